From an optimization exercise on the open Yosys and OpenROAD flow, aimed at a short achievable clock period and few clock cycles; shortcuts taken in it are not production practice. In this exercise RTL edits were held to simulation tests only and were not proved equivalent to the original. The runs stand in the order in which they began. Some may have run side by side, so a run need not build on the results above it, and the first need not be the original design. Some runs may be left out. An edit can pass the tests and still lose a function that they never use. Power is estimated from default activity; no workload was simulated.

==> flow/config.mk <==
export PLATFORM = sky130hd
export DESIGN_NAME = rv_core
export DESIGN_NICKNAME = rv_core
export VERILOG_FILES = /design/flow/design.v
export SDC_FILE = /design/flow/constraint.sdc
export NUM_CORES = 4
export LEC_CHECK = 0
export CAP_MARGIN = 20
export CORE_MARGIN = 2
export CORE_UTILIZATION = 40
export SLEW_MARGIN = 20
==> flow/constraint.sdc <==
create_clock -name core_clock -period 8.0 [get_ports {CLK}]
set_input_delay 1.6000 -clock core_clock [delete_from_list [all_inputs] [get_ports {CLK}]]
set_output_delay 1.6000 -clock core_clock [all_outputs]
set_load 0.01 [all_outputs]
==> flow/design.v <==
package core_pkg;
  typedef logic [31:0] word_t;
  typedef logic [4:0] reg_addr_t;
  typedef logic [31:0] imm_t;
  typedef enum logic [3:0] {
    ALU_ADD,
    ALU_SUB,
    ALU_AND,
    ALU_OR,
    ALU_XOR,
    ALU_SLT,
    ALU_SLTU,
    ALU_SLL,
    ALU_SRL,
    ALU_SRA,
    ALU_PASS_B
  } alu_op_t;
  typedef enum logic [2:0] {
    BR_NONE,
    BR_BEQ,
    BR_BNE,
    BR_BLT,
    BR_BGE,
    BR_JAL
  } branch_op_t;
  typedef enum logic {
    FWD_NONE,
    FWD_WB
  } fwd_sel_t;
endpackage
module fetch_unit (
  input  logic            CLK,
  input  logic            RST,
  input  logic            redirect_i,
  input  core_pkg::word_t target_i,
  input  logic            flush_i,
  input  core_pkg::word_t fetch_insn_i,
  output core_pkg::word_t fetch_addr_o,
  output logic            id_valid_o,
  output core_pkg::word_t id_pc_o,
  output core_pkg::word_t id_insn_o
);
  core_pkg::word_t ret_pc_q;
  logic  ret_valid_q;
  always_ff @(posedge CLK) begin
    if (RST) begin
      fetch_addr_o <= 32'h0000_0000;
    end else if (redirect_i) begin
      fetch_addr_o <= target_i;
    end else begin
      fetch_addr_o <= fetch_addr_o + 32'd4;
    end
  end
  always_ff @(posedge CLK) begin
    if (RST) begin
      ret_valid_q <= 1'b0;
      id_valid_o  <= 1'b0;
    end else begin
      ret_valid_q <= !flush_i;
      id_valid_o  <= ret_valid_q && !flush_i;
    end
  end
  always_ff @(posedge CLK) begin
    ret_pc_q  <= fetch_addr_o;
    id_pc_o   <= ret_pc_q;
    id_insn_o <= fetch_insn_i;
  end
endmodule
module pipeline_control (
  input  core_pkg::reg_addr_t id_rs1_addr_i,
  input  core_pkg::reg_addr_t id_rs2_addr_i,
  input  core_pkg::reg_addr_t ex_rs1_addr_i,
  input  core_pkg::reg_addr_t ex_rs2_addr_i,
  input  core_pkg::reg_addr_t wb_rd_addr_i,
  input  logic                wb_valid_i,
  input  logic                redirect_i,
  output core_pkg::fwd_sel_t  fwd_a_o,
  output core_pkg::fwd_sel_t  fwd_b_o,
  output logic                bypass_a_o,
  output logic                bypass_b_o,
  output logic                flush_o
);
  logic wb_writes;
  assign wb_writes = wb_valid_i && (wb_rd_addr_i != '0);
  always_comb begin
    fwd_a_o = core_pkg::FWD_NONE;
    fwd_b_o = core_pkg::FWD_NONE;
    if (wb_writes && (ex_rs1_addr_i == wb_rd_addr_i)) begin
      fwd_a_o = core_pkg::FWD_WB;
    end
    if (wb_writes && (ex_rs2_addr_i == wb_rd_addr_i)) begin
      fwd_b_o = core_pkg::FWD_WB;
    end
  end
  assign bypass_a_o = wb_writes && (id_rs1_addr_i == wb_rd_addr_i);
  assign bypass_b_o = wb_writes && (id_rs2_addr_i == wb_rd_addr_i);
  assign flush_o = redirect_i;
endmodule
module regfile (
  input  logic                CLK,
  input  logic                RST,
  input  core_pkg::reg_addr_t rs1_addr_i,
  input  core_pkg::reg_addr_t rs2_addr_i,
  output core_pkg::word_t     rs1_rdata_o,
  output core_pkg::word_t     rs2_rdata_o,
  input  core_pkg::reg_addr_t rd_addr_i,
  input  core_pkg::word_t     rd_wdata_i,
  input  logic                we_i
);
  core_pkg::word_t regs [32];
  always_ff @(posedge CLK) begin
    if (RST) begin
      for (int i = 0; i < 32; i++) begin
        regs[i] <= '0;
      end
    end else if (we_i && rd_addr_i != '0) begin
      regs[rd_addr_i] <= rd_wdata_i;
    end
  end
  assign rs1_rdata_o = regs[rs1_addr_i];
  assign rs2_rdata_o = regs[rs2_addr_i];
endmodule
module decode_stage (
  input  logic                   CLK,
  input  logic                   RST,
  input  logic                   flush_i,
  input  logic                   id_valid_i,
  input  core_pkg::word_t        id_pc_i,
  input  core_pkg::word_t        id_insn_i,
  output core_pkg::reg_addr_t    rs1_addr_o,
  output core_pkg::reg_addr_t    rs2_addr_o,
  input  core_pkg::word_t        rs1_rdata_i,
  input  core_pkg::word_t        rs2_rdata_i,
  input  logic                   bypass_a_i,
  input  logic                   bypass_b_i,
  input  core_pkg::word_t        wb_wdata_i,
  output logic                   ex_valid_o,
  output core_pkg::word_t        ex_pc_o,
  output core_pkg::reg_addr_t    ex_rs1_addr_o,
  output core_pkg::reg_addr_t    ex_rs2_addr_o,
  output core_pkg::reg_addr_t    ex_rd_addr_o,
  output core_pkg::word_t        ex_rs1_o,
  output core_pkg::word_t        ex_rs2_o,
  output core_pkg::imm_t         ex_imm_o,
  output core_pkg::alu_op_t      ex_alu_op_o,
  output core_pkg::branch_op_t   ex_branch_op_o,
  output logic                   ex_use_imm_o
);
  localparam logic [6:0] OPC_OP     = 7'b0110011;
  localparam logic [6:0] OPC_OP_IMM = 7'b0010011;
  localparam logic [6:0] OPC_LUI    = 7'b0110111;
  localparam logic [6:0] OPC_BRANCH = 7'b1100011;
  localparam logic [6:0] OPC_JAL    = 7'b1101111;
  logic [6:0] opcode;
  logic [2:0] funct3;
  logic       rs1_used;
  logic       rs2_used;
  logic       rd_used;
  core_pkg::alu_op_t    alu_op;
  core_pkg::branch_op_t branch_op;
  logic       use_imm;
  core_pkg::imm_t       imm;
  core_pkg::word_t      rs1_val;
  core_pkg::word_t      rs2_val;
  function automatic logic [3:0] alu_decode(input logic [2:0] f3, input logic alt);
    case (f3)
      3'b000:  alu_decode = alt ? core_pkg::ALU_SUB : core_pkg::ALU_ADD;
      3'b001:  alu_decode = core_pkg::ALU_SLL;
      3'b010:  alu_decode = core_pkg::ALU_SLT;
      3'b011:  alu_decode = core_pkg::ALU_SLTU;
      3'b100:  alu_decode = core_pkg::ALU_XOR;
      3'b101:  alu_decode = alt ? core_pkg::ALU_SRA : core_pkg::ALU_SRL;
      3'b110:  alu_decode = core_pkg::ALU_OR;
      default: alu_decode = core_pkg::ALU_AND;
    endcase
  endfunction
  assign opcode = id_insn_i[6:0];
  assign funct3 = id_insn_i[14:12];
  always_comb begin
    rs1_used  = 1'b0;
    rs2_used  = 1'b0;
    rd_used   = 1'b0;
    alu_op    = core_pkg::ALU_ADD;
    branch_op = core_pkg::BR_NONE;
    use_imm   = 1'b0;
    imm       = '0;
    case (opcode)
      OPC_OP: begin
        rs1_used = 1'b1;
        rs2_used = 1'b1;
        rd_used  = 1'b1;
        alu_op   = core_pkg::alu_op_t'(alu_decode(funct3, id_insn_i[30]));
      end
      OPC_OP_IMM: begin
        rs1_used = 1'b1;
        rd_used  = 1'b1;
        use_imm  = 1'b1;
        alu_op   = core_pkg::alu_op_t'(alu_decode(funct3, id_insn_i[30] && funct3 == 3'b101));
        imm      = {{20{id_insn_i[31]}}, id_insn_i[31:20]};
      end
      OPC_LUI: begin
        rd_used = 1'b1;
        use_imm = 1'b1;
        alu_op  = core_pkg::ALU_PASS_B;
        imm     = {id_insn_i[31:12], 12'b0};
      end
      OPC_BRANCH: begin
        rs1_used = 1'b1;
        rs2_used = 1'b1;
        imm      = {{19{id_insn_i[31]}}, id_insn_i[31], id_insn_i[7],
                    id_insn_i[30:25], id_insn_i[11:8], 1'b0};
        case (funct3)
          3'b000:  branch_op = core_pkg::BR_BEQ;
          3'b001:  branch_op = core_pkg::BR_BNE;
          3'b100:  branch_op = core_pkg::BR_BLT;
          3'b101:  branch_op = core_pkg::BR_BGE;
          default: branch_op = core_pkg::BR_NONE;
        endcase
      end
      OPC_JAL: begin
        rd_used   = 1'b1;
        branch_op = core_pkg::BR_JAL;
        imm       = {{11{id_insn_i[31]}}, id_insn_i[31], id_insn_i[19:12],
                     id_insn_i[20], id_insn_i[30:21], 1'b0};
      end
      default: ;
    endcase
  end
  assign rs1_addr_o = rs1_used ? id_insn_i[19:15] : '0;
  assign rs2_addr_o = rs2_used ? id_insn_i[24:20] : '0;
  assign rs1_val = bypass_a_i ? wb_wdata_i : rs1_rdata_i;
  assign rs2_val = bypass_b_i ? wb_wdata_i : rs2_rdata_i;
  always_ff @(posedge CLK) begin
    if (RST || flush_i || !id_valid_i) begin
      ex_valid_o     <= 1'b0;
      ex_rs1_addr_o  <= '0;
      ex_rs2_addr_o  <= '0;
      ex_rd_addr_o   <= '0;
      ex_branch_op_o <= core_pkg::BR_NONE;
    end else begin
      ex_valid_o     <= 1'b1;
      ex_rs1_addr_o  <= rs1_addr_o;
      ex_rs2_addr_o  <= rs2_addr_o;
      ex_rd_addr_o   <= rd_used ? id_insn_i[11:7] : '0;
      ex_branch_op_o <= branch_op;
    end
  end
  always_ff @(posedge CLK) begin
    ex_pc_o      <= id_pc_i;
    ex_rs1_o     <= rs1_val;
    ex_rs2_o     <= rs2_val;
    ex_imm_o     <= imm;
    ex_alu_op_o  <= alu_op;
    ex_use_imm_o <= use_imm;
  end
endmodule
module execute_stage (
  input  logic                 CLK,
  input  logic                 RST,
  input  logic                 ex_valid_i,
  input  core_pkg::word_t      ex_pc_i,
  input  core_pkg::reg_addr_t  ex_rd_addr_i,
  input  core_pkg::word_t      ex_rs1_i,
  input  core_pkg::word_t      ex_rs2_i,
  input  core_pkg::imm_t       ex_imm_i,
  input  core_pkg::alu_op_t    ex_alu_op_i,
  input  core_pkg::branch_op_t ex_branch_op_i,
  input  logic                 ex_use_imm_i,
  input  core_pkg::fwd_sel_t   fwd_a_i,
  input  core_pkg::fwd_sel_t   fwd_b_i,
  output logic                 redirect_o,
  output core_pkg::word_t      target_o,
  output logic                 wb_valid_o,
  output core_pkg::word_t      wb_pc_o,
  output core_pkg::reg_addr_t  wb_rd_addr_o,
  output core_pkg::word_t      wb_wdata_o
);
  core_pkg::word_t rs1_val;
  core_pkg::word_t rs2_val;
  core_pkg::word_t op_b;
  core_pkg::word_t alu_result;
  core_pkg::word_t result;
  logic  taken;
  function automatic logic [31:0] fwd_mux(input logic sel, input logic [31:0] stage_val,
                                        input logic [31:0] wb_val);
    fwd_mux = (sel == core_pkg::FWD_WB) ? wb_val : stage_val;
  endfunction
  assign rs1_val = fwd_mux(fwd_a_i, ex_rs1_i, wb_wdata_o);
  assign rs2_val = fwd_mux(fwd_b_i, ex_rs2_i, wb_wdata_o);
  assign op_b    = ex_use_imm_i ? ex_imm_i : rs2_val;
  always_comb begin
    case (ex_alu_op_i)
      core_pkg::ALU_SUB:    alu_result = rs1_val - op_b;
      core_pkg::ALU_AND:    alu_result = rs1_val & op_b;
      core_pkg::ALU_OR:     alu_result = rs1_val | op_b;
      core_pkg::ALU_XOR:    alu_result = rs1_val ^ op_b;
      core_pkg::ALU_SLT:    alu_result = {31'b0, $signed(rs1_val) < $signed(op_b)};
      core_pkg::ALU_SLTU:   alu_result = {31'b0, rs1_val < op_b};
      core_pkg::ALU_SLL:    alu_result = rs1_val << op_b[4:0];
      core_pkg::ALU_SRL:    alu_result = rs1_val >> op_b[4:0];
      core_pkg::ALU_SRA:    alu_result = $signed(rs1_val) >>> op_b[4:0];
      core_pkg::ALU_PASS_B: alu_result = op_b;
      default:    alu_result = rs1_val + op_b;
    endcase
  end
  always_comb begin
    case (ex_branch_op_i)
      core_pkg::BR_BEQ:  taken = rs1_val == rs2_val;
      core_pkg::BR_BNE:  taken = rs1_val != rs2_val;
      core_pkg::BR_BLT:  taken = $signed(rs1_val) < $signed(rs2_val);
      core_pkg::BR_BGE:  taken = $signed(rs1_val) >= $signed(rs2_val);
      core_pkg::BR_JAL:  taken = 1'b1;
      default: taken = 1'b0;
    endcase
  end
  assign redirect_o = ex_valid_i && taken;
  assign target_o   = ex_pc_i + ex_imm_i;
  assign result = (ex_branch_op_i == core_pkg::BR_JAL) ? ex_pc_i + 32'd4 : alu_result;
  always_ff @(posedge CLK) begin
    if (RST) begin
      wb_valid_o   <= 1'b0;
      wb_rd_addr_o <= '0;
    end else begin
      wb_valid_o   <= ex_valid_i;
      wb_rd_addr_o <= ex_valid_i ? ex_rd_addr_i : '0;
    end
  end
  always_ff @(posedge CLK) begin
    wb_pc_o    <= ex_pc_i;
    wb_wdata_o <= (ex_valid_i && ex_rd_addr_i != '0) ? result : '0;
  end
endmodule
module rv_core (
  input  logic               CLK,
  input  logic               RST,
  output core_pkg::word_t     fetch_addr_o,
  input  core_pkg::word_t     fetch_insn_i,
  output logic               retire_valid_o,
  output core_pkg::word_t     retire_pc_o,
  output core_pkg::reg_addr_t retire_rd_addr_o,
  output core_pkg::word_t     retire_rd_wdata_o
);
  logic       id_valid;
  core_pkg::word_t      id_pc;
  core_pkg::word_t      id_insn;
  core_pkg::reg_addr_t  rs1_addr;
  core_pkg::reg_addr_t  rs2_addr;
  core_pkg::word_t      rs1_rdata;
  core_pkg::word_t      rs2_rdata;
  logic       bypass_a;
  logic       bypass_b;
  logic       ex_valid;
  core_pkg::word_t      ex_pc;
  core_pkg::reg_addr_t  ex_rs1_addr;
  core_pkg::reg_addr_t  ex_rs2_addr;
  core_pkg::reg_addr_t  ex_rd_addr;
  core_pkg::word_t      ex_rs1;
  core_pkg::word_t      ex_rs2;
  core_pkg::imm_t       ex_imm;
  core_pkg::alu_op_t    ex_alu_op;
  core_pkg::branch_op_t ex_branch_op;
  logic       ex_use_imm;
  core_pkg::fwd_sel_t   fwd_a;
  core_pkg::fwd_sel_t   fwd_b;
  logic       redirect;
  core_pkg::word_t      target;
  logic       flush;
  logic       wb_valid;
  core_pkg::word_t      wb_pc;
  core_pkg::reg_addr_t  wb_rd_addr;
  core_pkg::word_t      wb_wdata;
  fetch_unit fetch_unit_i (
    .CLK          (CLK),
    .RST          (RST),
    .redirect_i   (redirect),
    .target_i     (target),
    .flush_i      (flush),
    .fetch_insn_i (fetch_insn_i),
    .fetch_addr_o (fetch_addr_o),
    .id_valid_o   (id_valid),
    .id_pc_o      (id_pc),
    .id_insn_o    (id_insn)
  );
  decode_stage decode_stage_i (
    .CLK            (CLK),
    .RST            (RST),
    .flush_i        (flush),
    .id_valid_i     (id_valid),
    .id_pc_i        (id_pc),
    .id_insn_i      (id_insn),
    .rs1_addr_o     (rs1_addr),
    .rs2_addr_o     (rs2_addr),
    .rs1_rdata_i    (rs1_rdata),
    .rs2_rdata_i    (rs2_rdata),
    .bypass_a_i     (bypass_a),
    .bypass_b_i     (bypass_b),
    .wb_wdata_i     (wb_wdata),
    .ex_valid_o     (ex_valid),
    .ex_pc_o        (ex_pc),
    .ex_rs1_addr_o  (ex_rs1_addr),
    .ex_rs2_addr_o  (ex_rs2_addr),
    .ex_rd_addr_o   (ex_rd_addr),
    .ex_rs1_o       (ex_rs1),
    .ex_rs2_o       (ex_rs2),
    .ex_imm_o       (ex_imm),
    .ex_alu_op_o    (ex_alu_op),
    .ex_branch_op_o (ex_branch_op),
    .ex_use_imm_o   (ex_use_imm)
  );
  regfile regfile_i (
    .CLK         (CLK),
    .RST         (RST),
    .rs1_addr_i  (rs1_addr),
    .rs2_addr_i  (rs2_addr),
    .rs1_rdata_o (rs1_rdata),
    .rs2_rdata_o (rs2_rdata),
    .rd_addr_i   (wb_rd_addr),
    .rd_wdata_i  (wb_wdata),
    .we_i        (wb_valid)
  );
  execute_stage execute_stage_i (
    .CLK            (CLK),
    .RST            (RST),
    .ex_valid_i     (ex_valid),
    .ex_pc_i        (ex_pc),
    .ex_rd_addr_i   (ex_rd_addr),
    .ex_rs1_i       (ex_rs1),
    .ex_rs2_i       (ex_rs2),
    .ex_imm_i       (ex_imm),
    .ex_alu_op_i    (ex_alu_op),
    .ex_branch_op_i (ex_branch_op),
    .ex_use_imm_i   (ex_use_imm),
    .fwd_a_i        (fwd_a),
    .fwd_b_i        (fwd_b),
    .redirect_o     (redirect),
    .target_o       (target),
    .wb_valid_o     (wb_valid),
    .wb_pc_o        (wb_pc),
    .wb_rd_addr_o   (wb_rd_addr),
    .wb_wdata_o     (wb_wdata)
  );
  pipeline_control pipeline_control_i (
    .id_rs1_addr_i (rs1_addr),
    .id_rs2_addr_i (rs2_addr),
    .ex_rs1_addr_i (ex_rs1_addr),
    .ex_rs2_addr_i (ex_rs2_addr),
    .wb_rd_addr_i  (wb_rd_addr),
    .wb_valid_i    (wb_valid),
    .redirect_i    (redirect),
    .fwd_a_o       (fwd_a),
    .fwd_b_o       (fwd_b),
    .bypass_a_o    (bypass_a),
    .bypass_b_o    (bypass_b),
    .flush_o       (flush)
  );
  assign retire_valid_o    = wb_valid;
  assign retire_pc_o       = wb_pc;
  assign retire_rd_addr_o  = wb_rd_addr;
  assign retire_rd_wdata_o = wb_wdata;
endmodule
==> flow/run.sh <==
#!/bin/bash
# synth_recipe.tcl (not shown) runs the flow's synth.tcl, then flattens the netlist and writes it again
# the make line also repeats each setting of config.mk as NAME=value (left out here)
make -C /OpenROAD-flow-scripts/flow DESIGN_CONFIG=/design/flow/config.mk WORK_HOME=/design/flow/orfs CLKGATE_MAP_FILE= SYNTH_SCRIPT=/design/flow/synth_recipe.tcl finish
==> results.py, run 1 <==
metrics = {
    "global_route": {
        "grt_pass1_vias": 64092,
        "grt_use_total": 0.341,
        "grt_max_degree": 164,
        "grt_overflow": 0,
        "antenna_found_initial": 39,
        "grt_pass1_wl_um": 488000,
    },
    "cells_and_area": {
        "drive_above_1_share": 0.111,
        "nNetsFinal": 7694,
        "area_growth_pct": 11.5,
        "fin_util": 0.449,
        "fin_area_mm2": 0.0877,
        "multi_input_area_mm2": 0.0377,
        "nFillCells": 18160,
        "seqCellArea_mm2": 0.0378,
    },
    "clocking": {
        "clk_latency_ps": 840,
        "cts_resized": 0,
        "clkTransAtPathRegs_ps": 60,
        "numCtsBuffers": 155,
        "root_buffer": "clkbuf_16",
        "htreeDepth": 4,
        "clock_path_buffers": 3,
        "holdBufCountCts": 0,
        "cts_tree": "done",
        "clock-sinks": 1376,
        "cts_setup_buffers": 0,
    },
    "timing": {
        "fmaxAchievable_ghz": 0.138,
        "fin_crit_sh": 0.904,
        "whs_ps": 314,
        "fin_setup_tns_ps": 0,
        "setup_viol": 0,
        "worst_pin_slew_ps": 1190,
        "relSlewSlack": 0.185,
        "rsz0062_at_grt": "no",
        "finalCriticalPeriod_ps": 7230,
        "fin_worst_skew_ps": 35.3,
        "final_max_slew_viol_count": 0,
        "hold_violations": 0,
    },
    "logic_synthesis": {
        "post-synth-top-count-cell": "edfxtp_1",
        "ys_types": 100,
        "synth_top_area_share": 0.391,
        "synth_comb_area_leader": "simple AND/OR/NAND/NOR gates",
        "synthAdderAreaFrac": 0.0265,
        "yosysSeqAreaShare": 0.481,
        "synthXorXnorAreaFrac": 0.0149,
        "synth.area.mux_share": 0.0842,
        "async_flop_share": 0,
        "yosysWarnings": 5,
        "synth_area_per_cell_um2": 10.2,
        "synth_edf_count": 1024,
        "yosys.area_share.simple": 0.184,
        "netlist_area_mm2": 0.0786,
        "synth_compound_area_frac": 0.165,
        "yosys-top-cells-area": "edfxtp_1 39%, dfxtp_1 9.0%, and2_1 7.2%",
        "syn_inst": 7738,
        "ys_ff_latch": 1376,
        "synth_ff_type": "edfxtp_1",
        "synth_common_cells": "1024 x edfxtp_1, 903 x and2_1, 827 x nand2_1",
        "synth_top_area_cell": "edfxtp_1",
    },
    "floorplanning": {
        "core-area_mm2": 0.195,
        "num_rows": 162,
        "io-pin-count": 136,
        "start_util": 0.403,
        "die_w_um": 447,
        "die_area_mm2": 0.200,
        "die_y_um": 447,
    },
    "drt": {
        "vias": 67309,
        "antenna_left": 0,
        "drc_errors": 0,
        "wl_per_cell_um": 34.1,
        "finalWirelength_um": 350000,
        "vias_per_cell": 6.56,
        "drtPass1Iterations": 6,
        "initialDrtViolationCount": 9880,
    },
    "critical_path": {
        "cp-end-kind": "flop",
        "required_ps": 8730,
        "path_class": "flop to flop",
        "setup.worst_path.start_class": "flop",
        "cp.arrival_ps": 7960,
        "critPathMaxFanout": 19,
    },
    "worst_hold_path": {
        "hold_path.class": "flop to flop",
    },
    "pwr": {
        "finalPower_uw": 17800,
        "power_frac_seq": 0.456,
        "p_switching_uw": 4880,
        "p_int_uw": 12900,
        "p_leak_uw": 0.0318,
        "ir_worst_vdd_uv": 228,
        "switching_share": 0.275,
        "cellPowerDensity_mw_per_mm2": 202,
        "p_clk_frac": 0.418,
        "comb_power_share": 0.126,
    },
    "place": {
        "io_buffers": 135,
        "placed_area_mm2": 0.0824,
        "hpwlAfterDp_um": 227000,
        "place_congestion": 1.05,
    },
    "run": {
        "maxCapViolCount": 0,
    },
    "outcome": {
        "status": "no timing/DRC/antenna violations",
    },
}
## state kept, by name, summed over array words and instances (netlist names), 32 cells and up
signal and flops:
decode_stage_i.ex_imm_o 32, regfile_i.regs 1024, fetch_unit_i.id_pc_o 32, decode_stage_i.ex_rs1_o 32, fetch_unit_i.id_insn_o 32, execute_stage_i.wb_wdata_o 32
fetch_unit_i.ret_pc_q 32, decode_stage_i.ex_rs2_o 32, execute_stage_i.wb_pc_o 32, decode_stage_i.ex_pc_o 32, fetch_unit_i.fetch_addr_o 32
## cell usage in the layout, fill, tap and decap left out, types with 36 or more instances in the layout
cell type        count
ha_1               162
o221ai_1           340
nor3_1             169
and3_1              50
buf_4              203
mux2_2              70
a211oi_1            91
dfxtp_1            352
xnor2_1             89
o211ai_1           124
nor2b_1             36
a31oi_1            107
o21ai_0            431
edfxtp_1          1024
mux2i_1            143
nand2_1            817
a21oi_1            183
clkbuf_16          164
clkbuf_1            38
nor2_1             302
inv_1              104
o22ai_1            238
and2_1             899
a21o_1              66
xor2_1              45
nand3_1            392
clkdlybuf4s50_1    134
mux4_2             193
## routing by layer
layer,up-vias,wire length [µm],GRT usage
met2,4528,156000,0.520
met1,33512,133000,0.440
met3,873,38200,0.0826
li1,28372,-,-
met5,-,157,0
met4,24,22400,0.203
## metrics by stage
stage / worst slack (ps) / instances
4_1_cts: 946 / 10238
3_3_place_gp: 1180 / 9959
5_1_grt: 467 / 10240
2_1_floorplan: 2120 / 7769
6_report: 769 / 10267
3_5_place_dp: 973 / 9961
## power groups by stage
stage | combinational, µW | clock (µW) | sequential, µW
after floorplan | 1330 | 0 | 8110
after global placement | 2150 | 0 | 8220
after detailed placement | 2140 | 0 | 8230
after CTS | 2150 | 7490 | 8080
after global routing | 2330 | 7750 | 8100
final | 2230 | 7430 | 8090
## logic make-up (layout without fill, tap and decap cells)
| group | after synthesis | after routing |
|---|---|---|
| AOI/OAI and AO/OA | 1883 | 1883 |
| xor gates and xnor gates | 134 | 134 |
| adders and majority gates | 165 | 165 |
| buffers and inverters | 901 | 747 |
| DFF | 1376 | 1376 |
| muxes | 411 | 411 |
| other | 1 | 60 |
| and+or+nand+nor | 2867 | 2867 |
## worst max-delay path, stage by stage (launching register included)
cell,delay [ps]
dfxtp_1,620
or3_1,760
o31a_1,470
nand3_2,620
buf_4,460
nand2_1,140
nand2_1,220
ha_1,430
nand4_1,220
or4_1,510
or4_1,560
nor3_1,440
mux2i_1,330
o2111ai_4,170
nor3b_2,850
nor4b_1,310
## worst paths after layout
| kind | startpoint | endpoint | slack (ps) | cells after the start |
|---|---|---|---|---|
| setup / recovery | execute_stage_i.wb_rd_addr_o[2] | decode_stage_i.ex_branch_op_o[1] | 770 | 15 |
| setup reg to reg | execute_stage_i.wb_rd_addr_o[2] | decode_stage_i.ex_branch_op_o[1] | 770 | 15 |
| hold reg to reg | fetch_unit_i.id_pc_o[2] | decode_stage_i.ex_pc_o[2] | 310 | 0 |
| hold / removal | fetch_unit_i.id_pc_o[2] | decode_stage_i.ex_pc_o[2] | 310 | 0 |
## cell type report
class	instances	share of cell area
sequential	1376	0.431
timing repair buffer	355	0.0367
clock inverter	64	0.00914
tap	2624	0.0374
clock buffer	213	0.0501
antenna	28	0.000799
multi-input combinational	5492	0.430
inverter	115	0.00512
Testbench counts, summed over its fixed seeds: cycles 75,728.
==> run 2: changes to the inputs <==
==> flow/design.v (replaced) <==
package core_pkg;
  typedef logic [31:0] word_t;
  typedef logic [4:0] reg_addr_t;
  typedef logic [31:0] imm_t;
  typedef enum logic [3:0] {
    ALU_ADD,
    ALU_SUB,
    ALU_AND,
    ALU_OR,
    ALU_XOR,
    ALU_SLT,
    ALU_SLTU,
    ALU_SLL,
    ALU_SRL,
    ALU_SRA,
    ALU_PASS_B
  } alu_op_t;
  typedef enum logic [2:0] {
    BR_NONE,
    BR_BEQ,
    BR_BNE,
    BR_BLT,
    BR_BGE,
    BR_JAL
  } branch_op_t;
  typedef enum logic {
    FWD_NONE,
    FWD_WB
  } fwd_sel_t;
endpackage
module rv_core (
  input  logic               CLK,
  input  logic               RST,
  output core_pkg::word_t     fetch_addr_o,
  input  core_pkg::word_t     fetch_insn_i,
  output logic               retire_valid_o,
  output core_pkg::word_t     retire_pc_o,
  output core_pkg::reg_addr_t retire_rd_addr_o,
  output core_pkg::word_t     retire_rd_wdata_o
);
  localparam int NB = 8;    
  localparam logic [6:0] OPC_OP     = 7'b0110011;
  localparam logic [6:0] OPC_OP_IMM = 7'b0010011;
  localparam logic [6:0] OPC_LUI    = 7'b0110111;
  localparam logic [6:0] OPC_BRANCH = 7'b1100011;
  localparam logic [6:0] OPC_JAL    = 7'b1101111;
  logic [31:0] pc_f;
  logic [NB-1:0] bt_v;
  logic [29:0]   bt_tag [NB];
  logic [29:0]   bt_tgt [NB];
  logic [1:0]    bt_ctr [NB];
  logic [2:0]    bt_rr;
  logic          m_valid;
  logic [31:0]   m_pc;
  logic          m_pred;
  logic          m_hit;
  logic [NB-1:0] m_match;
  logic          d_valid;
  logic [31:0]   d_pc;
  logic [31:0]   d_ir;
  logic          d_pred;
  logic          d_hit;
  logic [NB-1:0] d_match;
  logic [31:0]   d_sel1;
  logic [31:0]   d_sel2;
  logic          x_valid;
  logic [31:0]   x_pc;
  logic [4:0]    x_rd;
  logic [31:0]   x_a;
  logic [31:0]   x_b;
  logic          x_fa;
  logic          x_fb;
  logic          x_sub;
  logic          x_sra;
  logic          x_s_add, x_s_sll, x_s_slt, x_s_sltu, x_s_xor, x_s_shr, x_s_or, x_s_and, x_s_b;
  logic          x_beq, x_bne, x_blt, x_bge, x_jal, x_cbr;
  logic          x_pred;
  logic          x_hit;
  logic [NB-1:0] x_match;
  logic [31:0]   x_alt;
  logic [31:0]   x_tgt;
  logic          w_valid;
  logic [31:0]   w_pc;
  logic [4:0]    w_rd;
  logic [31:0]   w_res;
  logic [31:0]   w_data;
  logic [31:0]   rf [32];
  logic [31:0]   rf_ok;
  logic [NB-1:0] f_match;
  logic          f_hit;
  logic [1:0]    f_ctr;
  logic [29:0]   f_tgt;
  logic          f_pred;
  always_comb begin
    f_ctr = '0;
    f_tgt = '0;
    for (int k = 0; k < NB; k++) begin
      f_match[k] = bt_v[k] && (bt_tag[k] == pc_f[31:2]);
      f_ctr = f_ctr | ({2{f_match[k]}} & bt_ctr[k]);
      f_tgt = f_tgt | ({30{f_match[k]}} & bt_tgt[k]);
    end
  end
  assign f_hit  = |f_match;
  assign f_pred = f_hit && f_ctr[1];
  logic        d_redir;
  logic [31:0] d_tgt;
  logic        x_misp;
  logic [31:0] pc_seq;
  assign pc_seq = f_pred ? {f_tgt, 2'b00} : pc_f + 32'd4;
  always_ff @(posedge CLK) begin
    if (RST)          pc_f <= 32'h0000_0000;
    else if (x_misp)  pc_f <= x_alt;
    else if (d_redir) pc_f <= d_tgt;
    else              pc_f <= pc_seq;
  end
  assign fetch_addr_o = pc_f;
  always_ff @(posedge CLK) begin
    if (RST) m_valid <= 1'b0;
    else     m_valid <= !x_misp && !d_redir;
    m_pc    <= pc_f;
    m_pred  <= f_pred;
    m_hit   <= f_hit;
    m_match <= f_match;
  end
  always_ff @(posedge CLK) begin
    if (RST) d_valid <= 1'b0;
    else     d_valid <= m_valid && !x_misp && !d_redir;
    d_pc    <= m_pc;
    d_ir    <= fetch_insn_i;
    d_pred  <= m_pred;
    d_hit   <= m_hit;
    d_match <= m_match;
    for (int i = 0; i < 32; i++) begin
      d_sel1[i] <= fetch_insn_i[19:15] == 5'(i);
      d_sel2[i] <= fetch_insn_i[24:20] == 5'(i);
    end
  end
  logic [6:0]  d_opc;
  logic [2:0]  d_f3;
  logic [4:0]  d_rs1, d_rs2, d_rdf;
  logic        d_op, d_opi, d_lui, d_br, d_jal, d_cbr, d_wr;
  logic [31:0] d_imm_i, d_imm_u, d_imm_b, d_imm_j;
  logic [31:0] d_pc4;
  logic [31:0] d_r1, d_r2;
  logic [31:0] d_v1, d_v2;
  logic [31:0] d_b;
  logic        d_use_r2;
  logic        w_we;
  assign d_opc = d_ir[6:0];
  assign d_f3  = d_ir[14:12];
  assign d_rs1 = d_ir[19:15];
  assign d_rs2 = d_ir[24:20];
  assign d_rdf = d_ir[11:7];
  assign d_op  = d_opc == OPC_OP;
  assign d_opi = d_opc == OPC_OP_IMM;
  assign d_lui = d_opc == OPC_LUI;
  assign d_br  = d_opc == OPC_BRANCH;
  assign d_jal = d_opc == OPC_JAL;
  assign d_cbr = d_br && !d_f3[1];
  assign d_wr  = (d_op || d_opi || d_lui || d_jal) && (d_rdf != 5'd0);
  assign d_imm_i = {{20{d_ir[31]}}, d_ir[31:20]};
  assign d_imm_u = {d_ir[31:12], 12'b0};
  assign d_imm_b = {{19{d_ir[31]}}, d_ir[31], d_ir[7], d_ir[30:25], d_ir[11:8], 1'b0};
  assign d_imm_j = {{11{d_ir[31]}}, d_ir[31], d_ir[19:12], d_ir[20], d_ir[30:21], 1'b0};
  assign d_pc4 = d_pc + 32'd4;
  assign d_tgt = d_pc + (d_jal ? d_imm_j : d_imm_b);
  assign d_redir = d_valid && !d_hit && (d_jal || (d_cbr && d_ir[31]));
  always_comb begin
    d_r1 = '0;
    d_r2 = '0;
    for (int i = 1; i < 32; i++) begin
      d_r1 = d_r1 | ({32{d_sel1[i] && rf_ok[i]}} & rf[i]);
      d_r2 = d_r2 | ({32{d_sel2[i] && rf_ok[i]}} & rf[i]);
    end
  end
  assign w_we = w_valid && (w_rd != 5'd0);
  assign d_v1 = (w_we && w_rd == d_rs1) ? w_data : d_r1;
  assign d_v2 = (w_we && w_rd == d_rs2) ? w_data : d_r2;
  assign d_use_r2 = d_op || d_br;
  always_comb begin
    if (d_opi)      d_b = d_imm_i;
    else if (d_lui) d_b = d_imm_u;
    else if (d_jal) d_b = d_pc4;
    else            d_b = d_v2;
  end
  logic d_pred_x;
  assign d_pred_x = d_pred || d_redir;
  always_ff @(posedge CLK) begin
    if (RST) x_valid <= 1'b0;
    else     x_valid <= d_valid && !x_misp;
    x_pc    <= d_pc;
    x_rd    <= d_wr ? d_rdf : 5'd0;
    x_a     <= d_v1;
    x_b     <= d_b;
    x_fa    <= x_valid && (x_rd != 5'd0) && (x_rd == d_rs1);
    x_fb    <= x_valid && (x_rd != 5'd0) && (x_rd == d_rs2) && d_use_r2;
    x_sub   <= d_op && d_f3 == 3'd0 && d_ir[30];
    x_sra   <= d_ir[30];
    x_s_add <= d_f3 == 3'd0 && (d_op || d_opi);
    x_s_sll <= d_f3 == 3'd1 && (d_op || d_opi);
    x_s_slt <= d_f3 == 3'd2 && (d_op || d_opi);
    x_s_sltu<= d_f3 == 3'd3 && (d_op || d_opi);
    x_s_xor <= d_f3 == 3'd4 && (d_op || d_opi);
    x_s_shr <= d_f3 == 3'd5 && (d_op || d_opi);
    x_s_or  <= d_f3 == 3'd6 && (d_op || d_opi);
    x_s_and <= d_f3 == 3'd7 && (d_op || d_opi);
    x_s_b   <= d_lui || d_jal;
    x_beq   <= d_br && d_f3 == 3'd0;
    x_bne   <= d_br && d_f3 == 3'd1;
    x_blt   <= d_br && d_f3 == 3'd4;
    x_bge   <= d_br && d_f3 == 3'd5;
    x_jal   <= d_jal;
    x_cbr   <= d_cbr;
    x_pred  <= d_pred_x;
    x_hit   <= d_hit;
    x_match <= d_match;
    x_alt   <= d_pred_x ? d_pc4 : d_tgt;
    x_tgt   <= d_tgt;
  end
  logic [31:0] a, b;
  logic [31:0] sum;
  logic [32:0] diff;
  logic        lt, ltu, eq, lt_alu;
  logic [31:0] sl, sr;
  logic [31:0] res;
  logic        taken;
  assign a = x_fa ? w_res : x_a;
  assign b = x_fb ? w_res : x_b;
  assign sum  = a + (x_sub ? ~b : b) + {31'b0, x_sub};
  assign diff = {1'b0, a} - {1'b0, b};
  assign ltu  = diff[32];
  logic eq_ab, eq_wb, eq_aw, lt_ab, lt_wb, lt_aw;
  assign eq_ab = x_a == x_b;
  assign eq_wb = w_res == x_b;
  assign eq_aw = x_a == w_res;
  assign lt_ab = $signed(x_a) < $signed(x_b);
  assign lt_wb = $signed(w_res) < $signed(x_b);
  assign lt_aw = $signed(x_a) < $signed(w_res);
  always_comb begin
    case ({x_fa, x_fb})
      2'b00:   begin eq = eq_ab; lt = lt_ab; end
      2'b10:   begin eq = eq_wb; lt = lt_wb; end
      2'b01:   begin eq = eq_aw; lt = lt_aw; end
      default: begin eq = 1'b1;  lt = 1'b0;  end
    endcase
  end
  assign lt_alu = (a[31] ^ b[31]) ? a[31] : diff[31];
  assign sl   = a << b[4:0];
  assign sr   = 32'($signed({x_sra & a[31], a}) >>> b[4:0]);
  assign res = ({32{x_s_add}}  & sum)
             | ({32{x_s_sll}}  & sl)
             | ({32{x_s_slt}}  & {31'b0, lt_alu})
             | ({32{x_s_sltu}} & {31'b0, ltu})
             | ({32{x_s_xor}}  & (a ^ b))
             | ({32{x_s_shr}}  & sr)
             | ({32{x_s_or}}   & (a | b))
             | ({32{x_s_and}}  & (a & b))
             | ({32{x_s_b}}    & b);
  assign taken = x_jal || (x_beq && eq) || (x_bne && !eq) || (x_blt && lt) || (x_bge && !lt);
  assign x_misp = x_valid && (taken != x_pred);
  always_ff @(posedge CLK) begin
    if (RST) begin
      w_valid <= 1'b0;
      w_rd    <= 5'd0;
    end else begin
      w_valid <= x_valid;
      w_rd    <= x_valid ? x_rd : 5'd0;
    end
    w_pc   <= x_pc;
    w_res  <= res;
    w_data <= (x_valid && x_rd != 5'd0) ? res : 32'd0;
  end
  logic          u_valid;
  logic          u_taken;
  logic          u_hit;
  logic [NB-1:0] u_match;
  logic [29:0]   u_pc;
  logic [29:0]   u_tgt;
  logic          u_jal;
  always_ff @(posedge CLK) begin
    if (RST) u_valid <= 1'b0;
    else     u_valid <= x_valid && (x_cbr || x_jal);
    u_taken <= taken;
    u_hit   <= x_hit;
    u_match <= x_match;
    u_pc    <= x_pc[31:2];
    u_tgt   <= x_tgt[31:2];
    u_jal   <= x_jal;
  end
  always_ff @(posedge CLK) begin
    if (RST) begin
      bt_v  <= '0;
      bt_rr <= '0;
    end else if (u_valid) begin
      if (u_hit) begin
        for (int k = 0; k < NB; k++) begin
          if (u_match[k]) begin
            if (u_taken && bt_ctr[k] != 2'd3)       bt_ctr[k] <= bt_ctr[k] + 2'd1;
            else if (!u_taken && bt_ctr[k] != 2'd0) bt_ctr[k] <= bt_ctr[k] - 2'd1;
          end
        end
      end else if (u_taken) begin
        bt_v[bt_rr]   <= 1'b1;
        bt_tag[bt_rr] <= u_pc;
        bt_tgt[bt_rr] <= u_tgt;
        bt_ctr[bt_rr] <= 2'd3;
        bt_rr         <= bt_rr + 3'd1;
      end
    end
  end
  always_ff @(posedge CLK) begin
    for (int i = 1; i < 32; i++) begin
      if (w_we && w_rd == 5'(i)) rf[i] <= w_data;
    end
  end
  always_ff @(posedge CLK) begin
    if (RST) begin
      rf_ok <= '0;
    end else begin
      for (int i = 1; i < 32; i++) begin
        if (w_we && w_rd == 5'(i)) rf_ok[i] <= 1'b1;
      end
    end
  end
  assign retire_valid_o    = w_valid;
  assign retire_pc_o       = w_pc;
  assign retire_rd_addr_o  = w_rd;
  assign retire_rd_wdata_o = w_data;
endmodule
--- a/flow/config.mk
+++ b/flow/config.mk
@@ -5,7 +5,9 @@
 export SDC_FILE = /design/flow/constraint.sdc
 export NUM_CORES = 4
 export LEC_CHECK = 0
+export ABC_CLOCK_PERIOD_IN_PS = 2500
 export CAP_MARGIN = 20
 export CORE_MARGIN = 2
 export CORE_UTILIZATION = 40
+export SETUP_SLACK_MARGIN = 5
 export SLEW_MARGIN = 20
==> run 2 against run 1 <==
Still clean. Clock skew rose by 49 ps. Die area grew 15%. Via count rose by 15%. Synthesized area rose by 15%. Largest cell class unchanged. Largest power group unchanged.
==> results.py, run 2 <==
metrics = {
    "outcome": {
        "status": "no timing/DRC/antenna violations",
    },
    "critical_path": {
        "setup.worst_path.start_class": "flop",
        "rr_worst_depth": 16,
        "crit_chain": "nand3b_1 -> nor3_4 -> buf_12 -> mux2_4 -> ha_4 -> fa_2 -> a211oi_4 -> o21ai_2 -> a2111oi_4 -> o31ai_2 -> o211ai_1 -> and4_1 -> nor3_2 -> mux2i_1 -> nand3_1 -> a311oi_1",
        "required_ps": 8800,
        "r2r-end": "pc_f[31]",
        "r2r_start": "d_ir[4]",
        "cp-end-kind": "flop",
        "path_class": "flop to flop",
        "cp.arrival_ps": 4750,
        "reg2reg_slack_ps": 4050,
        "critPathMaxFanout": 4,
        "cp_top_family": "compound AO/OA/AOI/OAI gates",
        "cp_slowest_cell": "a2111oi_4",
        "cpPeakStageDelay_ps": 370,
        "worst-path-buf-inv": 1,
    },
    "logic_synthesis": {
        "synth_ff_type": "edfxtp_1",
        "post-synth-top-count-cell": "edfxtp_1",
        "synth_area_per_cell_um2": 12.6,
        "synth_common_cells": "1472 x edfxtp_1, 605 x dfxtp_1, 405 x nor2_1",
        "synth_top_area_cell": "edfxtp_1",
        "yosys-top-cells-area": "edfxtp_1 49%, dfxtp_1 13%, ha_1 3.6%",
        "netlist_area_mm2": 0.0906,
        "yosysSeqAreaShare": 0.622,
        "ys_types": 81,
        "syn_inst": 7173,
        "ys_ff_latch": 2077,
        "synth_top_area_share": 0.488,
        "yosysWarnings": 2,
        "async_flop_share": 0,
        "synth_edf_count": 1472,
    },
    "worst_hold_path": {
        "whs_endpoint": "w_pc[5]",
        "whs_path_depth": 0,
        "hold_path.class": "flop to flop",
        "min_from": "x_pc[5]",
    },
    "floorplanning": {
        "core-area_mm2": 0.225,
        "start_util": 0.403,
        "die_y_um": 480,
        "die_w_um": 480,
        "die_area_mm2": 0.230,
        "num_rows": 174,
        "io-pin-count": 136,
    },
    "clocking": {
        "htreeDepth": 4,
        "cts_tree": "done",
        "clkTransAtPathRegs_ps": 70,
        "numCtsBuffers": 209,
        "holdBufCountCts": 0,
        "clock-sinks": 2077,
        "root_buffer": "clkbuf_16",
        "clock_path_buffers": 3,
        "clk_latency_ps": 920,
    },
    "cells_and_area": {
        "area_growth_pct": 26.8,
        "largest_registers": "rf x992, bt_tag x240, bt_tgt x240",
        "nNetsFinal": 8109,
        "mostFrequentLayoutCell": "edfxtp_1",
        "drive_above_1_share": 0.259,
        "fin_area_mm2": 0.115,
        "regMostFlops": "rf",
        "final_cell_mix": "1472 x edfxtp_1, 516 x buf_4, 450 x dfxtp_1, 381 x a22oi_1, 349 x nor2_1",
        "final_cells": 11023,
        "largest_register_ffs": 992,
    },
    "place": {
        "hpwlAfterDp_um": 240000,
        "placed_area_mm2": 0.0966,
        "io_buffers": 135,
        "placed_cells": 10058,
        "place_congestion": 0.983,
    },
    "pwr": {
        "switching_share": 0.225,
        "comb_power_share": 0.038,
        "finalPower_uw": 22800,
        "cellPowerDensity_mw_per_mm2": 199,
        "p_int_uw": 17700,
        "ir_worst_vdd_uv": 221,
        "p_clk_frac": 0.450,
        "power_frac_seq": 0.512,
        "p_switching_uw": 5130,
        "p_leak_uw": 0.0388,
    },
    "drt": {
        "drtPass1Iterations": 14,
        "finalWirelength_um": 435000,
        "wl_per_cell_um": 39.4,
        "antenna_left": 0,
        "vias": 77299,
        "initialDrtViolationCount": 15930,
        "vias_per_cell": 7.01,
        "drc_errors": 0,
    },
    "timing": {
        "fin_worst_skew_ps": 83.9,
        "rsz0062_at_grt": "yes",
        "fin_setup_tns_ps": 0,
        "finalCriticalPeriod_ps": 3950,
        "relSlewSlack": 0.179,
        "fin_crit_sh": 0.494,
        "setup_viol": 0,
        "hold_violations": 0,
        "whs_ps": 279,
        "final_max_slew_viol_count": 0,
        "worst_pin_slew_ps": 1220,
        "fmaxAchievable_ghz": 0.253,
    },
    "global_route": {
        "grt_max_degree": 61,
        "grt_pass1_wl_um": 582000,
        "antenna_found_initial": 55,
        "grt_overflow": 0,
        "grt_use_total": 0.363,
        "grt_pass1_vias": 71196,
    },
    "run": {
        "maxCapViolCount": 0,
    },
}
## run 2: changes by cell type in the layout (fill, tap and decap cells not counted), moves of 331 or more
cell / change
a22o_1: +331
a22oi_1: +367
and2_1: -861
o221ai_1: -340
nand2_1: -491
edfxtp_1: +448
## run 2: layout make-up
type / instances / area (µm²)
diodes: 41 / 103
clock buffers: 277 / 5770
clock inverters: 111 / 1390
fillers: 18859 / 110000
inverters: 190 / 806
multi-input cells: 4427 / 35900
flip-flops and latches: 2077 / 56700
well taps: 2992 / 3740
repair buffers: 906 / 10400
repair inverters: 2 / 22.5
## run 2: repair_timing
| item | 4_1_cts | 5_1_grt |
|---|---|---|
| setup endpoints to repair | 801 | 508 |
| gates cloned | 55 | 4 |
| setup buffers | 379 | 98 |
| pin swaps | 133 | 116 |
| gates resized for setup | 1554 | 273 |
## run 2: power groups by stage
stage	sequential [µW]	clock [µW]	combinational, µW
2_1_floorplan	11900	0	331
3_3_place_gp	12000	0	601
3_5_place_dp	12000	0	603
4_1_cts	11700	10300	813
5_1_grt	11700	10700	899
6_report	11700	10300	872
## run 2: cells by family (layout without fill, tap and decap cells)
kind of cell	Yosys count	after routing	synth area share
simple gates	1608	1611	0.0887
mux	171	171	0.0194
xor+xnor	391	391	0.0378
fa+ha+maj	262	262	0.0364
compound gates	1992	1992	0.168
other cells	0	41	0
flops	2077	2077	0.622
buf+inv	672	1486	0.0286
## run 2: layer usage
metal / vias up / track usage / wire, µm
met5: - / 0.0145 / 505
met4: 48 / 0.244 / 38400
met3: 2291 / 0.171 / 70300
met2: 7658 / 0.514 / 177000
met1: 37734 / 0.436 / 148000
li1: 29568 / - / -
## run 2: how the worst max path moves through the flow
stage               slack (ps)        end    start  cells past startpoint
finish                    4050   pc_f[31]  d_ir[4]                     16
global route              3950   pc_f[31]  d_ir[4]                     16
CTS                       4050   pc_f[29]  d_ir[4]                     16
detailed placement        3250  w_data[0]     x_fa                     17
global placement          3320  w_data[0]     x_fa                     17
floorplan                 4260   pc_f[29]  d_ir[4]                     16
## run 2: metrics by stage
step | setup slack [ps] | utilization
6_report | 4050 | 0.511
2_1_floorplan | 4260 | -
3_3_place_gp | 3320 | 0.429
3_5_place_dp | 3250 | 0.429
5_1_grt | 3950 | 0.510
4_1_cts | 4050 | 0.501
Testbench counts for the RTL of run 2, summed over its fixed seeds: cycles 55,367.
==> run 3: changes to the inputs <==
==> flow/design.v (replaced) <==
package core_pkg;
  typedef logic [31:0] word_t;
  typedef logic [4:0] reg_addr_t;
  typedef logic [31:0] imm_t;
  typedef enum logic [3:0] {
    ALU_ADD,
    ALU_SUB,
    ALU_AND,
    ALU_OR,
    ALU_XOR,
    ALU_SLT,
    ALU_SLTU,
    ALU_SLL,
    ALU_SRL,
    ALU_SRA,
    ALU_PASS_B
  } alu_op_t;
  typedef enum logic [2:0] {
    BR_NONE,
    BR_BEQ,
    BR_BNE,
    BR_BLT,
    BR_BGE,
    BR_JAL
  } branch_op_t;
  typedef enum logic {
    FWD_NONE,
    FWD_WB
  } fwd_sel_t;
endpackage
module rv_core (
  input  logic               CLK,
  input  logic               RST,
  output core_pkg::word_t     fetch_addr_o,
  input  core_pkg::word_t     fetch_insn_i,
  output logic               retire_valid_o,
  output core_pkg::word_t     retire_pc_o,
  output core_pkg::reg_addr_t retire_rd_addr_o,
  output core_pkg::word_t     retire_rd_wdata_o
);
  localparam int NB = 8;    
  localparam logic [6:0] OPC_OP     = 7'b0110011;
  localparam logic [6:0] OPC_OP_IMM = 7'b0010011;
  localparam logic [6:0] OPC_LUI    = 7'b0110111;
  localparam logic [6:0] OPC_BRANCH = 7'b1100011;
  localparam logic [6:0] OPC_JAL    = 7'b1101111;
  logic [31:0] pc_f;
  logic [NB-1:0] bt_v;
  logic [29:0]   bt_tag [NB];
  logic [29:0]   bt_tgt [NB];
  logic [1:0]    bt_ctr [NB];
  logic [2:0]    bt_rr;
  logic          m_valid;
  logic [31:0]   m_pc;
  logic [31:0]   m_pc4;
  logic [18:0]   m_hib_inc, m_hib_dec;
  logic [10:0]   m_hij_inc, m_hij_dec;
  logic          m_pred;
  logic          m_hit;
  logic [NB-1:0] m_match;
  logic          d_valid;
  logic [31:0]   d_pc;
  logic [31:0]   d_pc4;
  logic [31:0]   d_tgt;
  logic          d_pred;
  logic          d_hit;
  logic [NB-1:0] d_match;
  logic [31:0]   d_sel1;
  logic [31:0]   d_sel2;
  logic [4:0]    d_rs1, d_rs2, d_rdf;
  logic          d_op, d_opi, d_lui, d_br, d_jal, d_cbr, d_wr;
  logic [2:0]    d_f3;
  logic          d_alt;
  logic          d_use_imm;
  logic [31:0]   d_bimm;
  logic          x_valid;
  logic [31:0]   x_pc;
  logic [4:0]    x_rd;
  logic [31:0]   x_a;
  logic [31:0]   x_b;
  logic          x_fa;
  logic          x_fb;
  logic          x_c00, x_c10, x_c01, x_c11;
  logic          x_m00, x_m10, x_m01, x_m11;
  logic          x_v00, x_v10, x_v01, x_v11;
  logic          x_sra;
  logic          x_s_add, x_s_sub, x_s_sll, x_s_slt, x_s_sltu, x_s_xor, x_s_shr, x_s_or, x_s_and, x_s_b;
  logic          x_beq, x_bne, x_blt, x_bge, x_jal, x_cbr;
  logic          x_k0, x_keq1, x_keq0, x_klt1, x_klt0;
  logic          x_pred;
  logic          x_hit;
  logic [NB-1:0] x_match;
  logic [31:0]   x_alt;
  logic [31:0]   x_tgt;
  logic          w_valid;
  logic [31:0]   w_pc;
  logic [4:0]    w_rd;
  logic [31:0]   w_res;
  logic [31:0]   w_data;
  logic [31:0]   w_ret;
  logic [4:0]    w_rd_o;
  logic [31:0]   rf [32];
  logic [31:0]   rf_ok;
  logic [NB-1:0] f_match;
  logic          f_hit;
  logic [1:0]    f_ctr;
  logic [29:0]   f_tgt;
  logic          f_pred;
  always_comb begin
    f_ctr = '0;
    f_tgt = '0;
    for (int k = 0; k < NB; k++) begin
      f_match[k] = bt_v[k] && (bt_tag[k] == pc_f[31:2]);
      f_ctr = f_ctr | ({2{f_match[k]}} & bt_ctr[k]);
      f_tgt = f_tgt | ({30{f_match[k]}} & bt_tgt[k]);
    end
  end
  assign f_hit  = |f_match;
  assign f_pred = f_hit && f_ctr[1];
  logic        m_redir;
  logic [31:0] m_tgt;
  logic        x_misp;
  logic        r_misp;
  logic [31:0] r_alt;
  logic [31:0] pc_seq;
  assign pc_seq = f_pred ? {f_tgt, 2'b00} : pc_f + 32'd4;
  always_ff @(posedge CLK) begin
    if (RST)          pc_f <= 32'h0000_0000;
    else if (r_misp)  pc_f <= {r_alt[31:2], 2'b00};
    else if (m_redir) pc_f <= {m_tgt[31:2], 2'b00};
    else              pc_f <= {pc_seq[31:2], 2'b00};
  end
  assign fetch_addr_o = pc_f;
  always_ff @(posedge CLK) begin
    if (RST) m_valid <= 1'b0;
    else     m_valid <= !r_misp && !m_redir;
    m_pc    <= pc_f;
    m_pc4   <= pc_f + 32'd4;
    m_hib_inc <= pc_f[31:13] + 19'd1;
    m_hib_dec <= pc_f[31:13] - 19'd1;
    m_hij_inc <= pc_f[31:21] + 11'd1;
    m_hij_dec <= pc_f[31:21] - 11'd1;
    m_pred  <= f_pred;
    m_hit   <= f_hit;
    m_match <= f_match;
  end
  logic [31:0] ins;
  logic [6:0]  m_opc;
  logic [2:0]  m_f3;
  logic        m_op, m_opi, m_lui, m_br, m_jal, m_cbr;
  logic [31:0] m_imm_i, m_imm_u, m_imm_b, m_imm_j;
  assign ins   = fetch_insn_i;
  assign m_opc = ins[6:0];
  assign m_f3  = ins[14:12];
  assign m_op  = m_opc == OPC_OP;
  assign m_opi = m_opc == OPC_OP_IMM;
  assign m_lui = m_opc == OPC_LUI;
  assign m_br  = m_opc == OPC_BRANCH;
  assign m_jal = m_opc == OPC_JAL;
  assign m_cbr = m_br && !m_f3[1];
  assign m_imm_i = {{20{ins[31]}}, ins[31:20]};
  assign m_imm_u = {ins[31:12], 12'b0};
  assign m_imm_b = {{19{ins[31]}}, ins[31], ins[7], ins[30:25], ins[11:8], 1'b0};
  assign m_imm_j = {{11{ins[31]}}, ins[31], ins[19:12], ins[20], ins[30:21], 1'b0};
  logic [13:0] m_lob;
  logic [21:0] m_loj;
  logic [31:0] m_tgt_b, m_tgt_j;
  rv_add #(.W(13), .LV(4)) add_lob (.a(m_pc[12:0]), .b(m_imm_b[12:0]), .cin(1'b0),
                            .s(m_lob[12:0]), .cout(m_lob[13]));
  rv_add #(.W(21), .LV(5)) add_loj (.a(m_pc[20:0]), .b(m_imm_j[20:0]), .cin(1'b0),
                            .s(m_loj[20:0]), .cout(m_loj[21]));
  assign m_tgt_b[12:0]  = m_lob[12:0];
  assign m_tgt_b[31:13] = ins[31] ? (m_lob[13] ? m_pc[31:13] : m_hib_dec)
                                  : (m_lob[13] ? m_hib_inc : m_pc[31:13]);
  assign m_tgt_j[20:0]  = m_loj[20:0];
  assign m_tgt_j[31:21] = ins[31] ? (m_loj[21] ? m_pc[31:21] : m_hij_dec)
                                  : (m_loj[21] ? m_hij_inc : m_pc[31:21]);
  assign m_tgt = m_jal ? m_tgt_j : m_tgt_b;
  assign m_redir = m_valid && !m_hit && (m_jal || (m_cbr && ins[31]));
  always_ff @(posedge CLK) begin
    if (RST) d_valid <= 1'b0;
    else     d_valid <= m_valid && !r_misp;
    d_pc      <= m_pc;
    d_pc4     <= m_pc4;
    d_tgt     <= m_tgt;
    d_pred    <= m_pred || m_redir;
    d_hit     <= m_hit;
    d_match   <= m_match;
    d_op      <= m_op;
    d_opi     <= m_opi;
    d_lui     <= m_lui;
    d_br      <= m_br;
    d_jal     <= m_jal;
    d_cbr     <= m_cbr;
    d_wr      <= (m_op || m_opi || m_lui || m_jal) && (ins[11:7] != 5'd0);
    d_f3      <= m_f3;
    d_alt     <= ins[30];
    d_rs1     <= ins[19:15];
    d_rs2     <= ins[24:20];
    d_rdf     <= ins[11:7];
    d_use_imm <= m_opi || m_lui || m_jal;
    d_bimm    <= m_opi ? m_imm_i : (m_lui ? m_imm_u : m_pc4);
    for (int i = 0; i < 32; i++) begin
      d_sel1[i] <= ins[19:15] == 5'(i);
      d_sel2[i] <= ins[24:20] == 5'(i);
    end
  end
  logic [31:0] d_r1, d_r2;
  logic [31:0] d_v1, d_v2;
  logic        d_use_r2;
  logic        w_we;
  always_comb begin
    d_r1 = '0;
    d_r2 = '0;
    for (int i = 1; i < 32; i++) begin
      d_r1 = d_r1 | ({32{d_sel1[i] && rf_ok[i]}} & rf[i]);
      d_r2 = d_r2 | ({32{d_sel2[i] && rf_ok[i]}} & rf[i]);
    end
  end
  assign w_we = w_valid && (w_rd != 5'd0);
  assign d_v1 = (w_we && w_rd == d_rs1) ? w_data : d_r1;
  assign d_v2 = (w_we && w_rd == d_rs2) ? w_data : d_r2;
  assign d_use_r2 = d_op || d_br;
  logic d_fa, d_fb, d_sub, d_arith;
  assign d_fa    = x_valid && (x_rd != 5'd0) && (x_rd == d_rs1);
  assign d_fb    = x_valid && (x_rd != 5'd0) && (x_rd == d_rs2) && d_use_r2;
  assign d_sub   = d_op && d_f3 == 3'd0 && d_alt;
  assign d_arith = d_op || d_opi;
  always_ff @(posedge CLK) begin
    if (RST) x_valid <= 1'b0;
    else     x_valid <= d_valid && !r_misp;
    x_pc    <= d_pc;
    x_rd    <= d_wr ? d_rdf : 5'd0;
    x_a     <= d_v1;
    x_b     <= d_use_imm ? d_bimm : d_v2;
    x_fa    <= d_fa;
    x_fb    <= d_fb;
    x_c00   <= !d_fa && !d_fb;
    x_c10   <=  d_fa && !d_fb;
    x_c01   <= !d_fa &&  d_fb;
    x_c11   <=  d_fa &&  d_fb;
    x_m00   <= !d_fa && !d_fb && d_wr;
    x_m10   <=  d_fa && !d_fb && d_wr;
    x_m01   <= !d_fa &&  d_fb && d_wr;
    x_m11   <=  d_fa &&  d_fb && d_wr;
    x_v00   <= !d_fa && !d_fb && d_wr && d_valid && !r_misp;
    x_v10   <=  d_fa && !d_fb && d_wr && d_valid && !r_misp;
    x_v01   <= !d_fa &&  d_fb && d_wr && d_valid && !r_misp;
    x_v11   <=  d_fa &&  d_fb && d_wr && d_valid && !r_misp;
    x_sra   <= d_alt;
    x_s_add <= d_f3 == 3'd0 && d_arith && !d_sub;
    x_s_sub <= d_sub;
    x_s_sll <= d_f3 == 3'd1 && d_arith;
    x_s_slt <= d_f3 == 3'd2 && d_arith;
    x_s_sltu<= d_f3 == 3'd3 && d_arith;
    x_s_xor <= d_f3 == 3'd4 && d_arith;
    x_s_shr <= d_f3 == 3'd5 && d_arith;
    x_s_or  <= d_f3 == 3'd6 && d_arith;
    x_s_and <= d_f3 == 3'd7 && d_arith;
    x_s_b   <= d_lui || d_jal;
    x_beq   <= d_br && d_f3 == 3'd0;
    x_bne   <= d_br && d_f3 == 3'd1;
    x_blt   <= d_br && d_f3 == 3'd4;
    x_bge   <= d_br && d_f3 == 3'd5;
    x_jal   <= d_jal;
    x_cbr   <= d_cbr;
    x_k0    <= (d_jal && !d_pred) || (!d_jal && !d_cbr && d_pred);
    x_keq1  <= d_br && ((d_f3 == 3'd0 && !d_pred) || (d_f3 == 3'd1 && d_pred));
    x_keq0  <= d_br && ((d_f3 == 3'd0 &&  d_pred) || (d_f3 == 3'd1 && !d_pred));
    x_klt1  <= d_br && ((d_f3 == 3'd4 && !d_pred) || (d_f3 == 3'd5 && d_pred));
    x_klt0  <= d_br && ((d_f3 == 3'd4 &&  d_pred) || (d_f3 == 3'd5 && !d_pred));
    x_pred  <= d_pred;
    x_hit   <= d_hit;
    x_match <= d_match;
    x_alt   <= d_pred ? d_pc4 : d_tgt;
    x_tgt   <= d_tgt;
  end
  logic        lt, eq;
  logic [31:0] res00, res10, res01, res11;
  logic [31:0] sl11, sr11;
  logic        taken;
  rv_alu alu00 (
    .a(x_a), .b(x_b), .sra(x_sra),
    .s_add(x_s_add), .s_sub(x_s_sub), .s_sll(x_s_sll), .s_slt(x_s_slt), .s_sltu(x_s_sltu),
    .s_xor(x_s_xor), .s_shr(x_s_shr), .s_or(x_s_or), .s_and(x_s_and), .s_b(x_s_b), .res(res00)
  );
  rv_alu alu10 (
    .a(w_res), .b(x_b), .sra(x_sra),
    .s_add(x_s_add), .s_sub(x_s_sub), .s_sll(x_s_sll), .s_slt(x_s_slt), .s_sltu(x_s_sltu),
    .s_xor(x_s_xor), .s_shr(x_s_shr), .s_or(x_s_or), .s_and(x_s_and), .s_b(x_s_b), .res(res10)
  );
  rv_alu alu01 (
    .a(x_a), .b(w_res), .sra(x_sra),
    .s_add(x_s_add), .s_sub(x_s_sub), .s_sll(x_s_sll), .s_slt(x_s_slt), .s_sltu(x_s_sltu),
    .s_xor(x_s_xor), .s_shr(x_s_shr), .s_or(x_s_or), .s_and(x_s_and), .s_b(x_s_b), .res(res01)
  );
  assign sl11  = w_res << w_res[4:0];
  assign sr11  = 32'($signed({x_sra & w_res[31], w_res}) >>> w_res[4:0]);
  assign res11 = ({32{x_s_add}} & {w_res[30:0], 1'b0})
               | ({32{x_s_sll}} & sl11)
               | ({32{x_s_shr}} & sr11)
               | ({32{x_s_or || x_s_and || x_s_b}} & w_res);
  logic eq_ab, eq_wb, eq_aw, lt_ab, lt_wb, lt_aw;
  assign eq_ab = x_a == x_b;
  assign eq_wb = w_res == x_b;
  assign eq_aw = x_a == w_res;
  logic [31:0] d_ab, d_wb, d_aw;
  rv_add #(.W(32), .LV(5)) cmp_ab (.a(x_a),   .b(~x_b),   .cin(1'b1), .s(d_ab), .cout());
  rv_add #(.W(32), .LV(5)) cmp_wb (.a(w_res), .b(~x_b),   .cin(1'b1), .s(d_wb), .cout());
  rv_add #(.W(32), .LV(5)) cmp_aw (.a(x_a),   .b(~w_res), .cin(1'b1), .s(d_aw), .cout());
  assign lt_ab = (x_a[31]   ^ x_b[31])   ? x_a[31]   : d_ab[31];
  assign lt_wb = (w_res[31] ^ x_b[31])   ? w_res[31] : d_wb[31];
  assign lt_aw = (x_a[31]   ^ w_res[31]) ? x_a[31]   : d_aw[31];
  assign eq = (x_c00 && eq_ab) || (x_c10 && eq_wb) || (x_c01 && eq_aw) || x_c11;
  assign lt = (x_c00 && lt_ab) || (x_c10 && lt_wb) || (x_c01 && lt_aw);
  assign taken  = x_jal || (x_beq && eq) || (x_bne && !eq) || (x_blt && lt) || (x_bge && !lt);
  assign x_misp = x_valid && !r_misp && (x_k0 || (x_keq1 && eq) || (x_keq0 && !eq) ||
                              (x_klt1 && lt) || (x_klt0 && !lt));
  always_ff @(posedge CLK) begin
    if (RST) r_misp <= 1'b0;
    else     r_misp <= x_misp;
    r_alt <= x_alt;
  end
  always_ff @(posedge CLK) begin
    if (RST) begin
      w_valid <= 1'b0;
      w_rd_o  <= 5'd0;
    end else begin
      w_valid <= x_valid && !r_misp;
      w_rd_o  <= (x_valid && !r_misp) ? x_rd : 5'd0;
    end
    w_rd   <= x_rd;
    w_pc   <= x_pc;
    w_res  <= ({32{x_c00}} & res00) | ({32{x_c10}} & res10)
            | ({32{x_c01}} & res01) | ({32{x_c11}} & res11);
    w_data <= ({32{x_m00}} & res00) | ({32{x_m10}} & res10)
            | ({32{x_m01}} & res01) | ({32{x_m11}} & res11);
    w_ret  <= ({32{x_v00}} & res00) | ({32{x_v10}} & res10)
            | ({32{x_v01}} & res01) | ({32{x_v11}} & res11);
  end
  logic          u_valid;
  logic          u_taken;
  logic          u_hit;
  logic [NB-1:0] u_match;
  logic [29:0]   u_pc;
  logic [29:0]   u_tgt;
  always_ff @(posedge CLK) begin
    if (RST) u_valid <= 1'b0;
    else     u_valid <= x_valid && !r_misp && (x_cbr || x_jal);
    u_taken <= taken;
    u_hit   <= x_hit;
    u_match <= x_match;
    u_pc    <= x_pc[31:2];
    u_tgt   <= x_tgt[31:2];
  end
  logic u_alloc;
  assign u_alloc = u_valid && !u_hit && u_taken;
  always_ff @(posedge CLK) begin
    if (RST) begin
      bt_v  <= '0;
      bt_rr <= '0;
    end else if (u_alloc) begin
      bt_v[bt_rr] <= 1'b1;
      bt_rr       <= bt_rr + 3'd1;
    end
  end
  always_ff @(posedge CLK) begin
    for (int k = 0; k < NB; k++) begin
      if (u_alloc && bt_rr == 3'(k)) begin
        bt_tag[k] <= u_pc;
        bt_tgt[k] <= u_tgt;
        bt_ctr[k] <= 2'd3;
      end else if (u_valid && u_hit && u_match[k]) begin
        if (u_taken && bt_ctr[k] != 2'd3)       bt_ctr[k] <= bt_ctr[k] + 2'd1;
        else if (!u_taken && bt_ctr[k] != 2'd0) bt_ctr[k] <= bt_ctr[k] - 2'd1;
      end
    end
  end
  always_ff @(posedge CLK) begin
    for (int i = 1; i < 32; i++) begin
      if (w_we && w_rd == 5'(i)) rf[i] <= w_data;
    end
  end
  always_ff @(posedge CLK) begin
    if (RST) begin
      rf_ok <= '0;
    end else begin
      for (int i = 1; i < 32; i++) begin
        if (w_we && w_rd == 5'(i)) rf_ok[i] <= 1'b1;
      end
    end
  end
  assign retire_valid_o    = w_valid;
  assign retire_pc_o       = w_pc;
  assign retire_rd_addr_o  = w_rd_o;
  assign retire_rd_wdata_o = w_ret;
endmodule
module rv_alu (
  input  logic [31:0] a,
  input  logic [31:0] b,
  input  logic        sra,
  input  logic        s_add, s_sub, s_sll, s_slt, s_sltu, s_xor, s_shr, s_or, s_and, s_b,
  output logic [31:0] res
);
  logic [31:0] sum;
  logic [32:0] diff;
  logic        lt, ltu;
  logic [31:0] sl, sr;
  rv_add #(.W(32), .LV(5)) add_s (.a(a), .b(b),  .cin(1'b0), .s(sum),        .cout());
  rv_add #(.W(32), .LV(5)) add_d (.a(a), .b(~b), .cin(1'b1), .s(diff[31:0]), .cout(diff[32]));
  assign ltu  = !diff[32];
  assign lt   = (a[31] ^ b[31]) ? a[31] : diff[31];
  assign sl   = a << b[4:0];
  assign sr   = 32'($signed({sra & a[31], a}) >>> b[4:0]);
  assign res = ({32{s_add}}  & sum)
             | ({32{s_sub}}  & diff[31:0])
             | ({32{s_sll}}  & sl)
             | ({32{s_slt}}  & {31'b0, lt})
             | ({32{s_sltu}} & {31'b0, ltu})
             | ({32{s_xor}}  & (a ^ b))
             | ({32{s_shr}}  & sr)
             | ({32{s_or}}   & (a | b))
             | ({32{s_and}}  & (a & b))
             | ({32{s_b}}    & b);
endmodule
module rv_add #(
  parameter int W  = 32,
  parameter int LV = 5      
) (
  input  logic [W-1:0] a,
  input  logic [W-1:0] b,
  input  logic         cin,
  output logic [W-1:0] s,
  output logic         cout
);
  logic [(LV+1)*W-1:0] g;
  logic [(LV+1)*W-1:0] p;
  logic [W-1:0]        c;
  assign g[W-1:1] = a[W-1:1] & b[W-1:1];
  assign p[W-1:0] = a ^ b;
  assign g[0]     = (a[0] & b[0]) | ((a[0] ^ b[0]) & cin);
  for (genvar l = 0; l < LV; l++) begin : g_lvl
    for (genvar i = 0; i < W; i++) begin : g_bit
      if (i >= (1 << l)) begin : g_op
        assign g[(l+1)*W+i] = g[l*W+i] | (p[l*W+i] & g[l*W+i-(1<<l)]);
        assign p[(l+1)*W+i] = p[l*W+i] & p[l*W+i-(1<<l)];
      end else begin : g_pass
        assign g[(l+1)*W+i] = g[l*W+i];
        assign p[(l+1)*W+i] = p[l*W+i];
      end
    end
  end
  assign c    = {g[LV*W +: W-1], cin};
  assign s    = p[W-1:0] ^ c;
  assign cout = g[LV*W+W-1];
endmodule
==> flow/flow/run.sh (new file) <==
#!/bin/bash
set -euo pipefail
bash standard.sh ADDER_MAP_FILE= MATCH_CELL_FOOTPRINT=0 finish > orfs_make.log 2>&1
==> flow/standard.sh (new file) <==
#!/bin/bash
# synth_recipe.tcl (not shown) runs the flow's synth.tcl, then flattens the netlist and writes it again
# the make line also repeats each setting of config.mk as NAME=value (left out here)
make -C /OpenROAD-flow-scripts/flow DESIGN_CONFIG=/design/flow/config.mk WORK_HOME=/design/flow/orfs CLKGATE_MAP_FILE= SYNTH_SCRIPT=/design/flow/synth_recipe.tcl "${@:-finish}"
==> flow/config.mk (replaced) <==
export PLATFORM = sky130hd
export DESIGN_NAME = rv_core
export DESIGN_NICKNAME = rv_core
export VERILOG_FILES = /design/flow/design.v
export SDC_FILE = /design/flow/constraint.sdc
export NUM_CORES = 4
export LEC_CHECK = 0
export ABC_CLOCK_PERIOD_IN_PS = 2000
export CAP_MARGIN = 20
export CORE_MARGIN = 2
export CORE_UTILIZATION = 40
export SETUP_SLACK_MARGIN = 4.5
export SLEW_MARGIN = 20
removed: flow/run.sh
==> run 3 against run 2 <==
Combinational power down 45%. Sequential power up 9%. Non-clock buffer count up 161.
==> results.py, run 3 <==
metrics = {
    "pwr": {
        "p_switching_uw": 5350,
        "power_frac_seq": 0.517,
        "comb_power_share": 0.019,
        "p_leak_uw": 0.0507,
        "p_clk_frac": 0.464,
        "ir_worst_vdd_uv": 216,
        "cellPowerDensity_mw_per_mm2": 181,
        "p_int_uw": 19500,
        "switching_share": 0.216,
    },
    "drt": {
        "drtPass1Iterations": 14,
        "vias": 105748,
        "finalWirelength_um": 610000,
        "drc_errors": 0,
        "antenna_left": 0,
        "wl_per_cell_um": 41.6,
        "vias_per_cell": 7.21,
        "initialDrtViolationCount": 22344,
    },
    "logic_synthesis": {
        "yosysWarnings": 5,
        "yosysSeqAreaShare": 0.547,
        "ys_ff_latch": 2323,
        "async_flop_share": 0,
        "syn_inst": 10375,
        "yosys-top-cells-area": "edfxtp_1 39%, dfxtp_1 15%, a221oi_1 3.5%",
        "synth_top_area_cell": "edfxtp_1",
        "synth_area_per_cell_um2": 10.8,
        "synth_top_area_share": 0.395,
        "synth_edf_count": 1472,
        "netlist_area_mm2": 0.112,
        "synth_common_cells": "1472 x edfxtp_1, 872 x nor2_1, 851 x dfxtp_1",
        "post-synth-top-count-cell": "edfxtp_1",
        "synth_ff_type": "edfxtp_1",
        "ys_types": 97,
    },
    "global_route": {
        "grt_pass1_wl_um": 814000,
        "grt_overflow": 0,
        "grt_use_total": 0.408,
        "antenna_found_initial": 67,
        "grt_pass1_vias": 97001,
        "grt_max_degree": 98,
    },
    "critical_path": {
        "required_ps": 8770,
        "path_class": "flop to flop",
        "setup.worst_path.start_class": "flop",
        "cp-end-kind": "flop",
        "critPathMaxFanout": 22,
        "cp.arrival_ps": 4910,
    },
    "clocking": {
        "clk_latency_ps": 950,
        "clock-sinks": 2323,
        "clock_path_buffers": 4,
        "htreeDepth": 4,
        "clkTransAtPathRegs_ps": 70,
        "holdBufCountCts": 0,
        "root_buffer": "clkbuf_16",
        "numCtsBuffers": 236,
        "cts_tree": "done",
    },
    "floorplanning": {
        "die_y_um": 533,
        "num_rows": 194,
        "io-pin-count": 136,
        "core-area_mm2": 0.279,
        "start_util": 0.402,
        "die_w_um": 533,
        "die_area_mm2": 0.284,
    },
    "timing": {
        "setup_viol": 0,
        "relSlewSlack": 0.159,
        "fin_crit_sh": 0.518,
        "fmaxAchievable_ghz": 0.241,
        "fin_ws_ps": 3850,
        "worst_pin_slew_ps": 1250,
        "finalCriticalPeriod_ps": 4150,
        "fin_worst_skew_ps": 79.6,
        "final_max_slew_viol_count": 0,
        "rsz0062_at_grt": "yes",
        "hold_violations": 0,
        "fin_setup_tns_ps": 0,
    },
    "cells_and_area": {
        "regMostFlops": "rf",
        "area_growth_pct": 22.2,
        "nFillCells": 24598,
        "nNetsFinal": 10735,
        "final_cell_mix": "1472 x edfxtp_1, 822 x nor2_1, 742 x dfxtp_1, 638 x buf_4, 634 x nand2_1",
        "drive_above_1_share": 0.214,
        "mostFrequentLayoutCell": "edfxtp_1",
        "largest_registers": "rf x992, bt_tag x240, bt_tgt x240",
        "fin_util": 0.490,
        "largest_register_ffs": 992,
    },
    "place": {
        "preCtsSetupSlack_ps": 1570,
        "place_congestion": 1.11,
        "io_buffers": 131,
        "hpwlAfterDp_um": 357000,
    },
    "outcome": {
        "status": "no timing/DRC/antenna violations",
    },
    "worst_hold_path": {
        "hold_path.class": "flop to flop",
    },
    "run": {
        "maxCapViolCount": 0,
    },
}
[run 3: cell types whose count changed after synthesis, moves of 203 or more]
cell	change
nand2_1	+327
o21ai_0	+471
clkbuf_1	+389
a21oi_1	+203
xor2_1	+260
dfxtp_1	+246
nor2_1	+467
ha_1	-259
[run 3: power groups by stage]
stage                     Clock (µW)  Combinational (µW)  Sequential (µW)
after global placement             0                 366            13100
after floorplan                    0                 221            13000
after global routing           12000                 492            12800
after detailed placement           0                 367            13100
final                          11500                 476            12800
after CTS                      11500                 438            12800
[run 3: final cells by class]
cell class | count | area (µm²) | area share
sequential | 2323 | 61600 | 0.450
multi-input combinational | 6912 | 50500 | 0.369
timing repair buffer | 1067 | 11200 | 0.0818
clock buffer | 318 | 6580 | 0.0481
tap | 3724 | 4660 | 0.0341
clock inverter | 126 | 1430 | 0.0104
inverter | 160 | 771 | 0.00563
antenna | 33 | 82.6 | 0.000604
timing repair inverter | 1 | 8.76 | 0.0000640
[run 3: final timing paths]
| kind | start | end | slack, ps | cells after the start |
|---|---|---|---|---|
| setup / recovery | x_b[0] | w_res[21] | 3850 | 15 |
| hold / removal | x_alt[5] | r_alt[5] | 300 | 0 |
| setup reg to reg | x_b[0] | w_res[21] | 3850 | 15 |
| hold reg to reg | x_alt[5] | r_alt[5] | 300 | 0 |
[run 3: logic make-up after synthesis]
kind of cell / after synthesis / share of synthesized area
AO/OA/AOI/OAI: 3218 / 0.205
XOR/XNOR: 615 / 0.0482
adder cells (fa/ha/maj): 173 / 0.0156
buffers and inverters: 1145 / 0.0389
flip-flops: 2323 / 0.547
multiplexers: 384 / 0.0413
other: 1 / 0.0000335
AND/OR/NAND/NOR: 2516 / 0.104
[run 3: stage by stage]
stage / cell area [µm²] / hold slack (ps) / total power [µW] / cells
2_1_floorplan: 112000 / 310 / 13300 / 10378
3_3_place_gp: 118000 / 310 / 13500 / 13626
3_5_place_dp: 118000 / 312 / 13500 / 13626
4_1_cts: 134000 / 306 / 24700 / 14491
5_1_grt: 137000 / 310 / 25300 / 14638
6_report: 137000 / 304 / 24800 / 14664
[run 3: layer usage]
metal,vias to the layer above,GRT usage,wire length (µm)
li1,40542,-,-
met1,51351,0.506,211000
met2,10673,0.570,242000
met3,3120,0.161,96400
met4,62,0.304,60700
met5,-,0.000999,610
[run 3: critical path: stages (launching register included)]
cell       delay [ps]
dfxtp_4           390
buf_6             140
buf_6             130
buf_12            160
clkbuf_16         190
o21ai_0           370
mux2i_1           300
nor2_1            140
or3_1             110
o21ai_0            80
a21oi_1           580
o221ai_1          190
a221o_1           430
a222oi_1          460
o21ai_2            90
a211o_1           240
[run 3: repair_timing]
action	4_1_cts	5_1_grt
cloned	30	10
endpoints found under the setup margin	270	165
gates resized for setup	1133	318
pin swaps	267	239
setup buffers	391	127
Testbench counts for the RTL of run 3, summed over its fixed seeds: cycles 55,803.
==> run 4: changes to the inputs <==
--- a/flow/design.v
+++ b/flow/design.v
@@ -119,7 +119,8 @@
   assign f_pred = f_hit && f_ctr[1];
   logic        m_redir;
   logic [31:0] m_tgt;
-  logic        x_misp;
+  logic        x_misp;      
+  logic        x_fmisp;     
   logic        r_misp;
   logic [31:0] r_alt;
   logic [31:0] pc_seq;
@@ -127,13 +128,14 @@
   always_ff @(posedge CLK) begin
     if (RST)          pc_f <= 32'h0000_0000;
     else if (r_misp)  pc_f <= {r_alt[31:2], 2'b00};
+    else if (x_fmisp) pc_f <= {x_alt[31:2], 2'b00};
     else if (m_redir) pc_f <= {m_tgt[31:2], 2'b00};
     else              pc_f <= {pc_seq[31:2], 2'b00};
   end
   assign fetch_addr_o = pc_f;
   always_ff @(posedge CLK) begin
     if (RST) m_valid <= 1'b0;
-    else     m_valid <= !r_misp && !m_redir;
+    else     m_valid <= !r_misp && !x_fmisp && !m_redir;
     m_pc    <= pc_f;
     m_pc4   <= pc_f + 32'd4;
     m_hib_inc <= pc_f[31:13] + 19'd1;
@@ -177,32 +179,31 @@
                                   : (m_loj[21] ? m_hij_inc : m_pc[31:21]);
   assign m_tgt = m_jal ? m_tgt_j : m_tgt_b;
   assign m_redir = m_valid && !m_hit && (m_jal || (m_cbr && ins[31]));
-  always_ff @(posedge CLK) begin
-    if (RST) d_valid <= 1'b0;
-    else     d_valid <= m_valid && !r_misp;
-    d_pc      <= m_pc;
-    d_pc4     <= m_pc4;
-    d_tgt     <= m_tgt;
-    d_pred    <= m_pred || m_redir;
-    d_hit     <= m_hit;
-    d_match   <= m_match;
-    d_op      <= m_op;
-    d_opi     <= m_opi;
-    d_lui     <= m_lui;
-    d_br      <= m_br;
-    d_jal     <= m_jal;
-    d_cbr     <= m_cbr;
-    d_wr      <= (m_op || m_opi || m_lui || m_jal) && (ins[11:7] != 5'd0);
-    d_f3      <= m_f3;
-    d_alt     <= ins[30];
-    d_rs1     <= ins[19:15];
-    d_rs2     <= ins[24:20];
-    d_rdf     <= ins[11:7];
-    d_use_imm <= m_opi || m_lui || m_jal;
-    d_bimm    <= m_opi ? m_imm_i : (m_lui ? m_imm_u : m_pc4);
+  always_comb begin
+    d_valid   = m_valid;
+    d_pc      = m_pc;
+    d_pc4     = m_pc4;
+    d_tgt     = m_tgt;
+    d_pred    = m_pred || m_redir;
+    d_hit     = m_hit;
+    d_match   = m_match;
+    d_op      = m_op;
+    d_opi     = m_opi;
+    d_lui     = m_lui;
+    d_br      = m_br;
+    d_jal     = m_jal;
+    d_cbr     = m_cbr;
+    d_wr      = (m_op || m_opi || m_lui || m_jal) && (ins[11:7] != 5'd0);
+    d_f3      = m_f3;
+    d_alt     = ins[30];
+    d_rs1     = ins[19:15];
+    d_rs2     = ins[24:20];
+    d_rdf     = ins[11:7];
+    d_use_imm = m_opi || m_lui || m_jal;
+    d_bimm    = m_opi ? m_imm_i : (m_lui ? m_imm_u : m_pc4);
     for (int i = 0; i < 32; i++) begin
-      d_sel1[i] <= ins[19:15] == 5'(i);
-      d_sel2[i] <= ins[24:20] == 5'(i);
+      d_sel1[i] = ins[19:15] == 5'(i);
+      d_sel2[i] = ins[24:20] == 5'(i);
     end
   end
   logic [31:0] d_r1, d_r2;
@@ -228,7 +229,7 @@
   assign d_arith = d_op || d_opi;
   always_ff @(posedge CLK) begin
     if (RST) x_valid <= 1'b0;
-    else     x_valid <= d_valid && !r_misp;
+    else     x_valid <= d_valid && !r_misp && !x_fmisp;
     x_pc    <= d_pc;
     x_rd    <= d_wr ? d_rdf : 5'd0;
     x_a     <= d_v1;
@@ -314,8 +315,8 @@
   assign eq = (x_c00 && eq_ab) || (x_c10 && eq_wb) || (x_c01 && eq_aw) || x_c11;
   assign lt = (x_c00 && lt_ab) || (x_c10 && lt_wb) || (x_c01 && lt_aw);
   assign taken  = x_jal || (x_beq && eq) || (x_bne && !eq) || (x_blt && lt) || (x_bge && !lt);
-  assign x_misp = x_valid && !r_misp && (x_k0 || (x_keq1 && eq) || (x_keq0 && !eq) ||
-                              (x_klt1 && lt) || (x_klt0 && !lt));
+  assign x_fmisp = x_valid && !r_misp && (x_k0 || (x_keq1 && eq) || (x_keq0 && !eq));
+  assign x_misp  = x_valid && !r_misp && ((x_klt1 && lt) || (x_klt0 && !lt));
   always_ff @(posedge CLK) begin
     if (RST) r_misp <= 1'b0;
     else     r_misp <= x_misp;
==> run 4 against run 3 <==
Via count increased by 5.2%. Clock-buffer cell count shrank 46. Largest power group unchanged. Critical endpoint is now w_data[31]. Final area up 3.3%. Die area shrank 1.9%. Register-to-register slack better by 70 ps. Highest routed layer unchanged.
==> results.py, run 4 <==
metrics = {
    "timing": {
        "finalCriticalPeriod_ps": 4070,
        "fmaxAchievable_ghz": 0.245,
        "hold_violations": 0,
        "rsz0062_at_grt": "yes",
        "final_max_slew_viol_count": 0,
        "fin_setup_tns_ps": 0,
        "fin_worst_skew_ps": 89.0,
        "relSlewSlack": 0.0792,
        "worst_pin_slew_ps": 1380,
        "whs_ps": 311,
        "setup_viol": 0,
        "fin_crit_sh": 0.509,
    },
    "pwr": {
        "p_int_uw": 17800,
        "cellPowerDensity_mw_per_mm2": 162,
        "finalPower_uw": 22900,
        "p_leak_uw": 0.0475,
        "switching_share": 0.220,
        "p_switching_uw": 5040,
        "comb_power_share": 0.029,
        "ir_worst_vdd_uv": 188,
        "power_frac_seq": 0.510,
        "p_clk_frac": 0.461,
    },
    "logic_synthesis": {
        "yosysSeqAreaShare": 0.517,
        "synth_top_area_share": 0.402,
        "synth_edf_count": 1472,
        "ys_types": 100,
        "async_flop_share": 0,
        "post-synth-top-count-cell": "edfxtp_1",
        "synth_area_per_cell_um2": 10.8,
        "netlist_area_mm2": 0.110,
        "synth_ff_type": "edfxtp_1",
        "synth_common_cells": "1472 x edfxtp_1, 891 x nor2_1, 779 x clkbuf_1",
        "ys_ff_latch": 2101,
        "synth_top_area_cell": "edfxtp_1",
        "yosysWarnings": 5,
        "syn_inst": 10206,
        "yosys-top-cells-area": "edfxtp_1 40%, dfxtp_1 11%, mux4_2 4.7%",
    },
    "critical_path": {
        "cp-end-kind": "flop",
        "worst-path-buf-inv": 2,
        "reg2reg_slack_ps": 3930,
        "r2r-end": "w_data[31]",
        "setup.worst_path.start_class": "flop",
        "r2r_start": "x_a[5]",
        "critPathMaxFanout": 30,
        "crit_chain": "buf_12 -> inv_1 -> a211o_1 -> o21ai_0 -> nor2_1 -> a21oi_1 -> a21oi_2 -> a21o_1 -> a32oi_2 -> a211oi_1 -> o2111ai_2 -> a221o_2",
        "cp_slowest_cell": "a21oi_1",
        "rr_worst_depth": 12,
        "cp.arrival_ps": 4880,
        "required_ps": 8810,
        "cp_top_family": "compound AO/OA/AOI/OAI gates",
        "cpPeakStageDelay_ps": 640,
        "path_class": "flop to flop",
    },
    "drt": {
        "drtPass1Iterations": 17,
        "antenna_left": 0,
        "initialDrtViolationCount": 25754,
        "vias": 111200,
        "wl_per_cell_um": 45.0,
        "vias_per_cell": 7.55,
        "drc_errors": 0,
        "finalWirelength_um": 663000,
    },
    "cells_and_area": {
        "mostFrequentLayoutCell": "edfxtp_1",
        "largest_registers": "rf x992, bt_tag x240, bt_tgt x240",
        "largest_register_ffs": 992,
        "regMostFlops": "rf",
        "nFillCells": 23540,
        "final_cells": 14723,
        "drive_above_1_share": 0.283,
        "final_cell_mix": "1472 x edfxtp_1, 899 x buf_4, 813 x nor2_1, 641 x nand2_1, 495 x dfxtp_1",
        "multi_input_area_mm2": 0.0556,
        "nNetsFinal": 10930,
        "seqCellArea_mm2": 0.0572,
        "area_growth_pct": 28.6,
    },
    "place": {
        "hpwlAfterDp_um": 376000,
        "io_buffers": 131,
        "place_congestion": 1.08,
        "placed_cells": 13348,
    },
    "worst_hold_path": {
        "whs_path_depth": 0,
        "hold_path.class": "flop to flop",
        "whs_endpoint": "u_tgt[9]",
        "min_from": "x_tgt[11]",
    },
    "global_route": {
        "grt_overflow": 0,
        "antenna_found_initial": 73,
        "grt_pass1_vias": 100301,
        "grt_max_degree": 101,
        "grt_pass1_wl_um": 869000,
        "grt_use_total": 0.452,
    },
    "clocking": {
        "root_buffer": "clkbuf_16",
        "numCtsBuffers": 215,
        "clk_latency_ps": 960,
        "clock_path_buffers": 4,
        "htreeDepth": 4,
        "clock-sinks": 2101,
        "holdBufCountCts": 0,
        "clkTransAtPathRegs_ps": 70,
        "cts_tree": "done",
    },
    "floorplanning": {
        "die_w_um": 528,
        "core-area_mm2": 0.273,
        "start_util": 0.402,
        "die_area_mm2": 0.279,
        "io-pin-count": 136,
        "num_rows": 192,
        "die_y_um": 528,
    },
    "outcome": {
        "status": "no timing/DRC/antenna violations",
    },
    "run": {
        "maxCapViolCount": 0,
    },
}
[run 4: cell count changes after synthesis, sizes merged, moves of 99 or more]
cell   previous run  this run
o21ai           676       509
a22oi           294       443
xnor2           289       410
nand3           111       210
dfxtp           851       629
mux4             57       230
xor2            326       197
[run 4: worst max-delay path by stage]
stage	from	end	cells after the start	slack, ps
global placement	fetch_insn_i[20]	x_b[19]	11	1000
CTS	x_a[22]	w_data[31]	12	4180
floorplan	fetch_insn_i[26]	x_alt[17]	12	3800
finish	x_a[5]	w_data[31]	12	3930
global route	x_b[14]	w_data[29]	11	3990
detailed placement	fetch_insn_i[20]	x_b[5]	11	1160
[run 4: cell families after synthesis]
kind of cell	after synthesis	share of synthesized area
multiplexers	442	0.0667
buffers and inverters	1176	0.0415
XOR/XNOR	607	0.0484
other	1	0.0000341
flip-flops	2101	0.517
AND/OR/NAND/NOR	2685	0.114
adder cells (fa/ha/maj)	104	0.00956
AO/OA/AOI/OAI	3090	0.203
[run 4: layout make-up]
class | count | area share
multi-input cells | 6955 | 0.394
inverters | 160 | 0.00548
clock inverters | 119 | 0.00972
repair buffers | 1460 | 0.112
clock buffers | 272 | 0.0414
well taps | 3589 | 0.0318
diodes | 64 | 0.00113
flip-flops and latches | 2101 | 0.405
repair inverters | 3 | 0.000257
[run 4: metrics by stage]
stage / util / worst slack [ps] / cell area [µm²]
2_1_floorplan: - / 3800 / 110000
3_3_place_gp: 0.424 / 998 / 116000
3_5_place_dp: 0.424 / 1160 / 116000
4_1_cts: 0.497 / 4180 / 136000
5_1_grt: 0.517 / 3990 / 141000
6_report: 0.517 / 3930 / 141000
[run 4: power groups by stage]
| stage | sequential [µW] | clock, µW | combinational (µW) |
|---|---|---|---|
| after floorplan | 11900 | 0 | 269 |
| after global placement | 11900 | 0 | 436 |
| after detailed placement | 11900 | 0 | 437 |
| after CTS | 11700 | 10500 | 576 |
| after global routing | 11700 | 10900 | 682 |
| final | 11700 | 10500 | 672 |
[run 4: timing repair]
action / in CTS / in global routing
setup buffers: 545 / 273
cloned: 77 / 24
pin swaps: 264 / 326
endpoints found under the setup margin: 340 / 254
resized for setup: 1571 / 585
[run 4: layer usage]
metal	global-route usage	vias to the layer above	wire length (µm)
met5	0.0132	-	946
met4	0.386	54	77400
met3	0.214	4101	112000
met2	0.616	12448	257000
met1	0.529	53462	215000
li1	-	41135	-
Testbench counts for the RTL of run 4, summed over its fixed seeds: cycles 53,703.
==> run 5: changes to the inputs <==
--- a/flow/config.mk
+++ b/flow/config.mk
@@ -6,8 +6,8 @@
 export NUM_CORES = 4
 export LEC_CHECK = 0
 export ABC_CLOCK_PERIOD_IN_PS = 2000
-export CAP_MARGIN = 20
+export CAP_MARGIN = 40
 export CORE_MARGIN = 2
 export CORE_UTILIZATION = 40
 export SETUP_SLACK_MARGIN = 4.5
-export SLEW_MARGIN = 20
+export SLEW_MARGIN = 50
==> run 5 against run 4 <==
Still clean on timing, DRC and antenna. Setup slack gained 82 ps. Final cell count shrank 0.37%. Clock-buffer cell count shrank 7. Critical path type unchanged. Highest routed layer unchanged.
==> results.py, run 5 <==
metrics = {
    "global_route": {
        "grt_pass1_wl_um": 860000,
        "grt_overflow": 0,
        "grt_use_total": 0.446,
        "grt_pass1_vias": 100161,
        "antenna_found_initial": 69,
        "grt_max_degree": 101,
    },
    "timing": {
        "whs_ps": 297,
        "relSlewSlack": 0.411,
        "fin_crit_sh": 0.499,
        "rsz0062_at_grt": "yes",
        "finalCriticalPeriod_ps": 3990,
        "worst_pin_slew_ps": 878,
        "final_max_slew_viol_count": 0,
        "setup_viol": 0,
        "hold_violations": 0,
        "fmaxAchievable_ghz": 0.250,
        "fin_worst_skew_ps": 91.2,
        "fin_setup_tns_ps": 0,
    },
    "place": {
        "io_buffers": 131,
        "place_congestion": 1.08,
        "hpwlAfterDp_um": 382000,
    },
    "cells_and_area": {
        "nFillCells": 23661,
        "drive_above_1_share": 0.278,
        "final_cell_mix": "1472 x edfxtp_1, 809 x nor2_1, 803 x buf_4, 644 x nand2_1, 495 x dfxtp_1",
        "multi_input_area_mm2": 0.0550,
        "largest_register_ffs": 992,
        "nNetsFinal": 10885,
        "regMostFlops": "rf",
        "area_growth_pct": 28.4,
        "seqCellArea_mm2": 0.0572,
        "mostFrequentLayoutCell": "edfxtp_1",
        "largest_registers": "rf x992, bt_tag x240, bt_tgt x240",
    },
    "logic_synthesis": {
        "synth_area_per_cell_um2": 10.8,
        "synthXorXnorAreaFrac": 0.0484,
        "synth_top_area_share": 0.402,
        "yosys.area_share.simple": 0.114,
        "post-synth-top-count-cell": "edfxtp_1",
        "yosysWarnings": 5,
        "synthAdderAreaFrac": 0.00956,
        "syn_inst": 10206,
        "synth_compound_area_frac": 0.203,
        "async_flop_share": 0,
        "synth_common_cells": "1472 x edfxtp_1, 891 x nor2_1, 779 x clkbuf_1",
        "synth_edf_count": 1472,
        "synth_top_area_cell": "edfxtp_1",
        "yosys-top-cells-area": "edfxtp_1 40%, dfxtp_1 11%, mux4_2 4.7%",
        "synth_ff_type": "edfxtp_1",
        "ys_types": 100,
        "synth_comb_area_leader": "compound AO/OA/AOI/OAI gates",
        "ys_ff_latch": 2101,
        "synth.area.mux_share": 0.0667,
        "yosysSeqAreaShare": 0.517,
        "netlist_area_mm2": 0.110,
    },
    "clocking": {
        "cts_tree": "done",
        "htreeDepth": 4,
        "clk_latency_ps": 970,
        "numCtsBuffers": 218,
        "clock_path_buffers": 4,
        "clkTransAtPathRegs_ps": 60,
        "root_buffer": "clkbuf_16",
        "clock-sinks": 2101,
    },
    "worst_hold_path": {
        "whs_path_depth": 0,
        "min_from": "x_alt[13]",
        "hold_path.class": "flop to flop",
        "whs_endpoint": "r_alt[13]",
    },
    "critical_path": {
        "critPathMaxFanout": 19,
        "cp_top_family": "compound AO/OA/AOI/OAI gates",
        "path_class": "flop to flop",
        "required_ps": 8750,
        "r2r-end": "w_ret[19]",
        "crit_chain": "buf_6 -> clkinv_8 -> maj3_2 -> a21o_1 -> o31ai_4 -> buf_4 -> nor3_4 -> or2_4 -> buf_6 -> o211ai_1 -> o311ai_4 -> buf_6 -> a222oi_1 -> o21ai_1",
        "cp_slowest_cell": "dfxtp_4",
        "setup.worst_path.start_class": "flop",
        "cp-end-kind": "flop",
        "r2r_start": "w_res[2]",
        "worst-path-buf-inv": 5,
        "rr_worst_depth": 14,
        "cpMostUsedCell": "buf_6",
        "cp.arrival_ps": 4740,
        "reg2reg_slack_ps": 4010,
        "cpPeakStageDelay_ps": 560,
    },
    "floorplanning": {
        "core-area_mm2": 0.273,
        "io-pin-count": 136,
        "start_util": 0.402,
        "die_area_mm2": 0.279,
        "die_y_um": 528,
        "num_rows": 192,
        "die_w_um": 528,
    },
    "drt": {
        "drtPass1Iterations": 13,
        "vias_per_cell": 7.52,
        "antenna_left": 0,
        "wl_per_cell_um": 44.7,
        "finalWirelength_um": 655000,
        "drc_errors": 0,
        "vias": 110332,
        "initialDrtViolationCount": 25598,
    },
    "pwr": {
        "p_switching_uw": 5020,
        "p_clk_frac": 0.466,
        "p_leak_uw": 0.0475,
        "switching_share": 0.218,
        "comb_power_share": 0.027,
        "ir_worst_vdd_uv": 179,
        "p_int_uw": 18000,
        "cellPowerDensity_mw_per_mm2": 163,
        "power_frac_seq": 0.507,
    },
    "outcome": {
        "status": "no timing/DRC/antenna violations",
    },
    "run": {
        "maxCapViolCount": 0,
    },
}
[run 5: cell count changes in the layout (fill, tap and decap cells not counted), moves of 9 or more]
| cell | delta |
|---|---|
| buf_4 | -96 |
| buf_12 | +13 |
| buf_6 | +14 |
| diode_2 | -16 |
| buf_8 | +14 |
| and3_4 | -10 |
| xnor2_1 | +9 |
[run 5: repair_timing]
| item | CTS | global route |
|---|---|---|
| gates cloned | 67 | 25 |
| setup endpoints to repair | 335 | 206 |
| setup buffers | 501 | 241 |
| hold buffers | 0 | 0 |
| resized for setup | 1365 | 544 |
| pin swaps | 243 | 267 |
[run 5: cell families after synthesis]
family | after synthesis
adder cells (fa/ha/maj) | 104
AO/OA/AOI/OAI | 3090
other | 1
XOR/XNOR | 607
buffers and inverters | 1176
multiplexers | 442
flip-flops | 2101
AND/OR/NAND/NOR | 2685
[run 5: worst max-delay path by stage]
stage	startpoint	to	cells past startpoint
floorplan	fetch_insn_i[26]	x_alt[17]	12
CTS	x_a[12]	w_data[31]	12
global route	w_res[1]	w_data[31]	13
global placement	fetch_insn_i[20]	x_b[19]	11
detailed placement	fetch_insn_i[20]	x_b[5]	10
finish	w_res[2]	w_ret[19]	14
[run 5: layout make-up]
class / instances / share of cell area
diodes: 48 / 0.000851
clock buffers: 265 / 0.0417
clock inverters: 135 / 0.0107
inverters: 160 / 0.00561
multi-input cells: 6942 / 0.390
flip-flops and latches: 2101 / 0.405
well taps: 3589 / 0.0318
repair buffers: 1425 / 0.114
repair inverters: 3 / 0.000275
[run 5: through the flow]
stage	std cells	setup slack (ps)	power [µW]	cell area, µm²	util
5_1_grt	14630	4020	23400	141000	0.516
4_1_cts	14349	4200	22900	136000	0.497
2_1_floorplan	10209	3800	12200	110000	-
3_5_place_dp	13381	1860	12400	117000	0.429
3_3_place_gp	13345	998	12400	116000	0.424
6_report	14668	4010	23000	141000	0.516
[run 5: worst register-to-register path, delay by kind of cell (launching register included)]
kind	cells	cell delay, ps
buffers and inverters	5	920
AND/OR/NAND/NOR	2	320
flip-flops	1	560
AO/OA/AOI/OAI	6	1550
adder cells (fa/ha/maj)	1	440
[run 5: power groups by stage]
stage / sequential (µW) / combinational [µW] / clock [µW]
6_report: 11700 / 631 / 10700
3_3_place_gp: 11900 / 436 / 0
3_5_place_dp: 11900 / 443 / 0
4_1_cts: 11700 / 568 / 10700
5_1_grt: 11700 / 643 / 11100
2_1_floorplan: 11900 / 269 / 0
[run 5: metal layers]
| layer | global-route usage | routed length (µm) | up-vias |
|---|---|---|---|
| met3 | 0.192 | 107000 | 4031 |
| li1 | - | - | 41000 |
| met5 | 0.0135 | 674 | - |
| met4 | 0.381 | 75700 | 40 |
| met1 | 0.528 | 215000 | 53339 |
| met2 | 0.615 | 256000 | 11922 |
==> run 6: changes to the inputs <==
--- a/flow/design.v
+++ b/flow/design.v
@@ -119,15 +119,11 @@
   assign f_pred = f_hit && f_ctr[1];
   logic        m_redir;
   logic [31:0] m_tgt;
-  logic        x_misp;      
   logic        x_fmisp;     
-  logic        r_misp;
-  logic [31:0] r_alt;
   logic [31:0] pc_seq;
   assign pc_seq = f_pred ? {f_tgt, 2'b00} : pc_f + 32'd4;
   always_ff @(posedge CLK) begin
     if (RST)          pc_f <= 32'h0000_0000;
-    else if (r_misp)  pc_f <= {r_alt[31:2], 2'b00};
     else if (x_fmisp) pc_f <= {x_alt[31:2], 2'b00};
     else if (m_redir) pc_f <= {m_tgt[31:2], 2'b00};
     else              pc_f <= {pc_seq[31:2], 2'b00};
@@ -135,7 +131,7 @@
   assign fetch_addr_o = pc_f;
   always_ff @(posedge CLK) begin
     if (RST) m_valid <= 1'b0;
-    else     m_valid <= !r_misp && !x_fmisp && !m_redir;
+    else     m_valid <= !x_fmisp && !m_redir;
     m_pc    <= pc_f;
     m_pc4   <= pc_f + 32'd4;
     m_hib_inc <= pc_f[31:13] + 19'd1;
@@ -229,7 +225,7 @@
   assign d_arith = d_op || d_opi;
   always_ff @(posedge CLK) begin
     if (RST) x_valid <= 1'b0;
-    else     x_valid <= d_valid && !r_misp && !x_fmisp;
+    else     x_valid <= d_valid && !x_fmisp;
     x_pc    <= d_pc;
     x_rd    <= d_wr ? d_rdf : 5'd0;
     x_a     <= d_v1;
@@ -244,10 +240,10 @@
     x_m10   <=  d_fa && !d_fb && d_wr;
     x_m01   <= !d_fa &&  d_fb && d_wr;
     x_m11   <=  d_fa &&  d_fb && d_wr;
-    x_v00   <= !d_fa && !d_fb && d_wr && d_valid && !r_misp;
-    x_v10   <=  d_fa && !d_fb && d_wr && d_valid && !r_misp;
-    x_v01   <= !d_fa &&  d_fb && d_wr && d_valid && !r_misp;
-    x_v11   <=  d_fa &&  d_fb && d_wr && d_valid && !r_misp;
+    x_v00   <= !d_fa && !d_fb && d_wr && d_valid;
+    x_v10   <=  d_fa && !d_fb && d_wr && d_valid;
+    x_v01   <= !d_fa &&  d_fb && d_wr && d_valid;
+    x_v11   <=  d_fa &&  d_fb && d_wr && d_valid;
     x_sra   <= d_alt;
     x_s_add <= d_f3 == 3'd0 && d_arith && !d_sub;
     x_s_sub <= d_sub;
@@ -315,20 +311,15 @@
   assign eq = (x_c00 && eq_ab) || (x_c10 && eq_wb) || (x_c01 && eq_aw) || x_c11;
   assign lt = (x_c00 && lt_ab) || (x_c10 && lt_wb) || (x_c01 && lt_aw);
   assign taken  = x_jal || (x_beq && eq) || (x_bne && !eq) || (x_blt && lt) || (x_bge && !lt);
-  assign x_fmisp = x_valid && !r_misp && (x_k0 || (x_keq1 && eq) || (x_keq0 && !eq));
-  assign x_misp  = x_valid && !r_misp && ((x_klt1 && lt) || (x_klt0 && !lt));
-  always_ff @(posedge CLK) begin
-    if (RST) r_misp <= 1'b0;
-    else     r_misp <= x_misp;
-    r_alt <= x_alt;
-  end
+  assign x_fmisp = x_valid && (x_k0 || (x_keq1 && eq) || (x_keq0 && !eq) ||
+                                          (x_klt1 && lt) || (x_klt0 && !lt));
   always_ff @(posedge CLK) begin
     if (RST) begin
       w_valid <= 1'b0;
       w_rd_o  <= 5'd0;
     end else begin
-      w_valid <= x_valid && !r_misp;
-      w_rd_o  <= (x_valid && !r_misp) ? x_rd : 5'd0;
+      w_valid <= x_valid;
+      w_rd_o  <= (x_valid) ? x_rd : 5'd0;
     end
     w_rd   <= x_rd;
     w_pc   <= x_pc;
@@ -347,7 +338,7 @@
   logic [29:0]   u_tgt;
   always_ff @(posedge CLK) begin
     if (RST) u_valid <= 1'b0;
-    else     u_valid <= x_valid && !r_misp && (x_cbr || x_jal);
+    else     u_valid <= x_valid && (x_cbr || x_jal);
     u_taken <= taken;
     u_hit   <= x_hit;
     u_match <= x_match;
--- a/flow/config.mk
+++ b/flow/config.mk
@@ -6,8 +6,8 @@
 export NUM_CORES = 4
 export LEC_CHECK = 0
 export ABC_CLOCK_PERIOD_IN_PS = 2000
-export CAP_MARGIN = 40
+export CAP_MARGIN = 50
 export CORE_MARGIN = 2
 export CORE_UTILIZATION = 40
 export SETUP_SLACK_MARGIN = 4.5
-export SLEW_MARGIN = 50
+export SLEW_MARGIN = 70
==> run 6 against run 5 <==
Maximum frequency down 3.8%. Register-to-register slack worse by 160 ps. Highest routed layer unchanged. Utilization up 0.32 points. Largest cell class unchanged. Still clean. Critical path depth up 1. Final area down 1.2%.
==> results.py, run 6 <==
metrics = {
    "outcome": {
        "status": "no timing/DRC/antenna violations",
    },
    "logic_synthesis": {
        "synth_top_area_cell": "edfxtp_1",
        "ys_ff_latch": 2070,
        "async_flop_share": 0,
        "ys_types": 110,
        "yosysSeqAreaShare": 0.520,
        "synth_common_cells": "1472 x edfxtp_1, 828 x nor2_1, 747 x clkbuf_1",
        "synth_edf_count": 1472,
        "synth_area_per_cell_um2": 10.6,
        "synth_ff_type": "edfxtp_1",
        "yosysWarnings": 5,
        "netlist_area_mm2": 0.108,
        "syn_inst": 10186,
        "yosys-top-cells-area": "edfxtp_1 41%, dfxtp_1 11%, a221oi_1 3.3%",
        "synth_top_area_share": 0.409,
        "post-synth-top-count-cell": "edfxtp_1",
    },
    "cells_and_area": {
        "final_cell_mix": "1472 x edfxtp_1, 734 x nor2_1, 602 x nand2_1, 486 x buf_4, 446 x dfxtp_1",
        "mostFrequentLayoutCell": "edfxtp_1",
        "largest_register_ffs": 992,
        "fin_util": 0.520,
        "area_growth_pct": 29.0,
        "drive_above_1_share": 0.269,
        "regMostFlops": "rf",
        "nNetsFinal": 10707,
        "largest_registers": "rf x992, bt_tag x240, bt_tgt x240",
    },
    "drt": {
        "drtPass1Iterations": 12,
        "initialDrtViolationCount": 23401,
        "finalWirelength_um": 609000,
        "drc_errors": 0,
        "antenna_left": 0,
        "vias": 106792,
        "wl_per_cell_um": 42.2,
        "vias_per_cell": 7.39,
    },
    "pwr": {
        "p_leak_uw": 0.0478,
        "cellPowerDensity_mw_per_mm2": 165,
        "finalPower_uw": 23000,
        "ir_worst_vdd_uv": 249,
    },
    "global_route": {
        "grt_max_degree": 72,
        "grt_use_total": 0.425,
        "grt_pass1_wl_um": 815000,
        "grt_pass1_vias": 98141,
        "grt_overflow": 0,
        "antenna_found_initial": 49,
    },
    "timing": {
        "relSlewSlack": 0.429,
        "hold_violations": 0,
        "rsz0062_at_grt": "yes",
        "worst_pin_slew_ps": 848,
        "fin_worst_skew_ps": 130,
        "whs_ps": 315,
        "fmaxAchievable_ghz": 0.241,
        "setup_viol": 0,
        "final_max_slew_viol_count": 0,
        "finalCriticalPeriod_ps": 4150,
        "fin_setup_tns_ps": 0,
        "fin_crit_sh": 0.519,
    },
    "clocking": {
        "clk_latency_ps": 960,
        "root_buffer": "clkbuf_16",
        "clkTransAtPathRegs_ps": 80,
        "htreeDepth": 4,
        "cts_tree": "done",
        "numCtsBuffers": 217,
        "clock_path_buffers": 4,
        "clock-sinks": 2070,
    },
    "critical_path": {
        "cpPeakStageDelay_ps": 500,
        "cp.arrival_ps": 4920,
        "cp_slowest_cell": "a221o_2",
        "required_ps": 8770,
        "crit_chain": "buf_12 -> buf_6 -> buf_12 -> nor2b_4 -> nor3_2 -> o211ai_1 -> a31oi_4 -> o31a_1 -> o2bb2ai_4 -> a41oi_2 -> maj3_2 -> buf_6 -> mux2i_1 -> a221o_2 -> a221o_2",
        "cp-end-kind": "flop",
        "critPathMaxFanout": 4,
        "setup.worst_path.start_class": "flop",
        "path_class": "flop to flop",
    },
    "run": {
        "maxCapViolCount": 0,
    },
    "place": {
        "place_congestion": 1.06,
        "io_buffers": 131,
        "hpwlAfterDp_um": 395000,
    },
    "floorplanning": {
        "io-pin-count": 136,
        "die_w_um": 524,
        "core-area_mm2": 0.268,
        "die_y_um": 524,
        "start_util": 0.403,
        "num_rows": 190,
        "die_area_mm2": 0.274,
    },
    "worst_hold_path": {
        "hold_path.class": "flop to flop",
    },
}
==> run 6: cell count changes in the layout (fill, tap and decap cells not counted), sizes merged, moves of 38 or more <==
cell / before / now
buf: 1221 / 1011
nor2: 891 / 829
mux4: 230 / 96
a21oi: 471 / 518
mux2i: 190 / 297
o21ai: 509 / 624
xor2: 197 / 329
nor4: 54 / 120
nand2b: 96 / 134
xnor2: 410 / 270
==> run 6: cell families (layout without fill, tap and decap cells) <==
family | after synthesis | count (layout) | share of synthesized area
compound gates | 3226 | 3227 | 0.214
xor+xnor | 599 | 599 | 0.0489
fa+ha+maj | 107 | 107 | 0.0100
buf+inv | 1111 | 1781 | 0.0399
flops | 2070 | 2070 | 0.520
mux | 443 | 443 | 0.0527
other cells | 1 | 47 | 0.0000347
simple gates | 2629 | 2632 | 0.115
==> run 6: worst max-delay path, delay by kind of cell, from the launching register on <==
| kind | cells | cell delay, ps |
|---|---|---|
| AND/OR/NAND/NOR | 2 | 200 |
| adder cells (fa/ha/maj) | 1 | 370 |
| multiplexers | 1 | 120 |
| AO/OA/AOI/OAI | 7 | 2300 |
| flip-flops | 1 | 360 |
| buffers and inverters | 4 | 560 |
==> run 6: area by class of cell <==
cell class | instances | area [µm²]
timing repair inverter | 2 | 22.5
sequential | 2070 | 56700
multi-input combinational | 7012 | 54700
clock buffer | 252 | 5740
antenna | 43 | 108
clock inverter | 157 | 1800
fill | 22942 | 129000
timing repair buffer | 1231 | 15300
inverter | 139 | 676
tap | 3552 | 4440
==> run 6: metrics by stage <==
step	instances	setup WS [ps]	instance area, µm²
CTS	14240	3970	135000
detailed placement	13506	2570	121000
finish	14458	3850	139000
global route	14433	3870	139000
floorplan	10189	3840	108000
global placement	13288	1150	114000
==> run 6: worst paths after layout <==
kind / startpoint / endpoint / slack, ps / depth (start not counted)
max reg2reg: x_b[1] / w_data[30] / 3850 / 15
max: x_b[1] / w_data[30] / 3850 / 15
min reg2reg: x_pc[24] / u_pc[22] / 310 / 0
min: x_pc[24] / u_pc[22] / 310 / 0
==> run 6: power by group <==
group | switching (µW) | internal (µW) | leakage (µW)
sequential | 83.0 | 11400 | 0.0171
combinational | 415 | 270 | 0.0270
clock | 4610 | 6160 | 0.00367
==> run 6: timing repair <==
action	4_1_cts	5_1_grt
setup endpoints to repair	298	206
cloned	43	12
gates resized for setup	969	413
pin swaps	266	240
hold buffers	0	0
setup buffers	282	135
==> run 6: metal layers <==
metal | vias up | global-route usage | share of wire
met3 | 3536 | 0.184 | 0.17
met1 | 51380 | 0.513 | 0.33
met5 | - | 0.0116 | 0.0012
met2 | 11188 | 0.598 | 0.40
li1 | 40638 | - | -
met4 | 50 | 0.312 | 0.10
Testbench counts for the RTL of run 6, summed over its fixed seeds: cycles 53,046.
==> run 7: changes to the inputs <==
--- a/flow/config.mk
+++ b/flow/config.mk
@@ -6,8 +6,8 @@
 export NUM_CORES = 4
 export LEC_CHECK = 0
 export ABC_CLOCK_PERIOD_IN_PS = 2000
-export CAP_MARGIN = 50
+export CAP_MARGIN = 40
 export CORE_MARGIN = 2
 export CORE_UTILIZATION = 40
 export SETUP_SLACK_MARGIN = 4.5
-export SLEW_MARGIN = 70
+export SLEW_MARGIN = 50
==> run 7 against run 6 <==
Global-route usage increased by 0.57 points. Non-clock buffer count decreased by 46. Via count increased by 1.2%. Sequential power about the same. Clock-buffer cell count increased by 39. Final cell count decreased by 0.27%. Routed wire length increased by 2.3%. First-iteration DRC count increased by 8.9%. Largest power group unchanged. Highest routed layer unchanged.
==> results.py, run 7 <==
metrics = {
    "place": {
        "hpwlAfterDp_um": 371000,
        "placed_area_mm2": 0.115,
        "preCtsSetupSlack_ps": 2410,
        "place_congestion": 1.06,
        "io_buffers": 131,
    },
    "timing": {
        "hold_violations": 0,
        "fmaxAchievable_ghz": 0.243,
        "fin_ws_ps": 3880,
        "fin_worst_skew_ps": 128,
        "final_max_slew_viol_count": 0,
        "fin_crit_sh": 0.514,
        "finalCriticalPeriod_ps": 4120,
        "fin_setup_tns_ps": 0,
        "worst_pin_slew_ps": 878,
        "setup_viol": 0,
        "relSlewSlack": 0.411,
        "rsz0062_at_grt": "yes",
    },
    "pwr": {
        "switching_share": 0.222,
        "cellPowerDensity_mw_per_mm2": 166,
        "power_frac_seq": 0.508,
        "p_leak_uw": 0.0469,
        "ir_worst_vdd_uv": 235,
        "comb_power_share": 0.029,
        "p_clk_frac": 0.462,
        "p_switching_uw": 5020,
        "p_int_uw": 17600,
    },
    "clocking": {
        "clock_path_buffers": 4,
        "clock-sinks": 2070,
        "cts_tree": "done",
        "clk_latency_ps": 980,
        "clkTransAtPathRegs_ps": 80,
        "holdBufCountCts": 0,
        "root_buffer": "clkbuf_16",
        "numCtsBuffers": 217,
        "htreeDepth": 4,
    },
    "floorplanning": {
        "die_area_mm2": 0.274,
        "core-area_mm2": 0.268,
        "start_util": 0.403,
        "die_y_um": 524,
        "die_w_um": 524,
        "num_rows": 190,
        "io-pin-count": 136,
    },
    "drt": {
        "finalWirelength_um": 623000,
        "initialDrtViolationCount": 25482,
        "vias_per_cell": 7.50,
        "wl_per_cell_um": 43.2,
        "antenna_left": 0,
        "drtPass1Iterations": 19,
        "vias": 108113,
        "drc_errors": 0,
    },
    "critical_path": {
        "rr_worst_depth": 15,
        "r2r-end": "w_data[23]",
        "cp.arrival_ps": 4920,
        "r2r_start": "x_b[1]",
        "required_ps": 8800,
        "path_class": "flop to flop",
        "setup.worst_path.start_class": "flop",
        "cp-end-kind": "flop",
        "critPathMaxFanout": 6,
        "reg2reg_slack_ps": 3880,
    },
    "logic_synthesis": {
        "yosys-top-cells-area": "edfxtp_1 41%, dfxtp_1 11%, a221oi_1 3.3%",
        "yosysWarnings": 5,
        "post-synth-top-count-cell": "edfxtp_1",
        "synth_common_cells": "1472 x edfxtp_1, 828 x nor2_1, 747 x clkbuf_1",
        "synth_ff_type": "edfxtp_1",
        "synth_area_per_cell_um2": 10.6,
        "ys_types": 110,
        "yosys.area_share.simple": 0.115,
        "synth_edf_count": 1472,
        "synth_comb_area_leader": "compound AO/OA/AOI/OAI gates",
        "synthAdderAreaFrac": 0.0100,
        "async_flop_share": 0,
        "netlist_area_mm2": 0.108,
        "synth_top_area_cell": "edfxtp_1",
        "synth.area.mux_share": 0.0527,
        "synth_compound_area_frac": 0.214,
        "yosysSeqAreaShare": 0.520,
        "ys_ff_latch": 2070,
        "synth_top_area_share": 0.409,
        "syn_inst": 10186,
        "synthXorXnorAreaFrac": 0.0489,
    },
    "worst_hold_path": {
        "min_from": "x_pc[28]",
        "whs_path_depth": 0,
        "hold_path.class": "flop to flop",
        "whs_endpoint": "u_pc[26]",
    },
    "global_route": {
        "grt_pass1_wl_um": 822000,
        "antenna_found_initial": 55,
        "grt_overflow": 0,
        "grt_pass1_vias": 98467,
        "grt_use_total": 0.431,
        "grt_max_degree": 69,
    },
    "cells_and_area": {
        "largest_registers": "rf x992, bt_tag x240, bt_tgt x240",
        "area_growth_pct": 26.3,
        "final_cell_mix": "1472 x edfxtp_1, 749 x nor2_1, 614 x buf_4, 600 x nand2_1, 463 x o21ai_0",
        "regMostFlops": "rf",
        "seqCellArea_mm2": 0.0566,
        "drive_above_1_share": 0.257,
        "largest_register_ffs": 992,
        "nNetsFinal": 10665,
        "fin_area_mm2": 0.136,
        "nFillCells": 23214,
        "mostFrequentLayoutCell": "edfxtp_1",
        "multi_input_area_mm2": 0.0539,
    },
    "run": {
        "maxCapViolCount": 0,
    },
    "outcome": {
        "status": "no timing/DRC/antenna violations",
    },
}
==> run 7: through the flow <==
| stage | total power [µW] | instances | hold WS [ps] | utilization |
|---|---|---|---|---|
| after detailed placement | 12200 | 13307 | 312 | 0.428 |
| after CTS | 22500 | 14190 | 307 | 0.493 |
| after floorplan | 12000 | 10189 | 310 | - |
| after global routing | 23000 | 14381 | 316 | 0.508 |
| final | 22600 | 14419 | 309 | 0.508 |
| after global placement | 12200 | 13288 | 311 | 0.424 |
==> run 7: kinds of logic (layout without fill, tap and decap cells) <==
family | Yosys count | in the layout
fa+ha+maj | 107 | 107
buf+inv | 1111 | 1727
compound gates | 3226 | 3227
mux | 443 | 443
other cells | 1 | 56
flops | 2070 | 2070
simple gates | 2629 | 2638
xor+xnor | 599 | 599
==> run 7: per-layer routing <==
layer / share of wire / routed length, µm / vias to the layer above / GRT usage
met5: 0.0013 / 814 / - / 0.00988
met2: 0.39 / 243000 / 11620 / 0.593
li1: - / - / 40541 / -
met3: 0.17 / 107000 / 3704 / 0.206
met1: 0.33 / 208000 / 52212 / 0.513
met4: 0.10 / 64500 / 36 / 0.331
==> run 7: final cells by class <==
| cell class | count | share of cell area |
|---|---|---|
| diodes | 52 | 0.000953 |
| clock buffers | 291 | 0.0442 |
| clock inverters | 112 | 0.00894 |
| inverters | 139 | 0.00504 |
| multi-input cells | 7018 | 0.395 |
| flip-flops and latches | 2070 | 0.415 |
| well taps | 3552 | 0.0326 |
| repair buffers | 1185 | 0.0983 |
==> run 7: timing repair <==
item / in CTS / in global routing
pin swaps: 250 / 246
endpoints found under the setup margin: 329 / 219
setup buffers: 429 / 153
gates cloned: 51 / 15
hold endpoints to repair: 0 / 0
gates resized for setup: 1384 / 535
==> run 7: critical path, cell delays in order, from the launching register on <==
cell and delay [ps]:
dfxtp_4 550, buf_6 160, buf_12 140, buf_16 130
buf_12 110, mux2_4 320, nand2_1 60, o21ai_0 170
mux2i_1 250, o22ai_1 210, nor2_1 300, o221ai_1 180
a221oi_1 390, o21ai_1 350, a222oi_1 410, o21ai_2 200
==> run 7: worst max-delay path by stage <==
stage                                 from    endpoint  depth (start not counted)
after detailed placement   fetch_insn_i[5]    pc_f[27]                         11
after global placement    fetch_insn_i[22]     x_b[18]                         10
after CTS                          x_a[15]  w_data[24]                         13
after global routing                x_b[2]  w_data[30]                         13
after floorplan           fetch_insn_i[27]   x_alt[16]                         13
final                               x_b[1]  w_data[23]                         15
==> run 7: power groups by stage <==
stage / logic (µW) / clock network [µW] / registers [µW]
after floorplan: 278 / 0 / 11700
after global placement: 458 / 0 / 11800
after detailed placement: 467 / 0 / 11800
after CTS: 584 / 10400 / 11500
after global routing: 675 / 10800 / 11500
final: 663 / 10500 / 11500

afterwards: timing with drivers on the ports:
How much do the figures lean on ideal ports? The routed layouts below were timed once more, with nothing changed but the port constraints. Step 1 assumes that a clkbuf_16 drives the clock port and a buf_2 every other input. Step 2 also shifts input and output timing later by t, the mid clock arrival at the registers, as if the neighbouring blocks saw the same clock. a / b / c = ideal ports / drivers / drivers and shift; a / b = the first two.
run | t, ns | slack for setup (ns) | cell pins on the clock port's net
run 1 | 0.909 | 0.769 / 0.769 / 0.769 | 1
run 2 | 0.977 | 4.051 / 4.051 / 4.051 | 1
run 3 | 1.016 | 3.853 / 3.853 / 2.971 | 1
run 4 | 1.022 | 3.925 / 3.925 / 3.316 | 1
run 5 | 1.014 | 4.007 / 4.007 / 3.286 | 1
run 6 | 0.999 | 3.851 / 3.851 / 3.317 | 1
run 7 | 1.003 | 3.884 / 3.884 / 3.243 | 1
After both steps setup and hold are still met in every run listed. The setup slack of run 3, which loses most, moves by 0.000 ns with the drivers and by -0.882 ns with both steps.
